Context: an optimization exercise on an open-source flow, tuned for small area, a short achievable clock period and few clock cycles. The choices shown serve that exercise and are no tape-out recipe. RTL that was checked went through simulation tests only; none was proved equivalent to the original. Order is by start time. A run may have started before the one above it ended, and the first run may already hold edits. The series may have gaps, and a smaller design here may also do less where the tests do not look. The RTL of run 2 was laid out without a check of its function.

==> design/flow/run.sh <==
#!/bin/bash
# synth_recipe.tcl (not shown) runs the flow's synth.tcl, then flattens the netlist and writes it again
# the make line also repeats each setting of config.mk as NAME=value (left out here)
make -C /OpenROAD-flow-scripts/flow DESIGN_CONFIG=/design/flow/config.mk WORK_HOME=/design/flow/orfs CLKGATE_MAP_FILE= SYNTH_SCRIPT=/design/flow/synth_recipe.tcl finish
==> design/flow/config.mk <==
export PLATFORM = sky130hd
export DESIGN_NAME = lms_top
export DESIGN_NICKNAME = lms_top
export VERILOG_FILES = /design/flow/design.v
export SDC_FILE = /design/flow/constraint.sdc
export NUM_CORES = 4
export LEC_CHECK = 0
export CAP_MARGIN = 20
export CORE_MARGIN = 2
export CORE_UTILIZATION = 40
export SLEW_MARGIN = 20
==> design/flow/constraint.sdc <==
create_clock -name core_clock -period 20.0 [get_ports {clk_operation}]
set_input_delay 4.0000 -clock core_clock [delete_from_list [all_inputs] [get_ports {clk_operation}]]
set_output_delay 4.0000 -clock core_clock [all_outputs]
set_load 0.01 [all_outputs]
==> design/flow/design.v <==
`timescale 1ns/1ps
module tap_window #(
	parameter int DATA_W = 16,
	parameter int TAPS = 16
) (
	input logic clk_operation,
	input logic rst,
	input logic sample_strobe,
	input logic signed [DATA_W-1:0] sample,
	input logic signed [DATA_W-1:0] desired,
	input logic busy,
	output logic [TAPS*DATA_W-1:0] window,  
	output logic signed [DATA_W-1:0] desired_held,
	output logic window_full
);
	logic [$clog2(TAPS+1)-1:0] fill_cnt;  
	logic take;
	assign take = sample_strobe && !busy;  
	assign window_full = (fill_cnt == TAPS);
	always_ff @(posedge clk_operation) begin
		if (take) begin
			window <= {window[(TAPS-1)*DATA_W-1:0], sample};  
			desired_held <= desired;
		end
	end
	always_ff @(posedge clk_operation) begin
		if (!rst) begin
			fill_cnt <= '0;
		end else if (take && !window_full) begin
			fill_cnt <= fill_cnt + 1'b1;
		end
	end
endmodule
`timescale 1ns/1ps
module adapt_sequencer (
	input logic clk_operation,
	input logic rst,
	input logic start,
	input logic window_full,
	output logic [2:0] phase,
	output logic busy,
	output logic ready
);
	localparam logic [2:0] IDLE = 3'd0;
	localparam logic [2:0] PRED0 = 3'd1;  
	localparam logic [2:0] PRED1 = 3'd2;  
	localparam logic [2:0] ERR = 3'd3;  
	localparam logic [2:0] UPD0 = 3'd4;
	localparam logic [2:0] UPD1 = 3'd5;
	localparam logic [2:0] DONE = 3'd6;  
	logic [2:0] phase_next;
	always_comb begin
		phase_next = phase;
		case (phase)
			IDLE: begin
				if (start && window_full) begin  
					phase_next = PRED0;
				end
			end
			PRED0: phase_next = PRED1;
			PRED1: phase_next = ERR;
			ERR: phase_next = UPD0;
			UPD0: phase_next = UPD1;
			UPD1: phase_next = DONE;
			DONE: phase_next = IDLE;
			default: phase_next = IDLE;
		endcase
	end
	always_ff @(posedge clk_operation) begin
		if (!rst) begin
			phase <= IDLE;
		end else begin
			phase <= phase_next;
		end
	end
	assign busy = (phase != IDLE);
	assign ready = (phase == DONE);  
endmodule
`timescale 1ns/1ps
module predict_unit #(
	parameter int DATA_W = 16,
	parameter int FRAC = 12,
	parameter int TAPS = 16,
	parameter int LANES = 8
) (
	input logic clk_operation,
	input logic rst,
	input logic [2:0] phase,
	input logic [TAPS*DATA_W-1:0] window,
	input logic [TAPS*DATA_W-1:0] coefs,
	input logic signed [DATA_W-1:0] desired_held,
	input logic signed [DATA_W-1:0] mu,
	output logic [2*DATA_W-1:0] result,
	output logic signed [DATA_W-1:0] step
);
	localparam int BASE_W = $clog2(TAPS);
	localparam int ACC_W = 2 * DATA_W + $clog2(TAPS);
	localparam logic [2:0] IDLE = 3'd0;
	localparam logic [2:0] PRED0 = 3'd1;
	localparam logic [2:0] PRED1 = 3'd2;
	localparam logic [2:0] ERR = 3'd3;
	localparam logic signed [ACC_W-1:0] SAT_MAX = (ACC_W'(1) <<< (DATA_W - 1)) - 1;
	localparam logic signed [ACC_W-1:0] SAT_MIN = -(ACC_W'(1) <<< (DATA_W - 1));
	function automatic logic signed [DATA_W-1:0] sat_data(input logic signed [ACC_W-1:0] v);
		logic signed [DATA_W-1:0] r;
		if (v > SAT_MAX) begin
			r = SAT_MAX[DATA_W-1:0];
		end else if (v < SAT_MIN) begin
			r = SAT_MIN[DATA_W-1:0];
		end else begin
			r = v[DATA_W-1:0];  
		end
		sat_data = r;
	endfunction
	logic [BASE_W-1:0] base;  
	logic signed [2*DATA_W-1:0] prod [LANES];
	logic signed [2*DATA_W-1:0] mu_err;
	logic signed [ACC_W-1:0] lane_sum;
	logic signed [ACC_W-1:0] acc;
	logic signed [DATA_W-1:0] pred_c;
	logic signed [DATA_W-1:0] err_c;
	logic signed [DATA_W-1:0] step_c;
	assign base = (phase == PRED1) ? BASE_W'(LANES) : '0;
	always_comb begin
		lane_sum = '0;
		for (int l = 0; l < LANES; l++) begin
			prod[l] = $signed(window[(base + l) * DATA_W +: DATA_W]) *
				$signed(coefs[(base + l) * DATA_W +: DATA_W]);
			lane_sum = lane_sum + ACC_W'(prod[l]);
		end
	end
	always_ff @(posedge clk_operation) begin
		if (!rst || phase == IDLE) begin
			acc <= '0;  
		end else if (phase == PRED0 || phase == PRED1) begin
			acc <= acc + lane_sum;
		end
	end
	always_comb begin
		pred_c = sat_data(acc >>> FRAC);
		err_c = sat_data(ACC_W'(desired_held) - ACC_W'(pred_c));
		mu_err = mu * err_c;
		step_c = sat_data(ACC_W'(mu_err) >>> FRAC);
	end
	always_ff @(posedge clk_operation) begin
		if (!rst) begin
			result <= '0;
		end else if (phase == ERR) begin
			result <= {pred_c, err_c};  
		end
	end
	always_ff @(posedge clk_operation) begin
		if (phase == ERR) begin
			step <= step_c;
		end
	end
endmodule
`timescale 1ns/1ps
module coef_bank #(
	parameter int DATA_W = 16,
	parameter int FRAC = 12,
	parameter int TAPS = 16,
	parameter int LANES = 8
) (
	input logic clk_operation,
	input logic rst,
	input logic [2:0] phase,
	input logic [TAPS*DATA_W-1:0] window,
	input logic signed [DATA_W-1:0] step,
	output logic [TAPS*DATA_W-1:0] coefs
);
	localparam int BASE_W = $clog2(TAPS);
	localparam int ACC_W = 2 * DATA_W + $clog2(TAPS);
	localparam logic [2:0] UPD0 = 3'd4;
	localparam logic [2:0] UPD1 = 3'd5;
	localparam logic signed [ACC_W-1:0] SAT_MAX = (ACC_W'(1) <<< (DATA_W - 1)) - 1;
	localparam logic signed [ACC_W-1:0] SAT_MIN = -(ACC_W'(1) <<< (DATA_W - 1));
	function automatic logic signed [DATA_W-1:0] sat_data(input logic signed [ACC_W-1:0] v);
		logic signed [DATA_W-1:0] r;
		if (v > SAT_MAX) begin
			r = SAT_MAX[DATA_W-1:0];
		end else if (v < SAT_MIN) begin
			r = SAT_MIN[DATA_W-1:0];
		end else begin
			r = v[DATA_W-1:0];  
		end
		sat_data = r;
	endfunction
	logic [BASE_W-1:0] base;  
	logic upd_en;
	logic signed [2*DATA_W-1:0] prod [LANES];
	logic signed [ACC_W-1:0] delta [LANES];
	logic signed [DATA_W-1:0] new_coef [LANES];
	assign upd_en = (phase == UPD0) || (phase == UPD1);
	assign base = (phase == UPD1) ? BASE_W'(LANES) : '0;
	always_comb begin
		for (int l = 0; l < LANES; l++) begin
			prod[l] = step * $signed(window[(base + l) * DATA_W +: DATA_W]);
			delta[l] = ACC_W'(prod[l]) >>> FRAC;  
			new_coef[l] = sat_data(ACC_W'($signed(coefs[(base + l) * DATA_W +: DATA_W])) + delta[l]);
		end
	end
	always_ff @(posedge clk_operation) begin
		if (!rst) begin
			coefs <= '0;
		end else if (upd_en) begin
			for (int l = 0; l < LANES; l++) begin
				coefs[(base + l) * DATA_W +: DATA_W] <= new_coef[l];
			end
		end
	end
endmodule
`timescale 1ns/1ps
module lms_top #(
	parameter int DATA_W = 16,
	parameter int FRAC = 12,
	parameter int TAPS = 16,
	parameter int LANES = 8
) (
	input logic clk_operation,
	input logic rst,
	input logic sample_strobe,
	input logic signed [DATA_W-1:0] sample,
	input logic signed [DATA_W-1:0] desired,  
	input logic signed [DATA_W-1:0] mu,
	input logic start,
	output logic ready,
	output logic [2*DATA_W-1:0] result,  
	output logic [TAPS*DATA_W-1:0] coefs  
);
	logic [TAPS*DATA_W-1:0] window;
	logic signed [DATA_W-1:0] desired_held;
	logic signed [DATA_W-1:0] step;
	logic window_full;
	logic busy;
	logic [2:0] phase;
	tap_window #(.DATA_W(DATA_W), .TAPS(TAPS)) u_window (
		.clk_operation(clk_operation), .rst(rst),
		.sample_strobe(sample_strobe), .sample(sample), .desired(desired),
		.busy(busy), .window(window), .desired_held(desired_held),
		.window_full(window_full)
	);
	adapt_sequencer u_seq (
		.clk_operation(clk_operation), .rst(rst), .start(start),
		.window_full(window_full), .phase(phase), .busy(busy), .ready(ready)
	);
	predict_unit #(.DATA_W(DATA_W), .FRAC(FRAC), .TAPS(TAPS), .LANES(LANES)) u_predict (
		.clk_operation(clk_operation), .rst(rst), .phase(phase),
		.window(window), .coefs(coefs), .desired_held(desired_held),
		.mu(mu), .result(result), .step(step)
	);
	coef_bank #(.DATA_W(DATA_W), .FRAC(FRAC), .TAPS(TAPS), .LANES(LANES)) u_coef (
		.clk_operation(clk_operation), .rst(rst), .phase(phase),
		.window(window), .step(step), .coefs(coefs)
	);
endmodule
==> results by group, run 1 <==
Place
  – Post-detail-place hpwl: approximately 610,000 um
  – RePlAce Congestion: approximately 1
  – Number of port buffers: 340

Critical path
  – Reg2Reg Depth: between 50 and 60
  – Worst path bufs/invs: 16
  – CP dominant cell by count: fa_1
  – Slowest cell on crit path: mux2i_2
  – CP Depth: between 50 and 60
  – Crit end category: flip-flop
  – CP max FO: 18
  – Setup CP Type: reg -> reg
  – Critical Path Sink: u_predict.acc[35]
  – Worst endpoint required time: between 20 and 25 ns
  – Max incr delay on CP: roughly 0.94 ns
  – R2r endpoint: u_predict.acc[35]
  – Worst r2r src: u_seq.phase[0]
  – Crit-path leading delay family: adder cells
  – Crit path arrival time: 19.46 ns
  – CP startpoint: u_seq.phase[0]
  – Flop-to-flop setup slack: between 1 and 1.5 ns
  – CP startpoint kind: flip-flop

Hold path
  – Hold_sp: u_predict.acc[6]
  – Worst hold path depth: 2
  – Min-delay worst type: reg -> reg

Job
  – Max Cap Viol: 0

Finish
  – Layout cell share with drive strength beyond 1: between 3 and 4%
  – Most common cell after layout, fill and taps aside: inv_1
  – Most frequent cells in the layout: inv_1, fa_1, nand2_1
  – Layout area overhead: 7.28%
  – Fin nets: approximately 29,000
  – Fillers: slightly below 50,000

CTS
  – Total CTS buffers: just over 80
  – Clk sinks: between 600 and 700
  – Post-CTS Hold Fix Bufs: 0
  – Post-CTS Setup Inserts: 0
  – Root Buffer: clkbuf_16
  – TritonCTS clock tree: done
  – Longest Clk Path Bufs: 4
  – H-tree levels: 3
  – Later-pin clock latency in the skew report: 0.85 ns
  – PostCTS Resize Cnt: 0
  – Clock transition at path regs: about 0.060 ns

Drt
  – Avg WL per Cell: around 25 um
  – Vias: about 150k
  – First-pass detailed-route iteration total: 7
  – Vias per cell: 5.23
  – Antenna Nets Post-Route: 0
  – First-iteration detailed-routing DRC count: around 13,000
  – Final wirelength: 719,000 um
  – Drt drc: 0

GRT
  – Vias in the first global route: 161,000
  – Initial antenna violation count: 40
  – Gr ovfl total: 0
  – GRT Total Usage: 28.8%
  – Largest net degree at the start of global routing: 196
  – First-pass GRT wire length: between 1,000,000 and 1,500,000 um

Logic synthesis
  – Post-synth EDFFs: 288
  – Synth warn: 8
  – Most common flop cell mapped by yosys: dfxtp_1
  – Cells after Synth: between 20,000 and 25,000
  – Top-area cell type share of the netlist area: between 40% and 50%
  – Synth area leaders: fa_1, inv_1, ha_1, nand2_1, edfxtp_1
  – Area leader, netlist: fa_1
  – Net Count, Synth: 28,600
  – Mean post-synth cell area: 9.08 um2
  – Netlist Area Pre-Place: just over 200,000 um2
  – Seq cells post-synth: 620
  – Sequential area share after synthesis: around 7.6%
  – Post-synth cell types: 97
  – Async SR Flop Fraction: 0%

Run status
  – Outcome: finished clean

Floorplan
  – Die Y: ~710 um
  – Die W: 713 um
  – Initial Util: 40.1%
  – IO Pins: between 300 and 400
  – Core area: 501,000 um2
  – FP Rows: 260
  – Full die area: ~510,000 um2

Timing
  – Final min period: between 15 and 20 ns
  – Final Setup Violations: 0
  – Setup_tns: 0 ns
  – Fin. max-slew vios: 0
  – Layout Skew: around 0.088 ns
  – Measured slew at the worst slew-check pin: between 1 and 1.5 ns
  – Unrepaired setup endpoints after global routing: false
  – Slew headroom: 16.1%
  – Crit share post-route: 93.8%
  – Final Hold Viols: 0
  – Max Freq: between 50 and 60 MHz
-- tightest hold or removal path: stages, from the launching register on --
cell and delay (ns):
dfxtp_1 0.31, nand2_1 0.05, a21oi_1 0.05
-- synth_stat cells, drive strengths merged, types with 11 or more instances --
cell / number
o31ai: 23
mux2: 16
or3: 25
a31o: 12
and2: 465
buf: 46
nor3: 90
a31oi: 30
nand4: 23
xor2: 124
fa: 5007
ha: 1377
o21a: 85
o211ai: 26
a41oi: 12
and3: 36
nand2: 3953
or2: 144
nand2b: 122
a21oi: 551
o21bai: 41
clkbuf: 733
nor2: 1272
o21ai: 426
o2111ai: 11
a211o: 25
mux2i: 280
edfxtp: 288
nor2b: 487
xnor2: 342
nand3: 88
nor4: 16
o22ai: 14
a21o: 128
a21boi: 14
a211oi: 58
inv: 5331
dfxtp: 332
-- per-layer routing --
| metal | global-route usage, % | vias up | wire length, um |
|---|---|---|---|
| li1 | - | 64900 | - |
| met1 | 37.8 | 78700 | 286000 |
| met2 | 45.7 | 6426 | 323000 |
| met3 | 6.33 | 1232 | 68200 |
| met4 | 12.8 | 10 | 40900 |
| met5 | 0 | - | 69 |
-- kinds of logic after synthesis --
logic type,synth area share (%)
flip-flops,7.60
AO/OA/AOI/OAI,4.66
buffers and inverters,11.4
AND/OR/NAND/NOR,14.4
XOR/XNOR,2.03
adder cells (fa/ha/maj),58.4
multiplexers,1.48
-- worst min path at each step --
stage,to,slack (ns)
finish,u_predict.acc[6],0.46
global route,u_predict.result[11],0.48
CTS,u_predict.acc[6],0.46
detailed placement,u_predict.result[5],0.45
global placement,u_predict.result[11],0.44
floorplan,u_predict.acc[10],0.44
-- area by class of cell --
class | count | area (um2) | area share [%]
well taps | 6681 | 8360 | 3.87
multi-input cells | 15400 | 163000 | 75.7
repair buffers | 677 | 6050 | 2.80
clock inverters | 43 | 453 | 0.210
clock buffers | 102 | 2200 | 1.02
inverters | 5333 | 20000 | 9.27
diodes | 23 | 57.6 | 0.0267
flip-flops and latches | 620 | 15300 | 7.09
-- stage by stage --
step	setup slack [ns]	hold WS [ns]	instance area, um2	util [%]	std cells
4_1_cts	1.32	0.461	216000	43.0	28900
3_3_place_gp	1.38	0.441	213000	42.5	28700
5_1_grt	0.384	0.483	216000	43.0	28900
2_1_floorplan	3.31	0.436	201000	-	22200
3_5_place_dp	1.38	0.451	213000	42.5	28700
6_report	1.24	0.459	216000	43.1	28900
Testbench counts, summed over its fixed seeds: cycles 16,800.
Power of run 1 is not shown: the default activity estimate is doubtful for this run.
==> run 2: too many edits to list; what changed since run 1 <==
design/flow/design.v: 256 -> 1976 lines; modules unchanged: 0
  lms_top: edited, 43 -> 1975 lines, shown in part
  removed: tap_window, adapt_sequencer, predict_unit, coef_bank
  code outside the modules changed too, not shown
==> module lms_top, changes in run 2, first 53 of 2012 lines <==
@@ -1,43 +1,1975 @@
-module lms_top #(
-	parameter int DATA_W = 16,
-	parameter int FRAC = 12,
-	parameter int TAPS = 16,
-	parameter int LANES = 8
-) (
+module lms_top (
 	input logic clk_operation,
 	input logic rst,
 	input logic sample_strobe,
-	input logic signed [DATA_W-1:0] sample,
-	input logic signed [DATA_W-1:0] desired,  
-	input logic signed [DATA_W-1:0] mu,
+	input logic signed [15:0] sample,
+	input logic signed [15:0] desired,
+	input logic signed [15:0] mu,
 	input logic start,
 	output logic ready,
-	output logic [2*DATA_W-1:0] result,  
-	output logic [TAPS*DATA_W-1:0] coefs  
+	output logic [31:0] result,
+	output logic [255:0] coefs
 );
-	logic [TAPS*DATA_W-1:0] window;
-	logic signed [DATA_W-1:0] desired_held;
-	logic signed [DATA_W-1:0] step;
-	logic window_full;
-	logic busy;
-	logic [2:0] phase;
-	tap_window #(.DATA_W(DATA_W), .TAPS(TAPS)) u_window (
-		.clk_operation(clk_operation), .rst(rst),
-		.sample_strobe(sample_strobe), .sample(sample), .desired(desired),
-		.busy(busy), .window(window), .desired_held(desired_held),
-		.window_full(window_full)
-	);
-	adapt_sequencer u_seq (
-		.clk_operation(clk_operation), .rst(rst), .start(start),
-		.window_full(window_full), .phase(phase), .busy(busy), .ready(ready)
-	);
-	predict_unit #(.DATA_W(DATA_W), .FRAC(FRAC), .TAPS(TAPS), .LANES(LANES)) u_predict (
-		.clk_operation(clk_operation), .rst(rst), .phase(phase),
-		.window(window), .coefs(coefs), .desired_held(desired_held),
-		.mu(mu), .result(result), .step(step)
-	);
-	coef_bank #(.DATA_W(DATA_W), .FRAC(FRAC), .TAPS(TAPS), .LANES(LANES)) u_coef (
-		.clk_operation(clk_operation), .rst(rst), .phase(phase),
-		.window(window), .step(step), .coefs(coefs)
-	);
+	logic s_IN, n_IN;
+	logic s_I1, n_I1;
+	logic s_I2, n_I2;
+	logic s_FW, n_FW;
removed: design/flow/run.sh
==> design/flow/flow/run.sh (new file) <==
#!/bin/bash
# The standard layout, with two changes to how it is made:
# - ORFS's repair_timing aims at a larger setup margin, so that it shortens the real critical
#   paths (the 20 ns clock alone leaves it nothing to repair);
# - the port buffers that global placement adds to every input and output are buf_1 cells
#   (repair may size them up) instead of the default choice, clkdlybuf4s50_1.
set -euo pipefail
bash standard.sh SETUP_SLACK_MARGIN=14 "BUFFER_PORTS_ARGS=-buffer_cell sky130_fd_sc_hd__buf_1" finish > make_finish.log 2>&1 || { tail -40 make_finish.log; exit 1; }
==> design/flow/standard.sh (new file) <==
#!/bin/bash
# synth_recipe.tcl (not shown) runs the flow's synth.tcl, then flattens the netlist and writes it again
# the make line also repeats each setting of config.mk as NAME=value (left out here)
make -C /OpenROAD-flow-scripts/flow DESIGN_CONFIG=/design/flow/config.mk WORK_HOME=/design/flow/orfs CLKGATE_MAP_FILE= SYNTH_SCRIPT=/design/flow/synth_recipe.tcl "${@:-finish}"
--- a/design/flow/config.mk
+++ b/design/flow/config.mk
@@ -7,5 +7,5 @@
 export LEC_CHECK = 0
 export CAP_MARGIN = 20
 export CORE_MARGIN = 2
-export CORE_UTILIZATION = 40
+export CORE_UTILIZATION = 55
 export SLEW_MARGIN = 20
==> results by group, run 2 <==
Run status
  – Outcome: finished clean

CTS
  – Clk sinks: 814 (+31%)
  – Later-pin clock latency in the skew report: 0.73 ns (-0.12 ns)
  – Root Buffer: clkbuf_16
  – Total CTS buffers: 88 (+8.6%)
  – TritonCTS clock tree: done
  – Longest Clk Path Bufs: 3 (-1)
  – H-tree levels: 3 (unchanged)
  – Post-CTS Hold Fix Bufs: 0 (unchanged)
  – Clock transition at path regs: 0.07 ns (about the same)

Logic synthesis
  – Top-area cell type share of the netlist area: 27.9% (-22 points)
  – Net Count, Synth: 7,271 (-75%)
  – Cells after Synth: 6,215 (-72%)
  – Top-count cell post-synth: inv_1
  – Seq cells post-synth: 814 (+31%)
  – Netlist Area Pre-Place: 67,200 um2 (-67%)
  – Mean post-synth cell area: 10.8 um2 (+19%)
  – Synth area leaders: edfxtp_1, fa_1, a22oi_1, ha_1, dfxtp_1
  – Async SR Flop Fraction: 0% (unchanged)
  – Post-synth cell types: 83 (-14%)
  – Post-synth top cells: inv_1, fa_1, edfxtp_1, a22oi_1, clkbuf_1
  – Area leader, netlist: edfxtp_1
  – Post-synth EDFFs: 624 (+120%)
  – Sequential area share after synthesis: 33.5% (+26 points)
  – Synth warn: 1 (-7)
  – Most common flop cell mapped by yosys: edfxtp_1

Drt
  – Final wirelength: 294,000 um (-59%)
  – First-iteration detailed-routing DRC count: 8,522 (-36%)
  – First-pass detailed-route iteration total: 8 (+1)
  – Antenna Nets Post-Route: 0 (unchanged)
  – Drt drc: 0 (unchanged)
  – Avg WL per Cell: 34.6 um (+39%)
  – Vias: 57,300 (-62%)
  – Vias per cell: 6.73 (+29%)

Finish
  – Most common cell after layout, fill and taps aside: edfxtp_1
  – Most frequent cells in the layout: edfxtp_1, inv_1, fa_1
  – Final Cell Area: 82,900 um2 (-62%)
  – Post-layout util: 68.2% (+25 points)
  – Fin nets: 7,836 (-73%)
  – Layout cell share with drive strength beyond 1: 23.4% (+20 points)
  – Layout area overhead: 23.3%
  – Top flop regs: coefs x256, win x256
  – Cell Count, Final, Fillers Out: 8,506 (-71%)

Timing
  – Crit share post-route: 32.6% (-61 points)
  – Setup_tns: 0 ns (unchanged)
  – Unrepaired setup endpoints after global routing: true
  – Max Freq: 153 MHz (+190%)
  – Measured slew at the worst slew-check pin: 1.28 ns (+0.0191 ns)
  – Slew headroom: 14.3% (-1.8 points)
  – Fin. max-slew vios: 0 (unchanged)
  – Final Setup Violations: 0 (unchanged)
  – Final Hold Viols: 0 (unchanged)
  – Layout Skew: 0.0400 ns (-0.0483 ns)
  – Final min period: 6.53 ns (-12.23 ns)

GRT
  – Vias in the first global route: 55,800 (-65%)
  – First-pass GRT wire length: 406,000 um (-62%)
  – Gr ovfl total: 0 (unchanged)
  – Initial antenna violation count: 28 (-30%)
  – Largest net degree at the start of global routing: 110 (-44%)
  – GRT Total Usage: 45.6% (+17 points)

Place
  – Dpl cells: 7,818 (-73%)
  – DP Area: 70,200 um2 (-67%)
  – Post-detail-place hpwl: 212,000 um (-65%)
  – Number of port buffers: 340 (unchanged)
  – RePlAce Congestion: 1.08 (+4.9%)

Floorplan
  – Die W: 354 um (-50%)
  – Initial Util: 55.3% (+15 points)
  – Core area: 122,000 um2 (-76%)
  – FP Rows: 128 (-51%)
  – Die Y: 354 um (-50%)
  – Full die area: 125,000 um2 (-75%)
  – IO Pins: 341 (unchanged)

Critical path
  – Setup CP Type: reg -> reg
  – Crit end category: flip-flop
  – Crit path arrival time: 7.00 ns (-12.46 ns)
  – Worst endpoint required time: 20.47 ns (-0.23 ns)
  – Crit-path leading delay family: adder cells
  – Max incr delay on CP: 0.59 ns (-0.35 ns)
  – CP startpoint kind: flip-flop
  – CP max FO: 7 (-11)
  – Slowest cell on crit path: fa_2
  – Worst path bufs/invs: 9 (-7)

Job
  – Max Cap Viol: 0 (unchanged)

Hold path
  – Min-delay worst type: reg -> reg
-- run 2: cell count changes after synthesis, moves of 336 or more --
cell,delta
inv_1,-4629
fa_1,-4311
nand2_1,-3597
ha_1,-1069
nor2_1,-1063
a22oi_1,+567
nor2b_1,-479
and2_1,-434
a21oi_1,-361
edfxtp_1,+336
-- run 2: timing repair --
item                                    in CTS  in global routing
resized for setup                          683                481
setup buffers                              385                 98
pin swaps                                  169                263
cloned                                       9                  5
endpoints found under the setup margin     590                416
-- run 2: stage by stage --
stage / setup WS [ns] / hold WS (ns)
after floorplan: 11.49 / 0.412
after global placement: 11.66 / 0.417
after detailed placement: 11.76 / 0.419
after CTS: 13.53 / 0.436
after global routing: 13.32 / 0.451
final: 13.47 / 0.436
-- run 2: per-layer routing --
layer / part of all wire [%] / GRT usage [%] / vias to the layer above
met5: 0.11 / 0 / -
met1: 35 / 56.3 / 28500
met4: 8.7 / 30.8 / 22
li1: - / - / 23300
met2: 42 / 66.2 / 4376
met3: 14 / 17.5 / 1058
-- run 2: cell families after synthesis --
family	Yosys count	synth area share, %
compound gates	1635	17.8
buf+inv	1169	6.55
fa+ha+maj	1008	26.5
simple gates	857	5.94
flops	814	33.5
xor+xnor	706	9.20
mux	26	0.393
-- run 2: final timing paths --
kind / slack (ns) / depth (start not counted) / startpoint / to
worst max-delay path: 13.47 / 27 / ltwo0[1] / lneg3[3]
worst min-delay path: 0.44 / 1 / s_J3 / s_E
worst max register to register: 13.47 / 27 / ltwo0[1] / lneg3[3]
worst min register to register: 0.44 / 1 / s_J3 / s_E
-- run 2: worst reg2reg max path: stages (launching register included) --
cell      delay (ns)
edfxtp_1        0.41
buf_12          0.15
buf_8           0.13
a22oi_2         0.19
xnor2_2         0.11
fa_2            0.60
inv_2           0.05
fa_2            0.46
fa_2            0.35
fa_1            0.45
fa_1            0.52
inv_2           0.05
ha_4            0.27
buf_6           0.11
nand2_4         0.06
nor2_4          0.13
nand3_2         0.08
a211o_1         0.33
a21o_1          0.21
and3_4          0.19
or2_4           0.28
o31ai_4         0.28
buf_6           0.18
o211ai_1        0.11
buf_4           0.20
buf_12          0.13
buf_12          0.14
o21a_1          0.10
-- run 2: final cells by class --
type | instances | area [um2]
repair inverters | 1 | 5.00
clock inverters | 54 | 688
well taps | 1625 | 2030
inverters | 706 | 2740
diodes | 26 | 65.1
repair buffers | 934 | 7290
multi-input cells | 4235 | 44900
flip-flops and latches | 814 | 22700
fillers | 9087 | 38700
clock buffers | 111 | 2400
Power of run 2 is left out: the tool's default activity adds up to more than one toggle a clock period on the data nets, which glitch-free logic cannot reach.
==> run 3: changes to the inputs <==
--- a/design/flow/design.v
+++ b/design/flow/design.v
@@ -1783,8 +1783,8 @@
 		if (diff[16] == diff[15]) err_c = diff[15:0];
 		else err_c = diff[16] ? 16'h8000 : 16'h7fff;
 	end
-	wire acc_zero = !rst || s_E || s_IN || s_FW || ((s_I1 || s_I2) && (sample_strobe != (start && fill[4])));
-	wire acc_hold = s_M || s_U0 || s_U1 || s_U2 || s_U3 || (s_I2 && !(sample_strobe != (start && fill[4])));
+	wire acc_zero = s_E || s_IN || s_FW;  
+	wire acc_hold = s_I2 || s_M || s_U0 || s_U1 || s_U2 || s_U3;
 	always_ff @(posedge clk_operation) begin
 		if (acc_zero) begin
 			acc_s <= '0;
==> results by group, run 3 <==
Run status
  – Outcome: finished clean

Floorplan
  – IO Pins: 341 (unchanged)
  – Core area: 120,000 um2 (-1.6%)
  – Die W: 351 um (-0.75%)
  – Die Y: 351 um (-0.75%)
  – Initial Util: 55.3% (about the same)
  – FP Rows: 127 (-0.78%)
  – Full die area: 123,000 um2 (-1.5%)

Logic synthesis
  – Top-count cell post-synth: fa_1
  – Cells after Synth: 6,088 (-2.0%)
  – Post-synthesis compound-gate area fraction: 17.3% (-0.57 points)
  – Seq cells post-synth: 814 (unchanged)
  – Sequential area share after synthesis: 34.1% (+0.51 points)
  – Area leader, netlist: edfxtp_1
  – Synth area leaders: edfxtp_1, fa_1, a22oi_1, ha_1, dfxtp_1
  – Synth warn: 1 (unchanged)
  – Mux cell area share after synthesis: 0.144% (-0.25 points)
  – XOR/XNOR Fraction of Synth Area: 9.44% (+0.23 points)
  – Simple logic cell fraction of the synthesized area: 5.71% (-0.23 points)
  – Post-synth EDFFs: 624 (unchanged)
  – Most common flop cell mapped by yosys: edfxtp_1
  – Mean post-synth cell area: 10.9 um2 (+0.55%)
  – Combinational family with the most area after synthesis: adder cells
  – Post-synthesis adder-cell area fraction: 26.9% (+0.34 points)
  – Net Count, Synth: 7,144 (-1.7%)
  – Top-area cell type share of the netlist area: 28.3% (+0.43 points)
  – Async SR Flop Fraction: 0% (unchanged)
  – Post-synth top cells: fa_1, inv_1, edfxtp_1, a22oi_1
  – Post-synth cell types: 88 (+6.0%)
  – Netlist Area Pre-Place: 66,200 um2 (-1.5%)

Timing
  – Crit share post-route: 33.3% (+0.65 points)
  – Measured slew at the worst slew-check pin: 1.25 ns (-0.0303 ns)
  – Final Hold Viols: 0 (unchanged)
  – Fin. max-slew vios: 0 (unchanged)
  – Layout Skew: 0.0373 ns (-0.00272 ns)
  – Slew headroom: 16.4% (+2.0 points)
  – Max Freq: 150 MHz (-1.9%)
  – Unrepaired setup endpoints after global routing: true
  – Setup_tns: 0 ns (unchanged)
  – Hold_ws: 0.433 ns (-0.00353 ns)
  – Final min period: 6.66 ns (+0.129 ns)
  – Final Setup Violations: 0 (unchanged)

CTS
  – Total CTS buffers: 90 (+2.3%)
  – Root Buffer: clkbuf_16
  – Clock transition at path regs: 0.07 ns (about the same)
  – Clk sinks: 814 (unchanged)
  – TritonCTS clock tree: done
  – Later-pin clock latency in the skew report: 0.73 ns (about the same)
  – Longest Clk Path Bufs: 3 (unchanged)
  – Post-CTS Hold Fix Bufs: 0 (unchanged)
  – H-tree levels: 3 (unchanged)

Critical path
  – Crit path arrival time: 7.14 ns (+0.14 ns)
  – CP max FO: 7 (unchanged)
  – Worst r2r src: acc_c[14]
  – Setup CP Type: reg -> reg
  – Flop-to-flop setup slack: 13.34 ns (-0.13 ns)
  – R2r endpoint: ltwo0[7]
  – CP startpoint kind: flip-flop
  – Reg2Reg Depth: 23 (-15%)
  – Worst endpoint required time: 20.48 ns (about the same)
  – Crit end category: flip-flop

Drt
  – Drt drc: 0 (unchanged)
  – Antenna Nets Post-Route: 0 (unchanged)
  – First-iteration detailed-routing DRC count: 8,696 (+2.0%)
  – Vias per cell: 6.67 (-0.94%)
  – Final wirelength: 275,000 um (-6.6%)
  – First-pass detailed-route iteration total: 10 (+2)
  – Avg WL per Cell: 33.2 um (-4.1%)
  – Vias: 55,200 (-3.6%)

GRT
  – Largest net degree at the start of global routing: 91 (-17%)
  – Gr ovfl total: 0 (unchanged)
  – Initial antenna violation count: 17 (-39%)
  – Vias in the first global route: 53,500 (-4.0%)
  – GRT Total Usage: 44.1% (-1.5 points)
  – First-pass GRT wire length: 385,000 um (-5.1%)

Place
  – Number of port buffers: 340 (unchanged)
  – Post-detail-place hpwl: 201,000 um (-5.0%)
  – RePlAce Congestion: 1.04 (-3.7%)

Job
  – Max Cap Viol: 0 (unchanged)

Finish
  – Layout cell share with drive strength beyond 1: 22.2% (-1.3 points)
  – Most common cell after layout, fill and taps aside: edfxtp_1
  – Most frequent cells in the layout: edfxtp_1, fa_1, inv_1
  – Layout area overhead: 21.8%
  – Fillers: 9,251 (+1.8%)
  – Top flop regs: coefs x256, win x256
  – Fin nets: 7,628 (-2.7%)

Hold path
  – Hold endpoint: s_E
  – Hold_sp: s_J3
  – Worst hold path depth: 1 (unchanged)
  – Min-delay worst type: reg -> reg
==> run 3: critical path, cell delays in order (launching register included) <==
cell	delay [ns]
dfxtp_2	0.45
ha_1	0.27
ha_1	0.40
nand2_1	0.15
o21ai_0	0.24
a31oi_1	0.17
a211o_1	0.38
a21oi_2	0.21
a21boi_2	0.11
mux2i_1	0.13
or3_4	0.40
o31a_4	0.45
a21oi_4	0.24
ha_1	0.28
nor2b_4	0.13
o31a_1	0.32
a211oi_4	0.40
nor3_4	0.10
mux2_4	0.36
and2_4	0.23
nand2_1	0.16
nand4_1	0.31
and3_4	0.30
o31a_1	0.23
==> run 3: final cells by class <==
class	instances	area, um2	area share, %
diodes	17	42.5	0.0528
clock buffers	122	2470	3.06
clock inverters	47	548	0.680
inverters	686	2610	3.24
multi-input cells	4143	44100	54.7
flip-flops and latches	814	22700	28.2
well taps	1612	2020	2.50
repair buffers	836	6090	7.56
repair inverters	1	5.00	0.00621
==> run 3: cell families (layout without fill, tap and decap cells) <==
family          count (synthesis)  after routing
compound gates               1571           1574
xor+xnor                      713            713
fa+ha+maj                    1004           1004
buf+inv                      1137           1692
flops                         814            814
mux                             9              9
other cells                     0             17
simple gates                  840            843
==> run 3: worst max path at each step <==
stage | start | end | slack (ns) | cells past startpoint
6_report | acc_c[14] | ltwo0[7] | 13.34 | 23
5_1_grt | acc_c[9] | ltwo0[4] | 13.20 | 28
4_1_cts | acc_s[2] | ltwo0[3] | 13.58 | 27
3_5_place_dp | s_U1 | ltwo1[7] | 11.92 | 20
3_3_place_gp | acc_c[12] | ltwo0[1] | 11.82 | 27
2_1_floorplan | sample_strobe | fill[3] | 13.23 | 5
==> run 3: through the flow <==
step | utilization (%) | cells | area, um2 | worst slack, ns
2_1_floorplan | - | 6088 | 66700 | 13.23
4_1_cts | 65.4 | 8183 | 78300 | 13.58
3_3_place_gp | 57.8 | 7718 | 69100 | 11.82
5_1_grt | 67.4 | 8272 | 80600 | 13.20
6_report | 67.4 | 8278 | 80600 | 13.34
3_5_place_dp | 57.8 | 7719 | 69100 | 11.92
==> run 3: repair_timing <==
item,4_1_cts,5_1_grt
setup endpoints to repair,473,448
gates cloned,10,2
pin swaps,170,200
gates resized for setup,754,389
setup buffers,285,76
==> run 3: routing by layer <==
layer	track usage, %	part of all wire (%)	up-vias
met5	1.41	0.13	-
met4	29.6	8.2	14
met3	14.8	14	960
met2	62.1	42	4321
met1	57.4	36	27400
li1	-	-	22500
Testbench counts for the RTL of run 3, summed over its fixed seeds: cycles 24,016.
Power of run 3 is left out for the same reason.
==> run 4: changes to the inputs <==
--- a/design/flow/config.mk
+++ b/design/flow/config.mk
@@ -7,5 +7,5 @@
 export LEC_CHECK = 0
 export CAP_MARGIN = 20
 export CORE_MARGIN = 2
-export CORE_UTILIZATION = 55
+export CORE_UTILIZATION = 60
 export SLEW_MARGIN = 20
==> results by group, run 4 <==
CTS
  – Longest Clk Path Bufs: 3 (unchanged)
  – Clock transition at path regs: 0.06 ns (about the same)
  – Total CTS buffers: 89 (-1.1%)
  – Clk sinks: 814 (unchanged)
  – Post-CTS Hold Fix Bufs: 0 (unchanged)
  – Root Buffer: clkbuf_16
  – H-tree levels: 3 (unchanged)
  – TritonCTS clock tree: done
  – Later-pin clock latency in the skew report: 0.74 ns (about the same)

Timing
  – Final Setup Violations: 0 (unchanged)
  – Layout Skew: 0.0712 ns (+0.0339 ns)
  – Measured slew at the worst slew-check pin: 1.23 ns (-0.0165 ns)
  – Final min period: 6.57 ns (-0.0922 ns)
  – Fin. max-slew vios: 0 (unchanged)
  – Slew headroom: 17.5% (+1.1 points)
  – Crit share post-route: 32.8% (-0.46 points)
  – Max Freq: 152 MHz (+1.4%)
  – Setup_tns: 0 ns (unchanged)
  – Slack of the critical path: 13.43 ns (+0.0922 ns)
  – Unrepaired setup endpoints after global routing: true
  – Final Hold Viols: 0 (unchanged)

Finish
  – Register area: 22,700 um2 (about the same)
  – Most common cell after layout, fill and taps aside: edfxtp_1
  – Fin nets: 7,705 (+1.0%)
  – Top flop regs: coefs x256, win x256
  – Fillers: 7,450 (-19%)
  – Layout area overhead: 23.6%
  – Area occupied by multi-input gates: 44,700 um2 (+1.2%)
  – Final Cell Area: 81,800 um2 (+1.5%)
  – Most frequent cells in the layout: edfxtp_1, fa_1, inv_1
  – Layout cell share with drive strength beyond 1: 23.9% (+1.7 points)

Drt
  – Final wirelength: 272,000 um (-1.1%)
  – Avg WL per Cell: 33.1 um (-0.35%)
  – Vias: 56,500 (+2.3%)
  – First-pass detailed-route iteration total: 14 (+4)
  – First-iteration detailed-routing DRC count: 9,201 (+5.8%)
  – Antenna Nets Post-Route: 0 (unchanged)
  – Drt drc: 0 (unchanged)
  – Vias per cell: 6.88 (+3.1%)

Critical path
  – Crit end category: flip-flop
  – Reg2Reg Depth: 25 (+8.7%)
  – Crit path arrival time: 7.07 ns (-0.07 ns)
  – Worst r2r src: lone0[0]
  – Setup CP Type: reg -> reg
  – CP startpoint kind: flip-flop
  – CP max FO: 6 (-1)
  – CP startpoint: lone0[0]
  – Worst endpoint required time: 20.50 ns (+0.02 ns)

Logic synthesis
  – Top-count cell post-synth: fa_1
  – Sequential area share after synthesis: 34.1% (unchanged)
  – Synth warn: 1 (unchanged)
  – Post-synth top cells: fa_1, inv_1, edfxtp_1, a22oi_1
  – Area leader, netlist: edfxtp_1
  – Cells after Synth: 6,088 (unchanged)
  – Most common flop cell mapped by yosys: edfxtp_1
  – Net Count, Synth: 7,144 (unchanged)
  – Seq cells post-synth: 814 (unchanged)
  – Post-synth cell types: 88 (unchanged)
  – Async SR Flop Fraction: 0% (unchanged)
  – Netlist Area Pre-Place: 66,200 um2 (unchanged)
  – Mean post-synth cell area: 10.9 um2 (unchanged)
  – Post-synth EDFFs: 624 (unchanged)
  – Top-area cell type share of the netlist area: 28.3% (unchanged)
  – Synth area leaders: edfxtp_1, fa_1, a22oi_1, ha_1, dfxtp_1

Place
  – Pre-CTS setup slack: 12.02 ns (+0.0952 ns)
  – DP Area: 68,800 um2 (-0.49%)
  – Post-detail-place hpwl: 193,000 um (-4.2%)
  – Number of port buffers: 340 (unchanged)
  – RePlAce Congestion: 1.06 (+2.4%)

Floorplan
  – IO Pins: 341 (unchanged)
  – Initial Util: 60.6% (+5.3 points)
  – Full die area: 113,000 um2 (-8.2%)
  – Die W: 336 um (-4.2%)
  – Core area: 109,000 um2 (-8.8%)
  – Die Y: 336 um (-4.2%)
  – FP Rows: 121 (-4.7%)

Hold path
  – Min-delay worst type: reg -> reg
  – Hold_sp: win[133]
  – Worst hold path depth: 0 (-1)

Job
  – Max Cap Viol: 0 (unchanged)

GRT
  – First-pass GRT wire length: 385,000 um (-0.24%)
  – Largest net degree at the start of global routing: 91 (unchanged)
  – GRT Total Usage: 47.6% (+3.6 points)
  – Gr ovfl total: 0 (unchanged)
  – Initial antenna violation count: 12 (-5)
  – Vias in the first global route: 54,900 (+2.6%)

Run status
  – Outcome: finished clean
==> run 4: cell counts after synthesis <==
Identical to the previous run, type by type.
==> run 4: layout make-up <==
type                       count  share of cell area [%]
antenna                       13                  0.0398
clock buffer                 114                    3.01
clock inverter                53                   0.826
inverter                     686                    3.19
multi-input combinational   4146                    54.6
sequential                   814                    27.8
tap                         1476                    2.26
timing repair buffer         912                    8.31
==> run 4: logic make-up (layout without fill, tap and decap cells) <==
kind of cell | after synthesis | in the layout | synth area share (%)
other cells | 0 | 13 | 0
flops | 814 | 814 | 34.1
xor+xnor | 713 | 713 | 9.44
simple gates | 840 | 847 | 5.71
buf+inv | 1137 | 1765 | 6.51
mux | 9 | 9 | 0.144
compound gates | 1571 | 1573 | 17.3
fa+ha+maj | 1004 | 1004 | 26.9
==> run 4: final timing paths <==
kind                    to  slack, ns
setup / recovery  ltwo0[5]      13.43
hold / removal    win[149]       0.42
setup reg to reg  ltwo0[5]      13.43
hold reg to reg   win[149]       0.42
==> run 4: critical path: stages (launching register included) <==
cell	delay, ns
edfxtp_1	0.49
buf_6	0.18
a22oi_2	0.25
xor2_2	0.21
fa_1	0.48
fa_2	0.62
fa_2	0.45
fa_1	0.52
inv_2	0.06
ha_4	0.26
and4_4	0.24
nand3_4	0.09
a2111oi_4	0.19
buf_4	0.19
o31ai_4	0.09
nand2_4	0.15
a21oi_2	0.08
xor2_1	0.19
buf_4	0.16
or4_4	0.47
mux2i_4	0.25
buf_12	0.15
buf_16	0.13
o211ai_1	0.08
buf_4	0.22
o21ai_0	0.12
==> run 4: per-layer routing <==
layer / up-vias / GRT usage (%) / part of all wire [%]
met1: 28000 / 61.5 / 34
met4: 10 / 32.5 / 8.6
met5: - / 0 / 0.026
met3: 1082 / 19.0 / 16
met2: 4757 / 65.7 / 41
li1: 22600 / - / -
==> run 4: metrics by stage <==
stage	utilization [%]	hold WS [ns]	instances
global placement	63.0	0.421	7564
CTS	72.9	0.415	8122
finish	74.9	0.421	8214
detailed placement	63.0	0.426	7565
floorplan	-	0.412	6088
global route	74.9	0.443	8207
==> run 4: what timing repair did <==
| action | 4_1_cts | 5_1_grt |
|---|---|---|
| gates cloned | 14 | 2 |
| setup buffers | 376 | 77 |
| endpoints found under the setup margin | 455 | 418 |
| pin swaps | 222 | 205 |
| resized for setup | 911 | 329 |
Power of run 4 is left out for the same reason.
==> run 5: changes to the inputs <==
==> design/flow/flow/run.sh (replaced) <==
#!/bin/bash
# The standard layout, with two changes to how it is made:
# - ORFS's repair_timing aims at a larger setup margin, so that it shortens the real critical
#   paths (the 20 ns clock alone leaves it nothing to repair);
# - the port buffers that global placement adds to every input and output are buf_1 cells
#   (repair may size them up) instead of the default choice, clkdlybuf4s50_1.
set -euo pipefail
bash standard.sh SETUP_SLACK_MARGIN=13.5 "BUFFER_PORTS_ARGS=-buffer_cell sky130_fd_sc_hd__buf_1" finish > make_finish.log 2>&1 || { tail -40 make_finish.log; exit 1; }
--- a/design/flow/config.mk
+++ b/design/flow/config.mk
@@ -7,5 +7,5 @@
 export LEC_CHECK = 0
 export CAP_MARGIN = 20
 export CORE_MARGIN = 2
-export CORE_UTILIZATION = 60
+export CORE_UTILIZATION = 55
 export SLEW_MARGIN = 20
==> results by group, run 5 <==
Run status
  – Outcome: finished clean

GRT
  – Vias in the first global route: 52,100 (-5.0%)
  – Initial antenna violation count: 20 (+8)
  – Gr ovfl total: 0 (unchanged)
  – First-pass GRT wire length: 379,000 um (-1.5%)
  – GRT Total Usage: 43.4% (-4.3 points)
  – Largest net degree at the start of global routing: 86 (-5.5%)

Logic synthesis
  – Area leader, netlist: edfxtp_1
  – Sequential area share after synthesis: 34.1% (unchanged)
  – Async SR Flop Fraction: 0% (unchanged)
  – Post-synth top cells: fa_1, inv_1, edfxtp_1, a22oi_1
  – Most common flop cell mapped by yosys: edfxtp_1
  – Net Count, Synth: 7,144 (unchanged)
  – Top-count cell post-synth: fa_1
  – Top-area cell type share of the netlist area: 28.3% (unchanged)
  – Netlist Area Pre-Place: 66,200 um2 (unchanged)
  – Synth area leaders: edfxtp_1, fa_1, a22oi_1, ha_1, dfxtp_1
  – Cells after Synth: 6,088 (unchanged)
  – Post-synth EDFFs: 624 (unchanged)
  – Post-synth cell types: 88 (unchanged)
  – Synth warn: 1 (unchanged)
  – Seq cells post-synth: 814 (unchanged)
  – Mean post-synth cell area: 10.9 um2 (unchanged)

Job
  – Max Cap Viol: 0 (unchanged)

Floorplan
  – Die Y: 351 um (+4.4%)
  – FP Rows: 127 (+5.0%)
  – Die W: 351 um (+4.4%)
  – IO Pins: 341 (unchanged)
  – Full die area: 123,000 um2 (+9.0%)
  – Core area: 120,000 um2 (+9.6%)
  – Initial Util: 55.3% (-5.3 points)

Finish
  – Layout cell share with drive strength beyond 1: 17.4% (-6.5 points)
  – Fillers: 9,472 (+27%)
  – Most frequent cells in the layout: fa_1, inv_1, edfxtp_1
  – Top flop regs: coefs x256, win x256
  – Layout area overhead: 18.5%
  – Most common cell after layout, fill and taps aside: fa_1
  – Post-layout util: 65.5% (-9.4 points)
  – Fin nets: 7,563 (-1.8%)

Hold path
  – Min-delay worst type: reg -> reg

Timing
  – Final Setup Violations: 0 (unchanged)
  – Slack of the critical path: 13.32 ns (-0.117 ns)
  – Setup_tns: 0 ns (unchanged)
  – Crit share post-route: 33.4% (+0.58 points)
  – Final Hold Viols: 0 (unchanged)
  – Unrepaired setup endpoints after global routing: true
  – Final min period: 6.68 ns (+0.117 ns)
  – Measured slew at the worst slew-check pin: 1.29 ns (+0.0623 ns)
  – Slew headroom: 13.6% (-3.9 points)
  – Layout Skew: 0.0719 ns (+0.000660 ns)
  – Max Freq: 150 MHz (-1.7%)
  – Fin. max-slew vios: 0 (unchanged)

CTS
  – Clk sinks: 814 (unchanged)
  – H-tree levels: 3 (unchanged)
  – Post-CTS Hold Fix Bufs: 0 (unchanged)
  – Later-pin clock latency in the skew report: 0.78 ns (+0.04 ns)
  – Total CTS buffers: 94 (+5.6%)
  – Clock transition at path regs: 0.06 ns (about the same)
  – Longest Clk Path Bufs: 3 (unchanged)
  – TritonCTS clock tree: done
  – Root Buffer: clkbuf_16

Place
  – Post-detail-place hpwl: 204,000 um (+6.2%)
  – Number of port buffers: 340 (unchanged)
  – Pre-CTS setup slack: 11.89 ns (-0.124 ns)
  – RePlAce Congestion: 1.02 (-3.6%)

Critical path
  – Crit end category: flip-flop
  – CP max FO: 7 (+1)
  – Worst endpoint required time: 20.55 ns (+0.05 ns)
  – Crit path arrival time: 7.24 ns (+0.17 ns)
  – Setup CP Type: reg -> reg
  – CP startpoint kind: flip-flop

Drt
  – Antenna Nets Post-Route: 0 (unchanged)
  – First-pass detailed-route iteration total: 10 (-4)
  – Avg WL per Cell: 33.1 um (+0.15%)
  – Final wirelength: 272,000 um (+0.20%)
  – Drt drc: 0 (unchanged)
  – Vias: 54,600 (-3.3%)
  – Vias per cell: 6.65 (-3.3%)
  – First-iteration detailed-routing DRC count: 8,736 (-5.1%)
-- run 5: cells by family (layout without fill, tap and decap cells) --
| logic type | Yosys count | after routing | synth area share [%] |
|---|---|---|---|
| AO/OA/AOI/OAI | 1571 | 1572 | 17.3 |
| buffers and inverters | 1137 | 1631 | 6.51 |
| adder cells (fa/ha/maj) | 1004 | 1004 | 26.9 |
| AND/OR/NAND/NOR | 840 | 843 | 5.71 |
| flip-flops | 814 | 814 | 34.1 |
| XOR/XNOR | 713 | 713 | 9.44 |
| multiplexers | 9 | 9 | 0.144 |
| other | 0 | 20 | 0 |
-- run 5: layer usage --
layer / share of wire, % / global-route usage (%) / vias up
li1: - / - / 22400
met1: 36 / 57.0 / 27200
met2: 41 / 59.6 / 4196
met3: 14 / 15.9 / 889
met4: 8.2 / 29.7 / 14
met5: 0.031 / 0 / -
-- run 5: final cells by class --
cell class / count / area, um2 / area share [%]
antenna: 20 / 50.0 / 0.0638
clock buffer: 128 / 2570 / 3.28
clock inverter: 47 / 639 / 0.815
inverter: 686 / 2610 / 3.32
multi-input combinational: 4141 / 42500 / 54.3
sequential: 814 / 22700 / 28.9
tap: 1612 / 2020 / 2.57
timing repair buffer: 770 / 5290 / 6.75
-- run 5: worst max-delay path, stage by stage, from the launching register on --
cell and delay [ns]:
dfxtp_1 0.43, ha_4 0.24, ha_4 0.27, nand4_1 0.12, a21o_1 0.26, a311o_1 0.46
a211o_1 0.38, a21oi_2 0.21, a21boi_2 0.10, mux2i_1 0.13, or3_1 0.42, o31a_4 0.35
buf_6 0.15, a21oi_4 0.14, ha_1 0.27, nor2b_4 0.14, o31a_1 0.33, a211oi_4 0.37
nor3_4 0.10, nand2b_4 0.15, a32o_2 0.34, buf_4 0.18, o21ai_2 0.29, nand3_4 0.19
and3b_1 0.25, a21oi_1 0.05, o21ai_0 0.19
-- run 5: timing repair --
action	in CTS	in global routing
cloned	0	8
pin swaps	35	169
setup buffers	203	90
gates resized for setup	315	464
hold endpoints to repair	0	0
setup endpoints to repair	378	335
-- run 5: metrics by stage --
| step | hold WS [ns] | cells | cell area, um2 |
|---|---|---|---|
| detailed placement | 0.421 | 7720 | 68800 |
| global placement | 0.415 | 7718 | 68800 |
| CTS | 0.407 | 8098 | 75300 |
| finish | 0.424 | 8218 | 78400 |
| floorplan | 0.412 | 6088 | 66200 |
| global route | 0.442 | 8211 | 78400 |
-- run 5: worst paths after layout --
check                start  endpoint  slack (ns)  cells past startpoint
setup / recovery  acc_c[5]  ltwo0[1]       13.32                     26
hold / removal    win[204]  win[220]        0.42                      0
setup reg to reg  acc_c[5]  ltwo0[1]       13.32                     26
hold reg to reg   win[204]  win[220]        0.42                      0
Power of run 5 is left out for the same reason.
==> run 6: changes to the inputs <==
==> design/flow/flow/run.sh (replaced) <==
#!/bin/bash
# The standard layout, with two changes to how it is made:
# - ORFS's repair_timing aims at a larger setup margin, so that it shortens the real critical
#   paths (the 20 ns clock alone leaves it nothing to repair);
# - the port buffers that global placement adds to every input and output are buf_1 cells
#   (repair may size them up) instead of the default choice, clkdlybuf4s50_1.
set -euo pipefail
bash standard.sh SETUP_SLACK_MARGIN=14.5 "BUFFER_PORTS_ARGS=-buffer_cell sky130_fd_sc_hd__buf_1" finish > make_finish.log 2>&1 || { tail -40 make_finish.log; exit 1; }
==> results by group, run 6 <==
Floorplan
  – Initial Util: 55.3% (unchanged)
  – IO Pins: 341 (unchanged)
  – Core area: 120,000 um2 (unchanged)
  – Die W: 351 um (unchanged)
  – Die Y: 351 um (unchanged)
  – FP Rows: 127 (unchanged)
  – Full die area: 123,000 um2 (unchanged)

Logic synthesis
  – Post-synth EDFFs: 624 (unchanged)
  – Most common flop cell mapped by yosys: edfxtp_1
  – Netlist Area Pre-Place: 66,200 um2 (unchanged)
  – Cells after Synth: 6,088 (unchanged)
  – Synth area leaders: edfxtp_1, fa_1, a22oi_1, ha_1, dfxtp_1
  – Sequential area share after synthesis: 34.1% (unchanged)
  – Net Count, Synth: 7,144 (unchanged)
  – Mean post-synth cell area: 10.9 um2 (unchanged)
  – Seq cells post-synth: 814 (unchanged)
  – Async SR Flop Fraction: 0% (unchanged)
  – Post-synth cell types: 88 (unchanged)
  – Top-count cell post-synth: fa_1
  – Post-synth top cells: fa_1, inv_1, edfxtp_1, a22oi_1
  – Synth warn: 1 (unchanged)
  – Top-area cell type share of the netlist area: 28.3% (unchanged)
  – Area leader, netlist: edfxtp_1

Place
  – Dpl cells: 7,710 (-0.13%)
  – Post-detail-place hpwl: 209,000 um (+2.2%)
  – RePlAce Congestion: 1.04 (+1.8%)
  – Number of port buffers: 340 (unchanged)

Drt
  – Vias per cell: 6.73 (+1.2%)
  – First-iteration detailed-routing DRC count: 9,292 (+6.4%)
  – Antenna Nets Post-Route: 0 (unchanged)
  – Vias: 56,000 (+2.6%)
  – First-pass detailed-route iteration total: 13 (+3)
  – Drt drc: 0 (unchanged)
  – Avg WL per Cell: 34.4 um (+4.0%)
  – Final wirelength: 287,000 um (+5.4%)

Timing
  – Slew headroom: 19.3% (+5.7 points)
  – Measured slew at the worst slew-check pin: 1.21 ns (-0.0813 ns)
  – Final Setup Violations: 0 (unchanged)
  – Setup_tns: 0 ns (unchanged)
  – Unrepaired setup endpoints after global routing: true
  – Crit share post-route: 33.0% (-0.43 points)
  – Final min period: 6.60 ns (-0.0866 ns)
  – Fin. max-slew vios: 0 (unchanged)
  – Final Hold Viols: 0 (unchanged)
  – Max Freq: 152 MHz (+1.3%)
  – Layout Skew: 0.0871 ns (+0.0152 ns)

Critical path
  – CP max FO: 6 (-1)
  – CP startpoint kind: flip-flop
  – Setup CP Type: reg -> reg
  – CP dominant cell by count: buf_6
  – Crit path arrival time: 6.98 ns (-0.26 ns)
  – Crit end category: flip-flop
  – Crit-path leading delay family: compound AO/OA/AOI/OAI gates
  – Worst path bufs/invs: 5 (+3)
  – Worst endpoint required time: 20.39 ns (-0.16 ns)
  – Max incr delay on CP: 0.40 ns (-0.06 ns)
  – Slowest cell on crit path: dfxtp_4

CTS
  – H-tree levels: 3 (unchanged)
  – Post-CTS Hold Fix Bufs: 0 (unchanged)
  – Root Buffer: clkbuf_16
  – Longest Clk Path Bufs: 3 (unchanged)
  – TritonCTS clock tree: done
  – Later-pin clock latency in the skew report: 0.75 ns (-0.03 ns)
  – Clock transition at path regs: 0.06 ns (about the same)
  – Total CTS buffers: 91 (-3.2%)
  – Clk sinks: 814 (unchanged)

Finish
  – Fillers: 9,015 (-4.8%)
  – Layout area overhead: 23.9%
  – Most frequent cells in the layout: edfxtp_1, inv_1, fa_1
  – Most common cell after layout, fill and taps aside: edfxtp_1
  – Post-layout util: 68.5% (+3.0 points)
  – Layout cell share with drive strength beyond 1: 24.0% (+6.7 points)
  – Top flop regs: coefs x256, win x256
  – Fin nets: 7,688 (+1.7%)
  – Cell Count, Final, Fillers Out: 8,329 (+1.4%)

GRT
  – First-pass GRT wire length: 401,000 um (+6.0%)
  – Gr ovfl total: 0 (unchanged)
  – Vias in the first global route: 54,700 (+5.0%)
  – Largest net degree at the start of global routing: 94 (+9.3%)
  – Initial antenna violation count: 19 (-5.0%)
  – GRT Total Usage: 46.3% (+2.9 points)

Hold path
  – Min-delay worst type: reg -> reg

Run status
  – Outcome: finished clean

Job
  – Max Cap Viol: 0 (unchanged)
run 6: cell counts after synthesis:
Identical to the previous run, type by type.
run 6: logic make-up after synthesis:
group | Yosys count | synth area share [%]
buffers and inverters | 1137 | 6.51
DFF | 814 | 34.1
muxes | 9 | 0.144
xor gates and xnor gates | 713 | 9.44
and+or+nand+nor | 840 | 5.71
AOI/OAI and AO/OA | 1571 | 17.3
adders and majority gates | 1004 | 26.9
run 6: layout make-up:
type	count	area (um2)	area share, %
multi-input combinational	4143	44300	54.1
sequential	814	22700	27.7
timing repair buffer	896	7030	8.58
clock buffer	135	2690	3.28
inverter	686	2640	3.22
tap	1612	2020	2.46
clock inverter	37	536	0.653
antenna	6	15.0	0.0183
run 6: metrics by stage:
step                      hold WS, ns  cell area [um2]  worst slack, ns
after detailed placement        0.419            70000            12.08
after CTS                       0.403            80300            13.62
after global placement          0.417            70000            12.21
final                           0.411            82000            13.40
after global routing            0.414            82000            13.37
after floorplan                 0.412            68000            13.23
run 6: worst paths after layout:
check | from | cells past startpoint | end | slack [ns]
hold / removal | win[103] | 0 | win[119] | 0.41
setup reg to reg | acc_c[8] | 28 | ltwo0[3] | 13.40
hold reg to reg | win[103] | 0 | win[119] | 0.41
setup / recovery | acc_c[8] | 28 | ltwo0[3] | 13.40
run 6: worst reg2reg max path: cells and delay by family, from the launching register on:
kind                       cells  cell delay (ns)
muxes                          1             0.24
AOI/OAI and AO/OA             15             3.27
and+or+nand+nor                3             0.56
adders and majority gates      3             0.88
DFF                            1             0.40
xor gates and xnor gates       1             0.16
buffers and inverters          5             0.75
run 6: routing by layer:
metal  up-vias  GRT usage [%]  wire length [um]  share of wire [%]
li1      22600              -                 -                  -
met1     27800           60.5            103000                 36
met2      4586           63.6            117000                 41
met3      1010           17.3             42500                 15
met4        16           31.9             24400                8.5
met5         -              0               115              0.040
run 6: timing repair:
action | CTS | global route
pin swaps | 241 | 216
gates cloned | 15 | 1
setup buffers | 364 | 61
resized for setup | 778 | 266
setup endpoints to repair | 474 | 476
Power of run 6 is left out for the same reason.
==> run 7: changes to the inputs <==
==> design/flow/flow/run.sh (replaced) <==
#!/bin/bash
# The standard layout, with two changes to how it is made:
# - ORFS's repair_timing aims at a larger setup margin, so that it shortens the real critical
#   paths (the 20 ns clock alone leaves it nothing to repair);
# - the port buffers that global placement adds to every input and output are buf_1 cells
#   (repair may size them up) instead of the default choice, clkdlybuf4s50_1.
set -euo pipefail
bash standard.sh SETUP_SLACK_MARGIN=13.0 "BUFFER_PORTS_ARGS=-buffer_cell sky130_fd_sc_hd__buf_1" finish > make_finish.log 2>&1 || { tail -40 make_finish.log; exit 1; }
==> results by group, run 7 <==
Run status
  – Outcome: finished clean

Logic synthesis
  – Net Count, Synth: 7,144 (unchanged)
  – Sequential area share after synthesis: 34.1% (unchanged)
  – Cells after Synth: 6,088 (unchanged)
  – Top-count cell post-synth: fa_1
  – Synth area leaders: edfxtp_1, fa_1, a22oi_1, ha_1, dfxtp_1
  – Netlist Area Pre-Place: 66,200 um2 (unchanged)
  – Async SR Flop Fraction: 0% (unchanged)
  – Post-synth EDFFs: 624 (unchanged)
  – Post-synth cell types: 88 (unchanged)
  – Mean post-synth cell area: 10.9 um2 (unchanged)
  – Most common flop cell mapped by yosys: edfxtp_1
  – Seq cells post-synth: 814 (unchanged)
  – Post-synth top cells: fa_1, inv_1, edfxtp_1, a22oi_1
  – Area leader, netlist: edfxtp_1
  – Top-area cell type share of the netlist area: 28.3% (unchanged)
  – Synth warn: 1 (unchanged)

Drt
  – Vias per cell: 6.57 (-2.3%)
  – Final wirelength: 260,000 um (-9.2%)
  – Vias: 52,900 (-5.7%)
  – Antenna Nets Post-Route: 0 (unchanged)
  – Avg WL per Cell: 32.4 um (-5.9%)
  – First-iteration detailed-routing DRC count: 7,955 (-14%)
  – First-pass detailed-route iteration total: 10 (-3)
  – Drt drc: 0 (unchanged)

Finish
  – Top flop regs: coefs x256, win x256
  – Layout cell share with drive strength beyond 1: 10.3% (-14 points)
  – Most frequent cells in the layout: fa_1, inv_1, edfxtp_1
  – Layout area overhead: 12.5%
  – Fin nets: 7,378 (-4.0%)
  – Most common cell after layout, fill and taps aside: fa_1

Floorplan
  – Initial Util: 55.3% (unchanged)
  – FP Rows: 127 (unchanged)
  – Full die area: 123,000 um2 (unchanged)
  – Die W: 351 um (unchanged)
  – IO Pins: 341 (unchanged)
  – Core area: 120,000 um2 (unchanged)
  – Die Y: 351 um (unchanged)

Job
  – Max Cap Viol: 0 (unchanged)

Timing
  – Measured slew at the worst slew-check pin: 1.39 ns (+0.180 ns)
  – Max Freq: 144 MHz (-5.0%)
  – Crit share post-route: 34.7% (+1.7 points)
  – Final Hold Viols: 0 (unchanged)
  – Final min period: 6.94 ns (+0.344 ns)
  – Unrepaired setup endpoints after global routing: true
  – Setup_tns: 0 ns (unchanged)
  – Fin. max-slew vios: 0 (unchanged)
  – Final Setup Violations: 0 (unchanged)
  – Slew headroom: 6.65% (-13 points)
  – Layout Skew: 0.0736 ns (-0.0135 ns)

Critical path
  – CP max FO: 16 (+10)
  – Slowest cell on crit path: or4_4
  – CP dominant cell by count: fa_1
  – Worst path bufs/invs: 3 (-2)
  – Flop-to-flop setup slack: 13.06 ns (-0.34 ns)
  – Worst endpoint required time: 20.48 ns (+0.09 ns)
  – Crit path arrival time: 7.42 ns (+0.44 ns)
  – CP startpoint kind: flip-flop
  – Reg2Reg Depth: 21 (-25%)
  – Crit end category: flip-flop
  – Worst r2r src: la0[13]
  – Setup CP Type: reg -> reg
  – Crit-path leading delay family: adder cells
  – Crit path cell chain: buf_4 -> a22oi_1 -> xnor2_1 -> fa_1 -> inv_1 -> fa_1 -> fa_1 -> fa_1 -> fa_1 -> inv_1 -> ha_1 -> a21o_1 -> a21o_1 -> a21oi_1 -> o21a_1 -> nand2_2 -> a31oi_1 -> xor2_1 -> or4_4 -> a21o_1 -> a21oi_1
  – R2r endpoint: coefs[7]
  – Max incr delay on CP: 0.58 ns (+0.18 ns)

Hold path
  – Worst hold path depth: 1 (+1)
  – Hold endpoint: s_E
  – Min-delay worst type: reg -> reg
  – Hold_sp: s_J3

CTS
  – Root Buffer: clkbuf_16
  – Total CTS buffers: 89 (-2.2%)
  – Post-CTS Hold Fix Bufs: 0 (unchanged)
  – H-tree levels: 3 (unchanged)
  – Longest Clk Path Bufs: 3 (unchanged)
  – Clk sinks: 814 (unchanged)
  – Later-pin clock latency in the skew report: 0.75 ns (about the same)
  – Clock transition at path regs: 0.07 ns (about the same)
  – TritonCTS clock tree: done

GRT
  – Vias in the first global route: 50,700 (-7.4%)
  – Initial antenna violation count: 21 (+2)
  – Largest net degree at the start of global routing: 85 (-9.6%)
  – Gr ovfl total: 0 (unchanged)
  – First-pass GRT wire length: 367,000 um (-8.5%)
  – GRT Total Usage: 41.9% (-4.4 points)

Place
  – RePlAce Congestion: 1.06 (+1.8%)
  – Post-detail-place hpwl: 201,000 um (-4.0%)
  – Number of port buffers: 340 (unchanged)
==> run 7: cell counts after synthesis <==
No cell type changed its count.
==> run 7: worst max path at each step <==
stage | endpoint | cells after the start | slack [ns] | start
2_1_floorplan | lneg1[6] | 21 | 13.11 | kb
3_3_place_gp | lneg0[0] | 25 | 11.63 | acc_c[9]
3_5_place_dp | ltwo0[1] | 27 | 11.53 | acc_c[9]
4_1_cts | coefs[238] | 21 | 12.95 | s_U2
5_1_grt | coefs[39] | 20 | 12.93 | lone0[1]
6_report | coefs[7] | 21 | 13.06 | la0[13]
==> run 7: repair_timing <==
item	4_1_cts	5_1_grt
cloned	0	1
setup endpoints to repair	356	333
setup buffers	66	66
resized for setup	115	168
pin swaps	9	16
==> run 7: metrics by stage <==
step	hold WS (ns)	cells	setup WS, ns	util, %	area (um2)
CTS	0.432	7939	12.95	60.9	72900
floorplan	0.412	6088	13.11	-	66200
finish	0.433	8042	13.06	62.2	74400
global route	0.451	8038	12.93	62.2	74400
global placement	0.416	7705	11.63	57.4	68700
detailed placement	0.420	7705	11.53	57.4	68700
==> run 7: final cells by class <==
cell class,instances,area (um2)
inverters,686,2590
flip-flops and latches,814,22600
clock buffers,109,2360
clock inverters,59,826
multi-input cells,4138,40400
fillers,9933,45200
repair buffers,593,3580
well taps,1612,2020
diodes,31,77.6
==> run 7: logic make-up after synthesis <==
group           synth area share (%)
compound gates                  17.3
xor+xnor                        9.44
fa+ha+maj                       26.9
buf+inv                         6.51
flops                           34.1
mux                            0.144
simple gates                    5.71
==> run 7: routing by layer <==
metal,up-vias,track usage (%),part of all wire [%]
met2,3709,57.8,42
met3,682,13.4,13
li1,22000,-,-
met1,26500,56.8,38
met4,14,26.6,7.6
met5,-,0,0.033
Power of run 7 is left out for the same reason.
==> run 8: changes to the inputs <==
==> design/flow/flow/run.sh (replaced) <==
#!/bin/bash
# The standard layout, with two changes to how it is made:
# - ORFS's repair_timing aims at a larger setup margin, so that it shortens the real critical
#   paths (the 20 ns clock alone leaves it nothing to repair);
# - the port buffers that global placement adds to every input and output are buf_1 cells
#   (repair may size them up) instead of the default choice, clkdlybuf4s50_1.
set -euo pipefail
bash standard.sh SETUP_SLACK_MARGIN=12.5 "BUFFER_PORTS_ARGS=-buffer_cell sky130_fd_sc_hd__buf_1" finish > make_finish.log 2>&1 || { tail -40 make_finish.log; exit 1; }
==> results by group, run 8 <==
Run status
  – Outcome: finished clean

Drt
  – Antenna Nets Post-Route: 0 (unchanged)
  – Vias: 52,600 (-0.53%)
  – First-pass detailed-route iteration total: 13 (+3)
  – Vias per cell: 6.58 (+0.19%)
  – First-iteration detailed-routing DRC count: 8,238 (+3.6%)
  – Final wirelength: 259,000 um (-0.69%)
  – Drt drc: 0 (unchanged)
  – Avg WL per Cell: 32.4 um (about the same)

Logic synthesis
  – Seq cells post-synth: 814 (unchanged)
  – Netlist Area Pre-Place: 66,200 um2 (unchanged)
  – Async SR Flop Fraction: 0% (unchanged)
  – Synth area leaders: edfxtp_1, fa_1, a22oi_1, ha_1, dfxtp_1
  – Post-synth EDFFs: 624 (unchanged)
  – Mean post-synth cell area: 10.9 um2 (unchanged)
  – Cells after Synth: 6,088 (unchanged)
  – Simple logic cell fraction of the synthesized area: 5.71% (unchanged)
  – Most common flop cell mapped by yosys: edfxtp_1
  – Post-synth top cells: fa_1, inv_1, edfxtp_1, a22oi_1
  – Synth warn: 1 (unchanged)
  – Top-count cell post-synth: fa_1
  – Post-synthesis compound-gate area fraction: 17.3% (unchanged)
  – Post-synthesis adder-cell area fraction: 26.9% (unchanged)
  – Post-synth cell types: 88 (unchanged)
  – XOR/XNOR Fraction of Synth Area: 9.44% (unchanged)
  – Mux cell area share after synthesis: 0.144% (unchanged)
  – Combinational family with the most area after synthesis: adder cells
  – Sequential area share after synthesis: 34.1% (unchanged)
  – Net Count, Synth: 7,144 (unchanged)
  – Top-area cell type share of the netlist area: 28.3% (unchanged)
  – Area leader, netlist: edfxtp_1

Place
  – Pre-CTS setup slack: 11.53 ns (unchanged)
  – RePlAce Congestion: 1.06 (unchanged)
  – Number of port buffers: 340 (unchanged)
  – Post-detail-place hpwl: 201,000 um (unchanged)
  – DP Area: 68,700 um2 (unchanged)

Critical path
  – CP startpoint kind: flip-flop
  – Setup CP Type: reg -> reg
  – Crit path cell chain: buf_4 -> buf_4 -> a221oi_1 -> fa_1 -> fa_1 -> fa_1 -> inv_1 -> ha_1 -> a21oi_1 -> nand3_1 -> nand4_1 -> nand2_1 -> o311ai_1 -> o211ai_1 -> a31oi_1 -> xor2_1 -> o41a_1 -> a21oi_2
  – Slowest cell on crit path: a221oi_1
  – Max incr delay on CP: 0.98 ns (+0.40 ns)
  – Crit end category: flip-flop
  – Worst endpoint required time: 20.46 ns (-0.02 ns)
  – CP dominant cell by count: fa_1
  – CP max FO: 31 (+15)
  – Crit path arrival time: 7.97 ns (+0.55 ns)

Floorplan
  – Core area: 120,000 um2 (unchanged)
  – Initial Util: 55.3% (unchanged)
  – FP Rows: 127 (unchanged)
  – Die Y: 351 um (unchanged)
  – IO Pins: 341 (unchanged)
  – Die W: 351 um (unchanged)
  – Full die area: 123,000 um2 (unchanged)

Timing
  – Final min period: 7.52 ns (+0.575 ns)
  – Max Freq: 133 MHz (-7.6%)
  – Layout Skew: 0.0700 ns (-0.00353 ns)
  – Measured slew at the worst slew-check pin: 1.19 ns (-0.197 ns)
  – Fin. max-slew vios: 0 (unchanged)
  – Unrepaired setup endpoints after global routing: true
  – Final Hold Viols: 0 (unchanged)
  – Slew headroom: 19.9% (+13 points)
  – Setup_tns: 0 ns (unchanged)
  – Final Setup Violations: 0 (unchanged)
  – Crit share post-route: 37.6% (+2.9 points)
  – Slack of the critical path: 12.49 ns (-0.575 ns)

GRT
  – First-pass GRT wire length: 366,000 um (-0.43%)
  – GRT Total Usage: 41.8% (-0.14 points)
  – Initial antenna violation count: 25 (+19%)
  – Gr ovfl total: 0 (unchanged)
  – Vias in the first global route: 50,500 (-0.41%)
  – Largest net degree at the start of global routing: 85 (unchanged)

Finish
  – Most frequent cells in the layout: fa_1, inv_1, edfxtp_1
  – Final Cell Area: 73,100 um2 (-1.8%)
  – Most common cell after layout, fill and taps aside: fa_1
  – Top flop regs: coefs x256, win x256
  – Post-layout util: 61.1% (-1.1 points)
  – Fin nets: 7,327 (-0.69%)
  – Layout area overhead: 10.4%
  – Layout cell share with drive strength beyond 1: 7.64% (-2.6 points)

CTS
  – Longest Clk Path Bufs: 3 (unchanged)
  – Clk sinks: 814 (unchanged)
  – TritonCTS clock tree: done
  – H-tree levels: 3 (unchanged)
  – Total CTS buffers: 89 (unchanged)
  – Root Buffer: clkbuf_16
  – Clock transition at path regs: 0.06 ns (about the same)
  – Later-pin clock latency in the skew report: 0.75 ns (about the same)

Job
  – Max Cap Viol: 0 (unchanged)

Hold path
  – Min-delay worst type: reg -> reg
-- run 8: through the flow --
stage,cells,hold WS (ns)
2_1_floorplan,6088,0.412
3_3_place_gp,7705,0.416
3_5_place_dp,7705,0.420
4_1_cts,7895,0.432
5_1_grt,7978,0.451
6_report,7984,0.431
-- run 8: critical path, delay by kind of cell (launching register included) --
family	cells	cell delay, ns
AOI/OAI and AO/OA	7	3.87
xor gates and xnor gates	1	0.12
adders and majority gates	4	1.69
buffers and inverters	3	0.71
DFF	1	0.43
and+or+nand+nor	3	0.36
-- run 8: worst paths after layout --
check / startpoint / endpoint / slack [ns] / depth (start not counted)
max reg2reg: s_U2 / coefs[135] / 12.49 / 18
min reg2reg: s_J3 / s_E / 0.43 / 1
min: s_J3 / s_E / 0.43 / 1
max: s_U2 / coefs[135] / 12.49 / 18
-- run 8: kinds of logic (layout without fill, tap and decap cells) --
group / count (synthesis) / count (layout)
flip-flops: 814 / 814
AND/OR/NAND/NOR: 840 / 840
XOR/XNOR: 713 / 713
other: 0 / 24
buffers and inverters: 1137 / 1397
AO/OA/AOI/OAI: 1571 / 1571
adder cells (fa/ha/maj): 1004 / 1004
multiplexers: 9 / 9
-- run 8: routing by layer --
metal,vias to the layer above,track usage [%],wire length [um]
li1,21900,-,-
met1,26300,56.4,97300
met2,3756,57.3,107000
met3,663,14.0,34800
met4,10,27.0,19200
met5,-,0,57
-- run 8: what timing repair did --
action | in CTS | in global routing
pin swaps | 3 | 3
setup buffers | 22 | 59
resized for setup | 24 | 69
hold buffers | 0 | 0
setup endpoints to repair | 222 | 304
-- run 8: cell type report --
| type | instances | area (um2) |
|---|---|---|
| Timing Repair Buffer | 543 | 2920 |
| Tap cell | 1612 | 2020 |
| Sequential cell | 814 | 22600 |
| Multi-Input combinational cell | 4137 | 39700 |
| Antenna cell | 24 | 60.1 |
| Fill cell | 10000 | 46600 |
| Inverter | 686 | 2590 |
| Clock buffer | 109 | 2360 |
| Clock inverter | 59 | 826 |
Power of run 8 is left out for the same reason.

## what the ideal ports hide
No port has a modelled driver above. Below, the same layouts with a new extraction and two added sets of constraints. Step 1 (the two cells are an assumption about what drives the block):
set clk [get_ports {clk_operation}]
set_driving_cell -lib_cell sky130_fd_sc_hd__clkbuf_16 $clk
set_driving_cell -lib_cell sky130_fd_sc_hd__buf_2 [delete_from_list [all_inputs] $clk]
Step 2 moves the port delays by t, midway between the first and last clock arrival at a register: inputs arrive t later, outputs are due t later. That takes back most of the time a late clock gives input paths. Slacks: no drivers / after step 1 / after step 2; pairs: no drivers / after step 1.
| run | t (ns) | slack for setup (ns) | cell pins on the clock port's net |
|---|---|---|---|
| run 1 | 0.930 | 1.241 / 1.241 / 1.241 | 1 |
| run 2 | 0.796 | 13.471 / 13.471 / 13.359 | 1 |
| run 3 | 0.800 | 13.342 / 13.342 / 13.267 | 1 |
| run 4 | 0.786 | 13.434 / 13.434 / 13.434 | 1 |
| run 5 | 0.832 | 13.317 / 13.317 / 12.932 | 1 |
| run 6 | 0.792 | 13.404 / 13.404 / 13.404 | 1 |
| run 7 | 0.794 | 13.060 / 13.060 / 12.982 | 1 |
| run 8 | 0.798 | 12.485 / 12.485 / 12.485 | 1 |
After both steps every run listed still meets setup and hold. For run 5, which loses most, drivers alone change the setup slack by 0.000 ns; drivers and shift together by -0.385 ns.
